From an optimization exercise on the open Yosys and OpenROAD flow, aimed at small area, a short achievable clock period and few clock cycles per item; shortcuts taken in it are not production practice.
The RTL was checked by simulation tests, not by an equivalence proof against the original design.
The runs stand in the order in which they began. Some may have run side by side, so a run need not build on the results above it, and the first need not be the original design.
Not every run is shown, and edits may drop behaviour that the tests do not exercise.
No activity file was given, so power comes from the tool's default toggle rates.

==> design/flow/config.mk <==
export PLATFORM = sky130hd
export DESIGN_NAME = sliding_window_min_max_mean_core
export DESIGN_NICKNAME = sliding_window_min_max_mean_core
export VERILOG_FILES = /design/flow/design.v
export SDC_FILE = /design/flow/constraint.sdc
export NUM_CORES = 4
export LEC_CHECK = 0
export CAP_MARGIN = 20
export CORE_MARGIN = 2
export CORE_UTILIZATION = 40
export PLACE_DENSITY = 0.6
export SLEW_MARGIN = 20
==> design/flow/constraint.sdc <==
create_clock -name core_clock -period 6.0 [get_ports {clk}]
set_input_delay 1.2000 -clock core_clock [delete_from_list [all_inputs] [get_ports {clk}]]
set_output_delay 1.2000 -clock core_clock [all_outputs]
set_load 0.01 [all_outputs]
==> design/flow/design.v <==
package swmm_pkg;
  localparam logic KIND_PUSH  = 1'b0;
  localparam logic KIND_CLEAR = 1'b1;
  typedef struct packed {
    logic accept;
    logic cfg_write;
    logic update;
    logic scan_step;
    logic div_load;
    logic div_step;
    logic publish;
  } ctl_cmd_t;
  typedef struct packed {
    logic out_free;
    logic is_clear;
    logic need_scan;
    logic scan_done;
    logic div_last;
  } ctl_sts_t;
endpackage
module swmm_ctrl (
  input  logic               clk,
  input  logic               rst,
  input  logic               in_valid,
  output logic               in_ready,
  input  logic               cfg_valid,
  output logic               cfg_ready,
  output swmm_pkg::ctl_cmd_t cmd,
  input  swmm_pkg::ctl_sts_t sts
);
  typedef enum logic [2:0] {
    S_IDLE,
    S_EXEC,
    S_SCAN,
    S_DIV_LOAD,
    S_DIVIDE,
    S_PUBLISH
  } state_t;
  state_t state;
  always_comb begin
    in_ready      = (state == S_IDLE) && !cfg_valid;
    cfg_ready     = (state == S_IDLE);
    cmd.accept    = in_ready && in_valid;
    cmd.cfg_write = cfg_ready && cfg_valid;
    cmd.update    = (state == S_EXEC);
    cmd.scan_step = (state == S_SCAN);
    cmd.div_load  = (state == S_DIV_LOAD);
    cmd.div_step  = (state == S_DIVIDE);
    cmd.publish   = (state == S_PUBLISH) && sts.out_free;
  end
  always_ff @(posedge clk) begin
    if (rst) begin
      state <= S_IDLE;
    end else begin
      case (state)
        S_IDLE: begin
          if (cmd.accept) begin
            state <= S_EXEC;
          end
        end
        S_EXEC: begin
          if (sts.is_clear) begin
            state <= S_PUBLISH;
          end else if (sts.need_scan) begin
            state <= S_SCAN;
          end else begin
            state <= S_DIV_LOAD;
          end
        end
        S_SCAN: begin
          if (sts.scan_done) begin
            state <= S_DIV_LOAD;
          end
        end
        S_DIV_LOAD: begin
          state <= S_DIVIDE;
        end
        S_DIVIDE: begin
          if (sts.div_last) begin
            state <= S_PUBLISH;
          end
        end
        S_PUBLISH: begin
          if (sts.out_free) begin
            state <= S_IDLE;
          end
        end
        default: begin
          state <= S_IDLE;
        end
      endcase
    end
  end
endmodule
module swmm_datapath #(
  parameter int MAX_WINDOW  = 64,
  parameter int SAMPLE_BITS = 32,
  parameter int ADDR_W      = $clog2(MAX_WINDOW),
  parameter int CNT_W       = $clog2(MAX_WINDOW + 1),
  parameter int SUM_W       = SAMPLE_BITS + ADDR_W
) (
  input  logic                          clk,
  input  logic                          rst,
  input  swmm_pkg::ctl_cmd_t            cmd,
  output swmm_pkg::ctl_sts_t            sts,
  input  logic                          in_kind,
  input  logic signed [SAMPLE_BITS-1:0] in_sample,
  input  logic        [CNT_W-1:0]       cfg_data,
  input  logic                          out_ready,
  output logic                          out_valid,
  output logic        [CNT_W-1:0]       out_count,
  output logic signed [SUM_W-1:0]       out_sum,
  output logic signed [SAMPLE_BITS-1:0] out_mean,
  output logic signed [SAMPLE_BITS-1:0] out_min,
  output logic signed [SAMPLE_BITS-1:0] out_max
);
  localparam int W1     = CNT_W + 1;
  localparam int DIV_CW = $clog2(SUM_W);
  logic        [CNT_W-1:0]       len_eff;
  logic        [ADDR_W-1:0]      oldest_pos;
  logic        [CNT_W-1:0]       held_count;
  logic signed [SUM_W-1:0]       running_sum;
  logic        [ADDR_W-1:0]      min_pos;
  logic        [ADDR_W-1:0]      max_pos;
  logic signed [SAMPLE_BITS-1:0] min_val;
  logic signed [SAMPLE_BITS-1:0] max_val;
  logic                          item_kind;
  logic signed [SAMPLE_BITS-1:0] item_sample;
  logic                          lost_max;
  logic                          lost_min;
  logic        [ADDR_W-1:0]      scan_addr;
  logic        [CNT_W-1:0]       scan_cnt;
  logic                          scan_first;
  logic                          tag_valid;
  logic        [ADDR_W-1:0]      tag_pos;
  logic        [SUM_W-1:0]       dq;
  logic        [CNT_W-1:0]       rem;
  logic        [DIV_CW-1:0]      div_cnt;
  logic                          div_neg;
  logic        [SAMPLE_BITS-1:0] sample_mem [MAX_WINDOW];
  logic signed [SAMPLE_BITS-1:0] rd_data;
  logic        [ADDR_W-1:0]      rd_addr;
  logic                          mem_we;
  logic        [ADDR_W-1:0]      mem_waddr;
  logic                          is_full;
  logic        [W1-1:0]          push_sum_w;
  logic        [ADDR_W-1:0]      push_pos;
  logic        [W1-1:0]          oldest_inc_w;
  logic        [ADDR_W-1:0]      oldest_inc;
  logic        [W1-1:0]          scan_inc_w;
  logic        [ADDR_W-1:0]      scan_inc;
  logic                          fv_ge_max;
  logic                          fv_le_min;
  logic                          lost_max_c;
  logic                          lost_min_c;
  logic signed [SUM_W-1:0]       fv_ext;
  logic signed [SUM_W-1:0]       old_ext;
  logic        [SUM_W-1:0]       abs_sum;
  logic        [W1-1:0]          rem_sh;
  logic        [W1-1:0]          rem_sub;
  logic                          div_ge;
  logic        [SUM_W-1:0]       quot_signed;
  always_comb begin
    is_full      = (held_count == len_eff);
    push_sum_w   = W1'(oldest_pos) + W1'(held_count);
    push_pos     = (push_sum_w >= W1'(len_eff)) ? ADDR_W'(push_sum_w - W1'(len_eff))
                                                : ADDR_W'(push_sum_w);
    oldest_inc_w = W1'(oldest_pos) + W1'(1);
    oldest_inc   = (oldest_inc_w == W1'(len_eff)) ? '0 : ADDR_W'(oldest_inc_w);
    scan_inc_w   = W1'(scan_addr) + W1'(1);
    scan_inc     = (scan_inc_w == W1'(len_eff)) ? '0 : ADDR_W'(scan_inc_w);
    fv_ge_max    = (item_sample >= max_val);
    fv_le_min    = (item_sample <= min_val);
    lost_max_c   = is_full && !fv_ge_max && (max_pos == oldest_pos);
    lost_min_c   = is_full && !fv_le_min && (min_pos == oldest_pos);
    fv_ext       = {{(SUM_W-SAMPLE_BITS){item_sample[SAMPLE_BITS-1]}}, item_sample};
    old_ext      = {{(SUM_W-SAMPLE_BITS){rd_data[SAMPLE_BITS-1]}}, rd_data};
    abs_sum      = running_sum[SUM_W-1] ? (SUM_W'(0) - running_sum) : running_sum;
    rem_sh       = {rem, dq[SUM_W-1]};
    rem_sub      = rem_sh - W1'(held_count);
    div_ge       = (rem_sh >= W1'(held_count));
    quot_signed  = div_neg ? (SUM_W'(0) - dq) : dq;
    mem_we       = cmd.update && (item_kind == swmm_pkg::KIND_PUSH);
    mem_waddr    = is_full ? oldest_pos : push_pos;
    rd_addr      = cmd.scan_step ? scan_addr : oldest_pos;
  end
  always_comb begin
    sts.out_free  = !out_valid || out_ready;
    sts.is_clear  = (item_kind == swmm_pkg::KIND_CLEAR);
    sts.need_scan = (item_kind == swmm_pkg::KIND_PUSH) && (lost_max_c || lost_min_c);
    sts.scan_done = (scan_cnt == held_count) && !tag_valid;
    sts.div_last  = (div_cnt == DIV_CW'(SUM_W - 1));
  end
  always_ff @(posedge clk) begin
    if (mem_we) begin
      sample_mem[mem_waddr] <= item_sample;
    end
    rd_data <= sample_mem[rd_addr];
  end
  always_ff @(posedge clk) begin
    if (rst) begin
      len_eff     <= CNT_W'(MAX_WINDOW);
      oldest_pos  <= '0;
      held_count  <= '0;
      running_sum <= '0;
      min_pos     <= '0;
      max_pos     <= '0;
      tag_valid   <= 1'b0;
      scan_cnt    <= '0;
    end else if (cmd.cfg_write) begin
      if (cfg_data == '0) begin
        len_eff <= CNT_W'(1);
      end else if (cfg_data > CNT_W'(MAX_WINDOW)) begin
        len_eff <= CNT_W'(MAX_WINDOW);
      end else begin
        len_eff <= cfg_data;
      end
      oldest_pos  <= '0;
      held_count  <= '0;
      running_sum <= '0;
      min_pos     <= '0;
      max_pos     <= '0;
    end else if (cmd.update) begin
      tag_valid  <= 1'b0;
      scan_cnt   <= '0;
      scan_first <= 1'b1;
      scan_addr  <= oldest_inc;
      lost_max   <= lost_max_c;
      lost_min   <= lost_min_c;
      if (item_kind == swmm_pkg::KIND_CLEAR) begin
        oldest_pos  <= '0;
        held_count  <= '0;
        running_sum <= '0;
        min_pos     <= '0;
        max_pos     <= '0;
      end else if (!is_full) begin
        held_count <= held_count + CNT_W'(1);
        if (held_count == '0) begin
          running_sum <= fv_ext;
          min_pos     <= push_pos;
          max_pos     <= push_pos;
          min_val     <= item_sample;
          max_val     <= item_sample;
        end else begin
          running_sum <= running_sum + fv_ext;
          if (fv_ge_max) begin
            max_pos <= push_pos;
            max_val <= item_sample;
          end
          if (fv_le_min) begin
            min_pos <= push_pos;
            min_val <= item_sample;
          end
        end
      end else begin
        running_sum <= running_sum - old_ext + fv_ext;
        oldest_pos  <= oldest_inc;
        if (fv_ge_max) begin
          max_pos <= oldest_pos;
          max_val <= item_sample;
        end
        if (fv_le_min) begin
          min_pos <= oldest_pos;
          min_val <= item_sample;
        end
      end
    end else if (cmd.scan_step) begin
      if (scan_cnt != held_count) begin
        scan_cnt  <= scan_cnt + CNT_W'(1);
        scan_addr <= scan_inc;
        tag_pos   <= scan_addr;
        tag_valid <= 1'b1;
      end else begin
        tag_valid <= 1'b0;
      end
      if (tag_valid) begin
        scan_first <= 1'b0;
        if (lost_max && (scan_first || rd_data >= max_val)) begin
          max_val <= rd_data;
          max_pos <= tag_pos;
        end
        if (lost_min && (scan_first || rd_data <= min_val)) begin
          min_val <= rd_data;
          min_pos <= tag_pos;
        end
      end
    end
  end
  always_ff @(posedge clk) begin
    if (cmd.accept) begin
      item_kind   <= in_kind;
      item_sample <= in_sample;
    end
    if (cmd.div_load) begin
      dq      <= abs_sum;
      rem     <= '0;
      div_cnt <= '0;
      div_neg <= running_sum[SUM_W-1];
    end else if (cmd.div_step) begin
      dq      <= {dq[SUM_W-2:0], div_ge};
      rem     <= div_ge ? rem_sub[CNT_W-1:0] : rem_sh[CNT_W-1:0];
      div_cnt <= div_cnt + DIV_CW'(1);
    end
  end
  always_ff @(posedge clk) begin
    if (rst) begin
      out_valid <= 1'b0;
    end else if (cmd.publish) begin
      out_valid <= 1'b1;
    end else if (out_ready) begin
      out_valid <= 1'b0;
    end
  end
  always_ff @(posedge clk) begin
    if (cmd.publish) begin
      out_count <= held_count;
      out_sum   <= running_sum;
      if (held_count == '0) begin
        out_mean <= '0;
        out_min  <= '0;
        out_max  <= '0;
      end else begin
        out_mean <= quot_signed[SAMPLE_BITS-1:0];
        out_min  <= min_val;
        out_max  <= max_val;
      end
    end
  end
endmodule
module sliding_window_min_max_mean_core #(
  parameter int MAX_WINDOW  = 64,
  parameter int SAMPLE_BITS = 32,
  parameter int ADDR_W      = $clog2(MAX_WINDOW),
  parameter int CNT_W       = $clog2(MAX_WINDOW + 1),
  parameter int SUM_W       = SAMPLE_BITS + ADDR_W
) (
  input  logic                          clk,
  input  logic                          rst,
  input  logic                          in_valid,
  output logic                          in_ready,
  input  logic                          in_kind,
  input  logic signed [SAMPLE_BITS-1:0] in_sample,
  input  logic                          cfg_valid,
  output logic                          cfg_ready,
  input  logic        [CNT_W-1:0]       cfg_data,
  output logic                          out_valid,
  input  logic                          out_ready,
  output logic        [CNT_W-1:0]       out_count,
  output logic signed [SUM_W-1:0]       out_sum,
  output logic signed [SAMPLE_BITS-1:0] out_mean,
  output logic signed [SAMPLE_BITS-1:0] out_min,
  output logic signed [SAMPLE_BITS-1:0] out_max
);
  swmm_pkg::ctl_cmd_t cmd;
  swmm_pkg::ctl_sts_t sts;
  swmm_ctrl u_ctrl (
    .clk       (clk),
    .rst       (rst),
    .in_valid  (in_valid),
    .in_ready  (in_ready),
    .cfg_valid (cfg_valid),
    .cfg_ready (cfg_ready),
    .cmd       (cmd),
    .sts       (sts)
  );
  swmm_datapath #(
    .MAX_WINDOW  (MAX_WINDOW),
    .SAMPLE_BITS (SAMPLE_BITS),
    .ADDR_W      (ADDR_W),
    .CNT_W       (CNT_W),
    .SUM_W       (SUM_W)
  ) u_datapath (
    .clk       (clk),
    .rst       (rst),
    .cmd       (cmd),
    .sts       (sts),
    .in_kind   (in_kind),
    .in_sample (in_sample),
    .cfg_data  (cfg_data),
    .out_ready (out_ready),
    .out_valid (out_valid),
    .out_count (out_count),
    .out_sum   (out_sum),
    .out_mean  (out_mean),
    .out_min   (out_min),
    .out_max   (out_max)
  );
endmodule
==> design/flow/run.sh <==
#!/bin/bash
# synth_recipe.tcl (not shown) runs the flow's synth.tcl, then flattens the netlist and writes it again
# the make line also repeats each setting of config.mk as NAME=value (left out here)
make -C /OpenROAD-flow-scripts/flow DESIGN_CONFIG=/design/flow/config.mk WORK_HOME=/design/flow/orfs CLKGATE_MAP_FILE= SYNTH_SCRIPT=/design/flow/synth_recipe.tcl finish
==> results of run 1 <==
[metal layers]
metal  GRT usage [%]  vias up
met5               0        -
met4            13.6        2
met3            4.23      602
met2            38.8     3374
met1            34.2    37300
li1                -    33500
[worst min path at each step]
stage	from	to	slack, ns	depth (start not counted)
final	u_datapath.rem[6]	u_datapath.rem[6]	0.47	2
after global routing	u_datapath.rem[6]	u_datapath.rem[6]	0.51	2
after CTS	u_datapath.rem[6]	u_datapath.rem[6]	0.48	2
after detailed placement	u_datapath.rem[6]	u_datapath.rem[6]	0.47	2
after global placement	u_datapath.rem[6]	u_datapath.rem[6]	0.44	2
after floorplan	u_datapath.held_count[6]	u_datapath.out_count[6]	0.41	0
[registers in the layout, indices dropped and copies added, names as in the netlist, 32 cells and up]
signal / flops
u_datapath.min_val: 32
u_datapath.item_sample: 32
u_datapath.out_max: 32
u_datapath.out_sum: 38
u_datapath.max_val: 32
u_datapath.dq: 38
u_datapath.running_sum: 38
u_datapath.out_min: 32
u_datapath.sample_mem: 2048
u_datapath.rd_data: 32
u_datapath.out_mean: 32
[power by group]
part / switching (uW) / internal, uW
Clock: 6770 / 9700
Combinational: 4170 / 1950
Sequential: 485 / 19300
[worst max-delay path, delay by kind of cell, from the launching register on]
family	cells	cell delay, ns
simple gates	8	1.07
buf+inv	5	1.03
compound gates	4	0.96
fa+ha+maj	2	0.79
flops	1	0.50
mux	1	0.36
xor+xnor	1	0.28
[metrics by stage]
stage	hold WS [ns]	setup WS (ns)	instance area [sq um]	utilization (%)	total power, uW
3_5_place_dp	0.466	0.676	116000	43.5	26100
2_1_floorplan	0.406	0.149	108000	-	23600
4_1_cts	0.481	0.629	125000	46.7	42500
6_report	0.471	0.657	125000	46.8	42400
3_3_place_gp	0.440	0.487	116000	43.5	26100
5_1_grt	0.509	0.240	125000	46.8	43800
[cell families (layout without fill, tap and decap cells)]
kind of cell | count (synthesis) | count (layout)
fa+ha+maj | 274 | 274
simple gates | 3713 | 3713
other cells | 0 | 48
flops | 2467 | 2467
buf+inv | 812 | 1278
xor+xnor | 202 | 202
compound gates | 1468 | 1468
mux | 27 | 27
[area by class of cell]
class / instances / area (sq um)
multi-input cells: 5684 / 32300
clock buffers: 352 / 7580
well taps: 3552 / 4440
fillers: 23800 / 142000
inverters: 259 / 973
clock inverters: 130 / 1120
repair buffers: 537 / 5880
flip-flops and latches: 2467 / 72800
diodes: 48 / 120
[cells in the final DEF (no fill, tap or decap), types with 12 or more instances in the layout]
master and n:
nand2_1 2339, diode_2 48, nor2_4 60, nand3_1 562, clkdlybuf4s50_1 188, nor4_1 15, buf_4 239, a311oi_1 385
clkbuf_1 56, xor2_1 87, o31ai_1 20, clkinv_1 59, dfxtp_1 127, nor2_1 256, edfxtp_1 2340, o21a_1 13
o21bai_1 16, o211ai_1 41, o41ai_1 13, or3_1 12, inv_1 257, o21ai_0 230, buf_12 108, and3_1 271
clkbuf_16 293, a21o_1 43, a211oi_1 110, fa_1 41, nor2b_1 22, a21oi_1 365, bufinv_16 18, nand4_1 48
xnor2_1 115, nand2b_1 15, a31oi_1 141, nor3_1 63, clkinv_2 38, ha_1 233, mux2i_1 12
==> results.cfg, run 1 <==
[outcome]
status = finished clean

[clock_network]
cts_resized = 0
post_cts_buffers = 0
clock_latency_ns = 0.97
ctsLongestPathBuffers = 4
hold_buffers = 0
numCtsBuffers = 284
cts_tree = built
clock-root-buffer = clkbuf_16
cts_num_sinks = 2467
h-tree-depth = 5
clk_pin_slew_ns = 0.06

[worst_setup_path]
critPathRequiredTime_ns = 6.61
critPathLaunch = u_datapath.oldest_pos[1]
endpoint_kind = register
cp-start-kind = register
reg2regPathDepth = 21
path_cells = inv_1 -> fa_1 -> nor2b_1 -> o21ai_0 -> nand2b_1 -> xor2_1 -> ha_1 -> nand4_1 -> nor2_1 -> a2111oi_0 -> nor2_1 -> a211oi_2 -> buf_4 -> mux2_2 -> a21o_1 -> nor2_1 -> buf_4 -> nand2_1 -> buf_4 -> nor2_4 -> buf_12
r2r_end = u_datapath.sample_mem[21][7]
worst_path_max_delay_cell = dfxtp_1
r2r_slack_ns = 0.66
cp.arrival_ns = 5.95
path_max_fanout = 26
crit_type = register to register
crit_path_end = u_datapath.sample_mem[21][7]
max_stage_delay_ns = 0.50
r2r-start = u_datapath.oldest_pos[1]

[logic_synthesis]
synth-simple-area-share_pct = 14.8
synth_comb_area_leader = simple AND/OR/NAND/NOR gates
synth_adder_area_share_pct = 3.48
ys_warn_count = 2
ys_types = 75
yosysTopAreaCellShare_pct = 65.4
synth_cells = 8963
synth_common_cells = edfxtp_1, nand2_1, nand3_1
seq_area_frac_synth_pct = 67.7
avgSynthCellArea_sq_um = 12.0
synthMuxAreaShare_pct = 0.263
synth_top_area_cell = edfxtp_1
synth_compound_area_share_pct = 9.27
synth_fp_nets = 9282
synth.area.top_cells = edfxtp_1, nand2_1, a311oi_1
async_reset_ff_share_pct = 0
syn_area_sq_um = 108000
ys_ff_latch = 2467
synth_xor_area_share_pct = 1.65
ys.flop_type = edfxtp_1
synth_edf_count = 2340

[sta]
fmax_mhz = 187
drv_slew = 0
tightestPinTransition_ns = 1.16
finalSetupTns_ns = 0
fin_skew_ns = 0.0721
hold_violations = 0
period_minus_slack_ns = 5.34
post-route-period-util_pct = 89.0
rsz0062_at_grt = false
max_slew_margin_pct = 22.1
setup_violations = 0

[detailed_routing]
vias_per_cell = 5.74
wl_met3_um = 28000
wire_per_inst_um = 27.0
drc = 0
routed.top_layer = met5
wl_met1_um = 145000
first_pass_iters = 6
drt_first_iter_violations = 9105
met2_length_um = 160000
num_vias = 74800
ant_nets = 0
wl_um = 352000

[layout]
layout-drive-gt1-share_pct = 8.80
area_growth_pct = 16.4
nets = 9552
fin_cells = 13000

[power_and_ir_drop]
power.static_leakage_uw = 0.0440
powerDensity_nw_per_um2 = 338
peakVddDrop_mv = 0.336

[die]
dieHeight_um = 522
design.die.area_sq_um = 273000
start_util_pct = 40.2
io_pins = 189
die_x_um = 522
rows = 190
core_area_sq_um = 268000

[global_routing]
grt_use_total_pct = 25.2
grt_pass1_wl_um = 501000
antenna_found_initial = 39
grt_pass1_vias = 71200
grt_start_max_net_pins = 129
grt_overflow = 0

[min_path]
hold_path.class = register to register

[placed_design]
place.port_buffers = 188
gp_congestion = 0.997
dp_hpwl_um = 228000
dp_cells = 12500

[job]
max_cap_violations = 0
Testbench counts, summed over its fixed seeds: cycles 567,480, items 12,800.
==> run 2, diff against run 1 <==
==> design/flow/design.v (replaced) <==
package swmm_pkg;
  localparam logic KIND_PUSH  = 1'b0;
  localparam logic KIND_CLEAR = 1'b1;
  localparam logic [1:0] OP_PUSH  = 2'd0;
  localparam logic [1:0] OP_CLEAR = 2'd1;
  localparam logic [1:0] OP_CFG   = 2'd2;
endpackage
module swmm_ctrl (
  input  logic out_valid,
  input  logic out_ready,
  input  logic in_valid,
  output logic in_ready,
  input  logic cfg_valid,
  output logic cfg_ready,
  output logic adv,
  output logic in_take,
  output logic cfg_take
);
  always_comb begin
    adv       = !(out_valid && !out_ready);
    in_ready  = adv && !cfg_valid;
    cfg_ready = adv;
    in_take   = in_valid && in_ready;
    cfg_take  = cfg_valid && cfg_ready;
  end
endmodule
module swmm_datapath (
  input  logic               clk,
  input  logic               rst,
  input  logic               adv,
  input  logic               in_take,
  input  logic               cfg_take,
  input  logic               in_kind,
  input  logic signed [31:0] in_sample,
  input  logic        [6:0]  cfg_data,
  output logic               out_valid,
  output logic        [6:0]  out_count,
  output logic signed [37:0] out_sum,
  output logic signed [31:0] out_mean,
  output logic signed [31:0] out_min,
  output logic signed [31:0] out_max
);
  localparam int NST = 9;
  localparam logic [NST*8-1:0] CUM = {8'd16, 8'd16, 8'd14, 8'd12, 8'd10, 8'd8, 8'd6, 8'd4, 8'd2};
  function automatic logic [7:0] div4(input logic [5:0] r, input logic [1:0] b,
                                      input logic [6:0] d, input logic [7:0] d3);
    logic [7:0] t;
    logic [8:0] t1;
    logic [8:0] t2;
    logic [8:0] t3;
    t  = {r, b};
    t1 = {1'b0, t} - {2'b00, d};
    t2 = {1'b0, t} - {1'b0, d, 1'b0};
    t3 = {1'b0, t} - {1'b0, d3};
    if (!t3[8])      div4 = {2'd3, t3[5:0]};
    else if (!t2[8]) div4 = {2'd2, t2[5:0]};
    else if (!t1[8]) div4 = {2'd1, t1[5:0]};
    else             div4 = {2'd0, t[5:0]};
  endfunction
  function automatic logic lt32(input logic [31:0] a, input logic [31:0] b);
    logic [31:0] g;
    logic [31:0] l;
    logic [31:0] ua;
    logic [31:0] ub;
    ua = {~a[31], a[30:0]};
    ub = {~b[31], b[30:0]};
    g  = ua & ~ub;
    l  = ~ua & ub;
    for (int w = 16; w >= 1; w = w / 2) begin
      for (int i = 0; i < w; i++) begin
        g[i] = g[2*i+1] | (~l[2*i+1] & g[2*i]);
        l[i] = l[2*i+1] | (~g[2*i+1] & l[2*i]);
      end
    end
    lt32 = l[0];
  endfunction
  function automatic logic seg_src(input logic [5:0] l, input int j, input int c);
    logic hit;
    hit = 1'b1;
    for (int i = 0; i < 6; i++) begin
      if (i < j && i >= c && l[i]) hit = 1'b0;
    end
    if (c > 0 && !l[c-1]) hit = 1'b0;
    seg_src = hit;
  endfunction
  function automatic logic [37:0] add38(input logic [37:0] a, input logic [37:0] b, input logic ci);
    logic [37:0] g;
    logic [37:0] p;
    logic [37:0] h;
    g = a & b;
    p = a ^ b;
    h = p;
    g[0] = g[0] | (p[0] & ci);
    for (int l = 0; l < 6; l++) begin
      for (int i = 0; i < 38; i++) begin
        if (((i >> l) & 1) == 1) begin
          g[i] = g[i] | (p[i] & g[((i >> (l + 1)) << (l + 1)) + (1 << l) - 1]);
          p[i] = p[i] & p[((i >> (l + 1)) << (l + 1)) + (1 << l) - 1];
        end
      end
    end
    add38 = h ^ {g[36:0], ci};
  endfunction
  logic [31:0] r_x;
  assign r_x = in_sample;
  logic [31:0] mem [64];
  logic [63:0] fmin;
  logic [63:0] fmax;
  logic [6:0]  cnt;
  logic [7:0]  cnt3;       
  logic [5:0]  lm1;        
  logic [37:0] sum;
  logic        min_ev;     
  logic        max_ev;
  logic        b_v;        
  logic        do_push;
  logic        do_empty;
  logic        full;
  logic [63:0] lt;
  logic [63:0] gmin;
  logic [63:0] gmax;
  logic [31:0] din  [7];
  logic        gnin [7];
  logic        gxin [7];
  logic        fnin [7];
  logic        fxin [7];
  logic [63:0] fmin_n;
  logic [63:0] fmax_n;
  logic [5:0]  lm1_cfg;
  logic [37:0] add_x;
  logic [37:0] add_e;
  logic [37:0] cs_s;
  logic [37:0] cs_c;
  always_comb begin
    do_push  = in_take && (in_kind == swmm_pkg::KIND_PUSH);
    do_empty = cfg_take || (in_take && (in_kind == swmm_pkg::KIND_CLEAR));
    full     = (cnt == {1'b0, lm1} + 7'd1);
    for (int k = 0; k < 64; k++) begin
      lt[k]   = lt32(r_x, mem[k]);
      gmin[k] = fmin[k] && !lt[k];
      gmax[k] = fmax[k] && lt[k];
    end
    for (int j = 0; j < 7; j++) begin
      din[j]  = '0;
      gnin[j] = 1'b0;
      gxin[j] = 1'b0;
      fnin[j] = 1'b0;
      fxin[j] = 1'b0;
      for (int c = 0; c <= j; c++) begin
        if (seg_src(lm1, j, c)) begin
          din[j]  = din[j]  | mem[(1 << c) - 1];
          gnin[j] = gnin[j] | gmin[(1 << c) - 1];
          gxin[j] = gxin[j] | gmax[(1 << c) - 1];
          fnin[j] = fnin[j] | fmin[(1 << c) - 1];
          fxin[j] = fxin[j] | fmax[(1 << c) - 1];
        end
      end
    end
    fmin_n    = {gmin[62:0], 1'b1};
    fmax_n    = {gmax[62:0], 1'b1};
    for (int j = 0; j < 6; j++) begin
      fmin_n[1 << j] = lm1[j] && gnin[j];
      fmax_n[1 << j] = lm1[j] && gxin[j];
    end
    add_x = {{6{r_x[31]}}, r_x};
    add_e = ~(full ? {{6{din[6][31]}}, din[6]} : 38'd0);
    cs_s  = sum ^ add_x ^ add_e;
    cs_c  = {(sum[36:0] & add_x[36:0]) | (sum[36:0] & add_e[36:0]) | (add_x[36:0] & add_e[36:0]), 1'b1};
    if (cfg_data == 7'd0)       lm1_cfg = 6'd0;
    else if (cfg_data > 7'd64)  lm1_cfg = 6'd63;
    else                        lm1_cfg = cfg_data[5:0] - 6'd1;
  end
  always_ff @(posedge clk) begin
    if (do_push) begin
      mem[0] <= r_x;
      for (int k = 1; k < 64; k++) begin
        mem[k] <= mem[k-1];
      end
      for (int j = 0; j < 6; j++) begin
        mem[1 << j] <= din[j];
      end
    end
  end
  always_ff @(posedge clk) begin
    if (rst) begin
      fmin   <= '0;
      fmax   <= '0;
      cnt    <= '0;
      cnt3   <= '0;
      lm1    <= 6'd63;
      sum    <= '0;
      min_ev <= 1'b0;
      max_ev <= 1'b0;
    end else if (do_empty) begin
      fmin   <= '0;
      fmax   <= '0;
      cnt    <= '0;
      cnt3   <= '0;
      sum    <= '0;
      min_ev <= 1'b0;
      max_ev <= 1'b0;
      if (cfg_take) begin
        lm1 <= lm1_cfg;
      end
    end else if (do_push) begin
      fmin   <= fmin_n;
      fmax   <= fmax_n;
      cnt    <= full ? cnt : cnt + 7'd1;
      cnt3   <= full ? cnt3 : cnt3 + 8'd3;
      sum    <= add38(cs_s, cs_c, 1'b0);
      min_ev <= full && fnin[6];
      max_ev <= full && fxin[6];
    end
  end
  always_ff @(posedge clk) begin
    if (rst) begin
      b_v <= 1'b0;
    end else if (adv) begin
      b_v <= in_take;
    end
  end
  logic [63:0] sel;
  logic [63:0] sfx;
  logic [63:0] oh;
  logic [31:0] port;
  logic        only0_min;
  logic        only0_max;
  logic [31:0] minv;
  logic [31:0] maxv;
  logic [31:0] p_mn [NST];
  logic [31:0] p_mx [NST];
  always_comb begin
    sel = min_ev ? fmin : fmax;
    sfx = sel;
    for (int sh = 1; sh < 64; sh = sh * 2) begin
      sfx = sfx | (sfx >> sh);
    end
    oh   = sel & ~(sfx >> 1);
    port = '0;
    for (int k = 0; k < 64; k++) begin
      port = port | (oh[k] ? mem[k] : 32'd0);
    end
    only0_min = !(|fmin[63:1]);
    only0_max = !(|fmax[63:1]);
    if (cnt == 7'd0)     minv = '0;
    else if (min_ev)     minv = port;
    else if (only0_min)  minv = mem[0];
    else                 minv = p_mn[0];
    if (cnt == 7'd0)     maxv = '0;
    else if (max_ev)     maxv = port;
    else if (only0_max)  maxv = mem[0];
    else                 maxv = p_mx[0];
  end
  logic        p_v   [NST];
  logic [37:0] p_sum [NST];
  logic [6:0]  p_cnt [NST];
  logic [7:0]  p_d3  [NST];
  logic [5:0]  p_r   [NST];
  logic [31:0] p_q   [NST];
  logic        i_v   [NST];
  logic [37:0] i_sum [NST];
  logic [6:0]  i_cnt [NST];
  logic [7:0]  i_d3  [NST];
  logic [5:0]  i_r   [NST];
  logic [31:0] i_q   [NST];
  logic [31:0] i_mn  [NST];
  logic [31:0] i_mx  [NST];
  always_comb begin
    i_v[0]   = b_v;
    i_sum[0] = sum;
    i_cnt[0] = cnt;
    i_d3[0]  = cnt3;
    i_r[0]   = {1'b0, sum[36:32] ^ {5{sum[37]}}};
    i_q[0]   = '0;
    i_mn[0]  = minv;
    i_mx[0]  = maxv;
    for (int s = 1; s < NST; s++) begin
      i_v[s]   = p_v[s-1];
      i_sum[s] = p_sum[s-1];
      i_cnt[s] = p_cnt[s-1];
      i_d3[s]  = p_d3[s-1];
      i_r[s]   = p_r[s-1];
      i_q[s]   = p_q[s-1];
      i_mn[s]  = p_mn[s-1];
      i_mx[s]  = p_mx[s-1];
    end
  end
  for (genvar s = 0; s < NST; s++) begin : g_st
    localparam int C0 = (s == 0) ? 0 : CUM[((s == 0) ? 0 : s - 1)*8 +: 8];
    localparam int C1 = CUM[s*8 +: 8];
    logic [5:0]  r;
    logic [31:0] q;
    logic [31:0] dd;
    logic [7:0]  st;
    always_comb begin
      dd = i_sum[s][31:0] ^ {32{i_sum[s][37]}};
      r  = i_r[s];
      q  = i_q[s];
      for (int t = C0; t < C1; t++) begin
        st = div4(r, dd[31-2*t -: 2], i_cnt[s], i_d3[s]);
        r  = st[5:0];
        q  = {q[29:0], st[7:6]};
      end
      if (s == NST - 1) begin
        if (i_cnt[s] == 7'd0)                        q = '0;
        else if (!i_sum[s][37])                      q = q;
        else if ({1'b0, r} == i_cnt[s] - 7'd1)       q = ~q;
        else                                         q = ~q + 32'd1;
      end
    end
    always_ff @(posedge clk) begin
      if (rst) begin
        p_v[s] <= 1'b0;
      end else if (adv) begin
        p_v[s] <= i_v[s];
      end
    end
    always_ff @(posedge clk) begin
      if (adv && i_v[s]) begin
        p_sum[s] <= i_sum[s];
        p_cnt[s] <= i_cnt[s];
        p_d3[s]  <= i_d3[s];
        p_r[s]   <= r;
        p_q[s]   <= q;
        p_mn[s]  <= i_mn[s];
        p_mx[s]  <= i_mx[s];
      end
    end
  end
  always_comb begin
    out_valid = p_v[NST-1];
    out_count = p_cnt[NST-1];
    out_sum   = p_sum[NST-1];
    out_mean  = p_q[NST-1];
    out_min   = p_mn[NST-1];
    out_max   = p_mx[NST-1];
  end
endmodule
module sliding_window_min_max_mean_core #(
  parameter int MAX_WINDOW  = 64,
  parameter int SAMPLE_BITS = 32,
  parameter int ADDR_W      = $clog2(MAX_WINDOW),
  parameter int CNT_W       = $clog2(MAX_WINDOW + 1),
  parameter int SUM_W       = SAMPLE_BITS + ADDR_W
) (
  input  logic                          clk,
  input  logic                          rst,
  input  logic                          in_valid,
  output logic                          in_ready,
  input  logic                          in_kind,
  input  logic signed [SAMPLE_BITS-1:0] in_sample,
  input  logic                          cfg_valid,
  output logic                          cfg_ready,
  input  logic        [CNT_W-1:0]       cfg_data,
  output logic                          out_valid,
  input  logic                          out_ready,
  output logic        [CNT_W-1:0]       out_count,
  output logic signed [SUM_W-1:0]       out_sum,
  output logic signed [SAMPLE_BITS-1:0] out_mean,
  output logic signed [SAMPLE_BITS-1:0] out_min,
  output logic signed [SAMPLE_BITS-1:0] out_max
);
  logic adv;
  logic in_take;
  logic cfg_take;
  swmm_ctrl u_ctrl (
    .out_valid (out_valid),
    .out_ready (out_ready),
    .in_valid  (in_valid),
    .in_ready  (in_ready),
    .cfg_valid (cfg_valid),
    .cfg_ready (cfg_ready),
    .adv       (adv),
    .in_take   (in_take),
    .cfg_take  (cfg_take)
  );
  swmm_datapath u_datapath (
    .clk       (clk),
    .rst       (rst),
    .adv       (adv),
    .in_take   (in_take),
    .cfg_take  (cfg_take),
    .in_kind   (in_kind),
    .in_sample (in_sample),
    .cfg_data  (cfg_data),
    .out_valid (out_valid),
    .out_count (out_count),
    .out_sum   (out_sum),
    .out_mean  (out_mean),
    .out_min   (out_min),
    .out_max   (out_max)
  );
endmodule
--- a/design/flow/config.mk
+++ b/design/flow/config.mk
@@ -9,4 +9,5 @@
 export CORE_MARGIN = 2
 export CORE_UTILIZATION = 40
 export PLACE_DENSITY = 0.6
+export SETUP_SLACK_MARGIN = 1.0
 export SLEW_MARGIN = 20
==> results.cfg, run 2 <==
[power_and_ir_drop]
power.static_leakage_uw = 0.0715
peakVddDrop_mv = 0.224
p_total_uw = 58700
powerDensity_nw_per_um2 = 277

[detailed_routing]
drt_first_iter_violations = 20200
num_vias = 138000
wl_um = 748000
first_pass_iters = 10
ant_nets = 0
wire_per_inst_um = 34.1
drc = 0
vias_per_cell = 6.27

[logic_synthesis]
ys_types = 105
ys_warn_count = 31
async_reset_ff_share_pct = 0
synth_edf_count = 3309
synth_common_cells = edfxtp_1, maj3_1, nand2_1
seq_area_frac_synth_pct = 57.0
ys.flop_type = edfxtp_1
avgSynthCellArea_sq_um = 12.2
synth_cells = 14900
synth_fp_nets = 15400
synth.area.top_cells = edfxtp_1, maj3_1, ha_1
ys_ff_latch = 3507
synth_top_area_cell = edfxtp_1
yosysTopAreaCellShare_pct = 54.8
syn_area_sq_um = 181000
synthMostInstantiatedCell = edfxtp_1

[die]
start_util_pct = 40.1
design.die.area_sq_um = 459000
rows = 247
die_x_um = 677
io_pins = 189
dieHeight_um = 677
core_area_sq_um = 452000

[worst_setup_path]
cp-start-kind = register
r2r_end = u_datapath.sum[34]
crit_type = register to register
path_max_fanout = 4
r2r_slack_ns = 0.47
critical_path.top_delay_family = compound AO/OA/AOI/OAI gates
critPathRequiredTime_ns = 6.86
reg2regPathDepth = 25
crit_path_end = u_datapath.sum[34]
worst_path_max_delay_cell = fa_1
critPathMostFrequentCell = a21o_1
max_stage_delay_ns = 0.55
cp.depth = 25
cp.arrival_ns = 6.38
endpoint_kind = register
critPathLaunch = u_datapath.lm1[0]
critPathBufInv = 6
r2r-start = u_datapath.lm1[0]

[sta]
drv_slew = 0
tightestPinTransition_ns = 1.36
period_minus_slack_ns = 5.53
hold_violations = 0
layout_setup_ws_ns = 0.474
fin_skew_ns = 0.0537
rsz0062_at_grt = true
fmax_mhz = 181
post-route-period-util_pct = 92.1
max_slew_margin_pct = 8.25
setup_violations = 0

[min_path]
min-delay-start = u_datapath.p_mn[6][28]
whs_path_depth = 0
hold_path.class = register to register

[global_routing]
grt_pass1_vias = 129000
grt_use_total_pct = 31.4
grt_pass1_wl_um = 1020000
grt_overflow = 0
antenna_found_initial = 49
grt_start_max_net_pins = 151

[clock_network]
ctsLongestPathBuffers = 4
clk_pin_slew_ns = 0.06
numCtsBuffers = 387
h-tree-depth = 5
clock_latency_ns = 1.00
cts_num_sinks = 3507
clock-root-buffer = clkbuf_16
cts_tree = built

[job]
max_cap_violations = 0

[layout]
regArea_sq_um = 103000
nets = 16200
multi_input_area_sq_um = 74900
area_growth_pct = 16.7
largest_reg_flops = 2048
fillers = 40900
fin_cells = 21900
final_cell_mix = edfxtp_1, maj3_1, nand2_1
reg_top3 = u_datapath.mem x2048, u_datapath.p_sum x342
regMostFlops = u_datapath.mem
layout-drive-gt1-share_pct = 14.0
layout_commonest_cell = edfxtp_1

[placed_design]
place.port_buffers = 188
dp_hpwl_um = 570000
pre_cts_ws_ns = -0.425
gp_congestion = 1.03
dp_cells = 21100

[outcome]
status = finished clean
[run 2: layout make-up]
cell class	count	share of cell area (%)
Sequential cell	3507	48.8
Multi-Input combinational cell	9920	35.4
Timing Repair Buffer	1137	4.98
Clock buffer	485	4.87
Tap cell	5976	3.53
Inverter	677	1.24
Clock inverter	225	1.13
Antenna cell	18	0.0213
[run 2: kinds of logic after synthesis]
family	share of synthesized area, %
flops	57.0
xor+xnor	1.31
buf+inv	3.18
fa+ha+maj	12.7
compound gates	13.9
mux	1.24
simple gates	10.6
[run 2: worst min path at each step]
stage                                  end  slack (ns)
finish              u_datapath.p_mn[7][28]        0.40
global route         u_datapath.p_q[4][19]        0.42
CTS                 u_datapath.p_mn[7][28]        0.40
detailed placement  u_datapath.p_mn[1][10]        0.40
global placement    u_datapath.p_mn[6][29]        0.40
floorplan            u_datapath.p_mn[1][0]        0.40
[run 2: metal layers]
metal	global-route usage (%)	routed length, um	vias up
met5	0	0	-
met4	18.9	54700	0
met3	8.91	88900	1500
met2	46.0	316000	8256
met1	41.3	289000	69100
li1	-	-	58700
[run 2: per-stage QoR]
stage	instance area (sq um)	setup TNS [ns]	hold WS (ns)	utilization [%]
after floorplan	181000	-3139.55	0.400	-
after global placement	195000	-3.88	0.400	43.3
after detailed placement	195000	-2.76	0.405	43.3
after CTS	209000	0	0.399	46.4
after global routing	212000	0	0.415	46.8
final	212000	0	0.402	46.8
[run 2: power breakdown]
part	total (uW)	internal (uW)	switching, uW
Combinational	6420	2410	4010
Clock	24500	14100	10400
Sequential	27700	27100	607
[run 2: timing repair]
action	in CTS	in global routing
setup buffers	50	73
hold buffers	0	0
pin swaps	60	164
gates resized for setup	255	360
endpoints found under the hold margin	0	0
endpoints found under the setup margin	157	143
Testbench counts for the RTL of run 2, summed over its fixed seeds: cycles 12,944, items 12,800.
==> run 3, diff against run 2 <==
--- a/design/flow/design.v
+++ b/design/flow/design.v
@@ -41,7 +41,7 @@
   output logic signed [31:0] out_max
 );
   localparam int NST = 9;
-  localparam logic [NST*8-1:0] CUM = {8'd16, 8'd16, 8'd14, 8'd12, 8'd10, 8'd8, 8'd6, 8'd4, 8'd2};
+  localparam logic [NST*8-1:0] CUM = {8'd16, 8'd15, 8'd13, 8'd11, 8'd9, 8'd7, 8'd5, 8'd3, 8'd1};
   function automatic logic [7:0] div4(input logic [5:0] r, input logic [1:0] b,
                                       input logic [6:0] d, input logic [7:0] d3);
     logic [7:0] t;
@@ -52,10 +52,10 @@
     t1 = {1'b0, t} - {2'b00, d};
     t2 = {1'b0, t} - {1'b0, d, 1'b0};
     t3 = {1'b0, t} - {1'b0, d3};
-    if (!t3[8])      div4 = {2'd3, t3[5:0]};
-    else if (!t2[8]) div4 = {2'd2, t2[5:0]};
-    else if (!t1[8]) div4 = {2'd1, t1[5:0]};
-    else             div4 = {2'd0, t[5:0]};
+    div4 = ({8{!t3[8]}}           & {2'd3, t3[5:0]})
+         | ({8{!t2[8] &&  t3[8]}} & {2'd2, t2[5:0]})
+         | ({8{!t1[8] &&  t2[8]}} & {2'd1, t1[5:0]})
+         | ({8{ t1[8]}}           & {2'd0, t[5:0]});
   endfunction
   function automatic logic lt32(input logic [31:0] a, input logic [31:0] b);
     logic [31:0] g;
@@ -115,7 +115,9 @@
   logic        b_v;        
   logic        do_push;
   logic        do_empty;
-  logic        full;
+  logic        full;       
+  logic [31:0] e_r;        
+  logic [31:0] e_next;
   logic [63:0] lt;
   logic [63:0] gmin;
   logic [63:0] gmax;
@@ -134,7 +136,14 @@
   always_comb begin
     do_push  = in_take && (in_kind == swmm_pkg::KIND_PUSH);
     do_empty = cfg_take || (in_take && (in_kind == swmm_pkg::KIND_CLEAR));
-    full     = (cnt == {1'b0, lm1} + 7'd1);
+    if (lm1 == 6'd0)      e_next = r_x;
+    else if (lm1 == 6'd1) e_next = mem[0];
+    else begin
+      e_next = '0;
+      for (int j = 1; j < 6; j++) begin
+        if ((lm1 >> (j + 1)) == 6'd0 && lm1[j]) e_next = mem[(2 << j) - 2];
+      end
+    end
     for (int k = 0; k < 64; k++) begin
       lt[k]   = lt32(r_x, mem[k]);
       gmin[k] = fmin[k] && !lt[k];
@@ -163,7 +172,7 @@
       fmax_n[1 << j] = lm1[j] && gxin[j];
     end
     add_x = {{6{r_x[31]}}, r_x};
-    add_e = ~(full ? {{6{din[6][31]}}, din[6]} : 38'd0);
+    add_e = ~(full ? {{6{e_r[31]}}, e_r} : 38'd0);
     cs_s  = sum ^ add_x ^ add_e;
     cs_c  = {(sum[36:0] & add_x[36:0]) | (sum[36:0] & add_e[36:0]) | (add_x[36:0] & add_e[36:0]), 1'b1};
     if (cfg_data == 7'd0)       lm1_cfg = 6'd0;
@@ -172,6 +181,7 @@
   end
   always_ff @(posedge clk) begin
     if (do_push) begin
+      e_r    <= e_next;
       mem[0] <= r_x;
       for (int k = 1; k < 64; k++) begin
         mem[k] <= mem[k-1];
@@ -187,6 +197,7 @@
       fmax   <= '0;
       cnt    <= '0;
       cnt3   <= '0;
+      full   <= 1'b0;
       lm1    <= 6'd63;
       sum    <= '0;
       min_ev <= 1'b0;
@@ -196,6 +207,7 @@
       fmax   <= '0;
       cnt    <= '0;
       cnt3   <= '0;
+      full   <= 1'b0;
       sum    <= '0;
       min_ev <= 1'b0;
       max_ev <= 1'b0;
@@ -207,6 +219,7 @@
       fmax   <= fmax_n;
       cnt    <= full ? cnt : cnt + 7'd1;
       cnt3   <= full ? cnt3 : cnt3 + 8'd3;
+      full   <= full || (cnt == {1'b0, lm1});
       sum    <= add38(cs_s, cs_c, 1'b0);
       min_ev <= full && fnin[6];
       max_ev <= full && fxin[6];
@@ -230,12 +243,13 @@
   logic [31:0] p_mn [NST];
   logic [31:0] p_mx [NST];
   always_comb begin
-    sel = min_ev ? fmin : fmax;
-    sfx = sel;
+    sfx = fmin;
+    sel = fmax;
     for (int sh = 1; sh < 64; sh = sh * 2) begin
       sfx = sfx | (sfx >> sh);
+      sel = sel | (sel >> sh);
     end
-    oh   = sel & ~(sfx >> 1);
+    oh   = min_ev ? (fmin & ~(sfx >> 1)) : (fmax & ~(sel >> 1));
     port = '0;
     for (int k = 0; k < 64; k++) begin
       port = port | (oh[k] ? mem[k] : 32'd0);
@@ -267,7 +281,7 @@
   logic [31:0] i_mx  [NST];
   always_comb begin
     i_v[0]   = b_v;
-    i_sum[0] = sum;
+    i_sum[0] = {sum[37], sum[36:0] ^ {37{sum[37]}}};
     i_cnt[0] = cnt;
     i_d3[0]  = cnt3;
     i_r[0]   = {1'b0, sum[36:32] ^ {5{sum[37]}}};
@@ -293,7 +307,7 @@
     logic [31:0] dd;
     logic [7:0]  st;
     always_comb begin
-      dd = i_sum[s][31:0] ^ {32{i_sum[s][37]}};
+      dd = i_sum[s][31:0];
       r  = i_r[s];
       q  = i_q[s];
       for (int t = C0; t < C1; t++) begin
@@ -330,7 +344,7 @@
   always_comb begin
     out_valid = p_v[NST-1];
     out_count = p_cnt[NST-1];
-    out_sum   = p_sum[NST-1];
+    out_sum   = {p_sum[NST-1][37], p_sum[NST-1][36:0] ^ {37{p_sum[NST-1][37]}}};
     out_mean  = p_q[NST-1];
     out_min   = p_mn[NST-1];
     out_max   = p_mx[NST-1];
--- a/design/flow/config.mk
+++ b/design/flow/config.mk
@@ -8,6 +8,7 @@
 export CAP_MARGIN = 20
 export CORE_MARGIN = 2
 export CORE_UTILIZATION = 40
+export CTS_BUF_LIST = sky130_fd_sc_hd__clkbuf_8
 export PLACE_DENSITY = 0.6
-export SETUP_SLACK_MARGIN = 1.0
+export SETUP_SLACK_MARGIN = 1.6
 export SLEW_MARGIN = 20
==> results.cfg, run 3 <==
[outcome]
status = finished clean

[logic_synthesis]
ys.flop_type = edfxtp_1
avgSynthCellArea_sq_um = 11.8
yosysTopAreaCellShare_pct = 55.2
synth_fp_nets = 16000
synth_top_area_cell = edfxtp_1
synthMostInstantiatedCell = edfxtp_1
ys_ff_latch = 3532
synth_edf_count = 3333
async_reset_ff_share_pct = 0
syn_area_sq_um = 181000
synth_common_cells = edfxtp_1, inv_1, nand2_1
synth_cells = 15400
synth.area.top_cells = edfxtp_1, maj3_1, ha_1
ys_warn_count = 31
ys_types = 105
seq_area_frac_synth_pct = 57.4

[clock_network]
clock_latency_ns = 1.38
hold_buffers = 0
cts_num_sinks = 3532
clk_pin_slew_ns = 0.06
h-tree-depth = 6
ctsLongestPathBuffers = 4
clock-root-buffer = clkbuf_8
cts_tree = built
numCtsBuffers = 619

[sta]
fin_skew_ns = 0.139
setup_violations = 0
tightestPinTransition_ns = 1.33
post-route-period-util_pct = 80.6
layout_setup_ws_ns = 1.17
max_slew_margin_pct = 10.1
drv_slew = 0
fmax_mhz = 207
hold_violations = 0
period_minus_slack_ns = 4.83
hold_slack_ns = 0.374
rsz0062_at_grt = true

[die]
core_area_sq_um = 452000
io_pins = 189
dieHeight_um = 677
design.die.area_sq_um = 459000
rows = 247
die_x_um = 677
start_util_pct = 40.1

[detailed_routing]
drt_first_iter_violations = 24900
wl_um = 837000
vias_per_cell = 6.55
ant_nets = 0
num_vias = 151000
first_pass_iters = 12
wire_per_inst_um = 36.3
drc = 0

[worst_setup_path]
path_max_fanout = 6
endpoint_kind = register
cp.arrival_ns = 5.86
r2r-start = u_datapath.p_sum[6][4]
critPathRequiredTime_ns = 7.02
crit_type = register to register
cp-start-kind = register
r2r_slack_ns = 1.17
reg2regPathDepth = 23
r2r_end = u_datapath.p_r[7][4]

[job]
max_cap_violations = 0

[global_routing]
grt_use_total_pct = 34.9
grt_start_max_net_pins = 127
grt_overflow = 0
grt_pass1_wl_um = 1120000
grtUsageMet1_pct = 43.5
globalRoute.busiestLayer = met2
grt_pass1_vias = 138000
antenna_found_initial = 99
grt_util_met2_pct = 50.0
gr-usage-met3_pct = 12.2

[layout]
nets = 17000
layout-drive-gt1-share_pct = 15.6
largest_reg_flops = 2048
reg_top3 = u_datapath.mem x2048, u_datapath.p_sum x342
fillers = 41000
regMostFlops = u_datapath.mem
final_cell_mix = edfxtp_1, inv_1, nand2_1
layout_commonest_cell = edfxtp_1
area_growth_pct = 17.4

[min_path]
min_to = u_datapath.mem[0][18]
hold_path.class = input port to register
min-delay-start = in_sample[18]
whs_path_depth = 1

[power_and_ir_drop]
peakVddDrop_mv = 0.245
power.static_leakage_uw = 0.0756
powerDensity_nw_per_um2 = 260

[placed_design]
place.port_buffers = 188
gp_congestion = 1.08
dp_hpwl_um = 621000
pre_cts_ws_ns = 0.123
==> run 3: what timing repair did <==
action / CTS / global route
pin swaps: 249 / 169
gates cloned: 8 / 4
endpoints found under the setup margin: 195 / 172
setup buffers: 236 / 120
gates resized for setup: 464 / 249
==> run 3: final cells by class <==
| cell class | instances | area [sq um] | area share (%) |
|---|---|---|---|
| Antenna cell | 75 | 188 | 0.0881 |
| Clock buffer | 659 | 9070 | 4.26 |
| Clock inverter | 453 | 2500 | 1.17 |
| Inverter | 1028 | 3970 | 1.86 |
| Multi-Input combinational cell | 9996 | 73000 | 34.3 |
| Sequential cell | 3532 | 104000 | 48.9 |
| Tap cell | 5976 | 7480 | 3.51 |
| Timing Repair Buffer | 1338 | 12600 | 5.94 |
==> run 3: routing by layer <==
metal  share of wire [%]  up-vias  routed length, um
li1                    -    62000                  -
met1                  36    74500             300000
met2                  41    11700             343000
met3                  14     2820             116000
met4                 9.2       56              76800
met5               0.045        -                377
==> run 3: worst max path at each step <==
stage                            start                    to  slack, ns  cells after the start
6_report        u_datapath.p_sum[6][4]  u_datapath.p_r[7][4]       1.17                     23
5_1_grt         u_datapath.p_sum[6][4]  u_datapath.p_r[7][3]       0.99                     25
4_1_cts        u_datapath.p_sum[3][16]  u_datapath.p_r[4][5]       1.38                     24
3_5_place_dp              in_sample[0]    u_datapath.sum[36]       0.12                     18
3_3_place_gp              in_sample[0]    u_datapath.sum[35]     -0.001                     19
2_1_floorplan                out_ready     u_datapath.e_r[0]      -1.58                      9
==> run 3: per-stage QoR <==
stage	utilization, %	cells	power [uW]	cell area [sq um]	TNS [ns]
after floorplan	-	15400	31100	181000	-3289.71
after CTS	46.6	22900	55200	211000	0
after global placement	43.2	21500	33400	195000	-0.00126
final	47.1	23100	55400	213000	0
after global routing	47.1	23000	56800	213000	0
after detailed placement	43.2	21500	33400	195000	0
==> run 3: logic make-up after synthesis <==
kind of cell / count (synthesis) / synth area share (%)
buf+inv: 1910 / 4.09
flops: 3532 / 57.4
xor+xnor: 317 / 1.53
compound gates: 4496 / 17.5
mux: 69 / 0.421
simple gates: 3646 / 9.97
fa+ha+maj: 1467 / 9.15
==> run 3: power breakdown <==
group	internal, uW	switching [uW]	leakage (uW)
logic	1930	3700	0.0368
clock network	10800	11000	0.00670
registers	27300	691	0.0321
total	40000	15400	0.0756
==> run 3: worst max-delay path: stages, from the launching register on <==
cell and delay [ns]:
edfxtp_1 0.44, inv_2 0.13, ha_4 0.15, inv_4 0.04, fa_2 0.35, a21o_1 0.21
a21o_1 0.17, a21o_1 0.16, a21o_1 0.18, a21o_1 0.18, a21o_4 0.23, a222oi_1 0.37
o31ai_2 0.18, buf_4 0.18, buf_6 0.11, ha_4 0.23, a21oi_2 0.14, nor2b_1 0.08
o21ai_1 0.14, nand2b_1 0.09, a211oi_2 0.25, buf_4 0.21, nor4_4 0.06, a211o_1 0.29
Testbench counts for the RTL of run 3, summed over its fixed seeds: cycles 12,944, items 12,800.
==> run 4, diff against run 3 <==
--- a/design/flow/config.mk
+++ b/design/flow/config.mk
@@ -10,5 +10,5 @@
 export CORE_UTILIZATION = 40
 export CTS_BUF_LIST = sky130_fd_sc_hd__clkbuf_8
 export PLACE_DENSITY = 0.6
-export SETUP_SLACK_MARGIN = 1.6
+export SETUP_SLACK_MARGIN = 1.3
 export SLEW_MARGIN = 20
==> results.cfg, run 4 <==
[die]
start_util_pct = 40.1
io_pins = 189
core_area_sq_um = 452000
die_x_um = 677
design.die.area_sq_um = 459000
rows = 247
dieHeight_um = 677

[logic_synthesis]
ys_types = 105
seq_area_frac_synth_pct = 57.4
synth_common_cells = edfxtp_1, inv_1, nand2_1
ys_ff_latch = 3532
synth_xor_area_share_pct = 1.53
synth_compound_area_share_pct = 17.5
synth_comb_area_leader = compound AO/OA/AOI/OAI gates
synth_top_area_cell = edfxtp_1
avgSynthCellArea_sq_um = 11.8
async_reset_ff_share_pct = 0
synthMuxAreaShare_pct = 0.421
synth_edf_count = 3333
yosysTopAreaCellShare_pct = 55.2
ys.flop_type = edfxtp_1
synth_cells = 15400
ys_warn_count = 31
syn_area_sq_um = 181000
synth_fp_nets = 16000
synth.area.top_cells = edfxtp_1, maj3_1, ha_1
synth-simple-area-share_pct = 9.97
synthMostInstantiatedCell = edfxtp_1
synth_adder_area_share_pct = 9.15

[worst_setup_path]
endpoint_kind = register
crit_type = register to register
critPathLaunch = u_datapath.fmax[53]
path_max_fanout = 15
cp-start-kind = register
critPathRequiredTime_ns = 7.01
r2r-start = u_datapath.fmax[53]
r2r_end = u_datapath.p_mx[0][18]
cp.arrival_ns = 5.96
reg2regPathDepth = 13
r2r_slack_ns = 1.05

[job]
max_cap_violations = 0

[placed_design]
place.port_buffers = 188
place_area_sq_um = 195000
dp_hpwl_um = 621000
dp_cells = 21500
gp_congestion = 1.08

[detailed_routing]
vias_per_cell = 6.56
num_vias = 151000
drt_first_iter_violations = 24900
drc = 0
first_pass_iters = 11
wl_um = 834000
wire_per_inst_um = 36.3
ant_nets = 0

[layout]
final_cell_mix = edfxtp_1, inv_1, nand2_1
fillers = 41100
regMostFlops = u_datapath.mem
reg_top3 = u_datapath.mem x2048, u_datapath.p_sum x342
final_cell_area_sq_um = 211000
fin_cells = 23000
nets = 16900
layout-drive-gt1-share_pct = 14.4
area_growth_pct = 16.4
largest_reg_flops = 2048
layout_commonest_cell = edfxtp_1

[clock_network]
numCtsBuffers = 619
h-tree-depth = 6
cts_tree = built
clk_pin_slew_ns = 0.06
cts_num_sinks = 3532
hold_buffers = 0
ctsLongestPathBuffers = 4
clock-root-buffer = clkbuf_8
clock_latency_ns = 1.41

[power_and_ir_drop]
power.static_leakage_uw = 0.0748
peakVddDrop_mv = 0.242
powerDensity_nw_per_um2 = 262

[global_routing]
grt_pass1_vias = 137000
grt_pass1_wl_um = 1120000
grt_use_total_pct = 34.8
grt_overflow = 0
grt_start_max_net_pins = 127
antenna_found_initial = 91

[sta]
fin_skew_ns = 0.131
setup_violations = 0
drv_slew = 0
hold_violations = 0
max_slew_margin_pct = 10.8
period_minus_slack_ns = 4.95
rsz0062_at_grt = true
tightestPinTransition_ns = 1.32
hold_slack_ns = 0.345
fmax_mhz = 202
post-route-period-util_pct = 82.5
finalSetupTns_ns = 0

[min_path]
hold_path.class = input port to register
min-delay-start = in_sample[18]
min_to = u_datapath.mem[0][18]
whs_path_depth = 1

[outcome]
status = finished clean
run 4: changes by cell type in the layout (fill, tap and decap cells not counted), moves of 10 or more:
cell     change
buf_12      -20
buf_4       -59
nand2_1     +11
dfxtp_1     +13
dfxtp_2     -10
nor3_1      +11
buf_6       -24
run 4: cells by family after synthesis:
kind of cell	count (synthesis)
XOR/XNOR	317
AND/OR/NAND/NOR	3646
adder cells (fa/ha/maj)	1467
AO/OA/AOI/OAI	4496
flip-flops	3532
multiplexers	69
buffers and inverters	1910
run 4: critical path, stage by stage, from the launching register on:
cell and delay [ns]:
dfxtp_1 0.44, nor3_1 0.15, and4_1 0.31, buf_4 0.18, and4_2 0.29, and4b_1 0.24, a41o_2 0.48, buf_4 0.31
a22o_1 0.25, nor4_2 1.06, nand4_1 0.31, nor2_1 0.19, and4_4 0.31, a211oi_1 0.10
run 4: how the worst max path moves through the flow:
stage,endpoint,depth (start not counted)
final,u_datapath.p_mx[0][18],13
after global routing,u_datapath.p_r[7][4],25
after CTS,u_datapath.p_r[4][5],24
after detailed placement,u_datapath.sum[36],18
after global placement,u_datapath.sum[35],19
after floorplan,u_datapath.e_r[0],9
run 4: what timing repair did:
action / 4_1_cts / 5_1_grt
resized for setup: 221 / 277
endpoints found under the hold margin: 0 / 0
setup buffers: 142 / 109
pin swaps: 89 / 215
cloned: 7 / 1
endpoints found under the setup margin: 175 / 148
run 4: layout make-up:
class	count	area [sq um]	area share (%)
flip-flops and latches	3532	104000	49.3
multi-input cells	9995	72400	34.3
repair buffers	1231	11400	5.41
clock buffers	659	9070	4.30
well taps	5976	7480	3.54
inverters	1028	3960	1.87
clock inverters	453	2500	1.18
diodes	80	200	0.0948
run 4: stage by stage:
step | utilization, % | power (uW) | setup WS (ns)
CTS | 46.2 | 55100 | 1.28
detailed placement | 43.2 | 33400 | 0.123
finish | 46.7 | 55300 | 1.05
global placement | 43.2 | 33400 | -0.00126
global route | 46.7 | 56700 | 0.928
floorplan | - | 31100 | -1.58
run 4: metal layers:
metal / vias up / track usage [%] / wire length (um)
li1: 61800 / - / -
met1: 74500 / 43.4 / 302000
met2: 11500 / 49.9 / 345000
met3: 2697 / 12.3 / 114000
met4: 38 / 25.0 / 72900
met5: - / 0.135 / 253
run 4: report_power, final:
| part | total (uW) | internal, uW | leakage [uW] | switching, uW |
|---|---|---|---|---|
| logic | 5550 | 1890 | 0.0360 | 3660 |
| clock network | 21800 | 10800 | 0.00670 | 11000 |
| registers | 28000 | 27300 | 0.0321 | 694 |
==> run 5, diff against run 4 <==
--- a/design/flow/design.v
+++ b/design/flow/design.v
@@ -40,10 +40,12 @@
   output logic signed [31:0] out_min,
   output logic signed [31:0] out_max
 );
-  localparam int NST = 9;
-  localparam logic [NST*8-1:0] CUM = {8'd16, 8'd15, 8'd13, 8'd11, 8'd9, 8'd7, 8'd5, 8'd3, 8'd1};
-  function automatic logic [7:0] div4(input logic [5:0] r, input logic [1:0] b,
-                                      input logic [6:0] d, input logic [7:0] d3);
+  localparam int NST = 11;
+  function automatic int SDE(input int k);
+    SDE = (k % 2 == 0) ? 3 * (k / 2) + 1 : 3 * ((k + 1) / 2);
+  endfunction
+  function automatic logic [10:0] cmp4(input logic [5:0] r, input logic [1:0] b,
+                                       input logic [6:0] d, input logic [7:0] d3);
     logic [7:0] t;
     logic [8:0] t1;
     logic [8:0] t2;
@@ -52,10 +54,16 @@
     t1 = {1'b0, t} - {2'b00, d};
     t2 = {1'b0, t} - {1'b0, d, 1'b0};
     t3 = {1'b0, t} - {1'b0, d3};
-    div4 = ({8{!t3[8]}}           & {2'd3, t3[5:0]})
-         | ({8{!t2[8] &&  t3[8]}} & {2'd2, t2[5:0]})
-         | ({8{!t1[8] &&  t2[8]}} & {2'd1, t1[5:0]})
-         | ({8{ t1[8]}}           & {2'd0, t[5:0]});
+    cmp4 = {t, !t3[8], !t2[8], !t1[8]};
+  endfunction
+  function automatic logic [7:0] sel4(input logic [10:0] c, input logic [6:0] d,
+                                      input logic [7:0] d3);
+    logic [5:0] t;
+    t = c[8:3];
+    sel4 = ({8{c[2]}}          & {2'd3, t - d3[5:0]})
+         | ({8{c[1] && !c[2]}} & {2'd2, t - {d[4:0], 1'b0}})
+         | ({8{c[0] && !c[1]}} & {2'd1, t - d[5:0]})
+         | ({8{!c[0]}}         & {2'd0, t});
   endfunction
   function automatic logic lt32(input logic [31:0] a, input logic [31:0] b);
     logic [31:0] g;
@@ -269,13 +277,13 @@
   logic [37:0] p_sum [NST];
   logic [6:0]  p_cnt [NST];
   logic [7:0]  p_d3  [NST];
-  logic [5:0]  p_r   [NST];
+  logic [10:0] p_r   [NST];
   logic [31:0] p_q   [NST];
   logic        i_v   [NST];
   logic [37:0] i_sum [NST];
   logic [6:0]  i_cnt [NST];
   logic [7:0]  i_d3  [NST];
-  logic [5:0]  i_r   [NST];
+  logic [10:0] i_r   [NST];
   logic [31:0] i_q   [NST];
   logic [31:0] i_mn  [NST];
   logic [31:0] i_mx  [NST];
@@ -284,7 +292,7 @@
     i_sum[0] = {sum[37], sum[36:0] ^ {37{sum[37]}}};
     i_cnt[0] = cnt;
     i_d3[0]  = cnt3;
-    i_r[0]   = {1'b0, sum[36:32] ^ {5{sum[37]}}};
+    i_r[0]   = {5'd0, 1'b0, sum[36:32] ^ {5{sum[37]}}};
     i_q[0]   = '0;
     i_mn[0]  = minv;
     i_mx[0]  = maxv;
@@ -300,25 +308,34 @@
     end
   end
   for (genvar s = 0; s < NST; s++) begin : g_st
-    localparam int C0 = (s == 0) ? 0 : CUM[((s == 0) ? 0 : s - 1)*8 +: 8];
-    localparam int C1 = CUM[s*8 +: 8];
-    logic [5:0]  r;
+    localparam int  SD0  = (s == 0) ? 0 : SDE(s - 1);
+    localparam bit  PIN  = (s % 2 == 1);
+    localparam bit  POUT = (s % 2 == 0) && (s != NST - 1);
+    logic [10:0] r;
     logic [31:0] q;
     logic [31:0] dd;
     logic [7:0]  st;
+    logic [10:0] cm;
     always_comb begin
       dd = i_sum[s][31:0];
       r  = i_r[s];
       q  = i_q[s];
-      for (int t = C0; t < C1; t++) begin
-        st = div4(r, dd[31-2*t -: 2], i_cnt[s], i_d3[s]);
-        r  = st[5:0];
+      if (PIN) begin
+        st = sel4(r, i_cnt[s], i_d3[s]);
+        r  = {5'd0, st[5:0]};
         q  = {q[29:0], st[7:6]};
       end
+      cm = cmp4(r[5:0], dd[31-2*(SD0+PIN) -: 2], i_cnt[s], i_d3[s]);
+      st = sel4(cm, i_cnt[s], i_d3[s]);
+      r  = {5'd0, st[5:0]};
+      q  = {q[29:0], st[7:6]};
+      if (POUT) begin
+        r = cmp4(r[5:0], dd[31-2*(SD0+1) -: 2], i_cnt[s], i_d3[s]);
+      end
       if (s == NST - 1) begin
         if (i_cnt[s] == 7'd0)                        q = '0;
         else if (!i_sum[s][37])                      q = q;
-        else if ({1'b0, r} == i_cnt[s] - 7'd1)       q = ~q;
+        else if ({1'b0, r[5:0]} == i_cnt[s] - 7'd1)  q = ~q;
         else                                         q = ~q + 32'd1;
       end
     end
--- a/design/flow/config.mk
+++ b/design/flow/config.mk
@@ -10,5 +10,5 @@
 export CORE_UTILIZATION = 40
 export CTS_BUF_LIST = sky130_fd_sc_hd__clkbuf_8
 export PLACE_DENSITY = 0.6
-export SETUP_SLACK_MARGIN = 1.3
+export SETUP_SLACK_MARGIN = 1.6
 export SLEW_MARGIN = 20
==> results.cfg, run 5 <==
[worst_setup_path]
critPathRequiredTime_ns = 6.90
r2r_slack_ns = 1.43
reg2regPathDepth = 16
cp-start-kind = register
crit_type = register to register
path_max_fanout = 8
cp.arrival_ns = 5.48
endpoint_kind = register

[global_routing]
grt_pass1_vias = 132000
grt_overflow = 0
grt_pass1_wl_um = 994000
antenna_found_initial = 41
grt_start_max_net_pins = 125
grt_use_total_pct = 29.4

[sta]
drv_slew = 0
fin_skew_ns = 0.123
max_slew_margin_pct = 9.69
setup_violations = 0
fmax_mhz = 219
finalSetupTns_ns = 0
rsz0062_at_grt = true
hold_violations = 0
tightestPinTransition_ns = 1.34
post-route-period-util_pct = 76.2
period_minus_slack_ns = 4.57

[placed_design]
dp_hpwl_um = 532000
dp_cells = 21400
place.port_buffers = 188
gp_congestion = 1.01

[layout]
reg_top3 = u_datapath.mem x2048, u_datapath.p_sum x416
regMostFlops = u_datapath.mem
largest_reg_flops = 2048
layout-drive-gt1-share_pct = 13.5
area_growth_pct = 15.8
regArea_sq_um = 113000
multi_input_area_sq_um = 70600
nets = 16600
final_cell_mix = edfxtp_1, inv_1, maj3_1
fillers = 42400
fin_cells = 22800
layout_commonest_cell = edfxtp_1

[power_and_ir_drop]
peakVddDrop_mv = 0.195
powerDensity_nw_per_um2 = 267
power.static_leakage_uw = 0.0762
p_total_uw = 57800

[job]
max_cap_violations = 0

[die]
design.die.area_sq_um = 474000
start_util_pct = 40.1
die_x_um = 688
rows = 251
io_pins = 189
dieHeight_um = 688
core_area_sq_um = 467000

[logic_synthesis]
synth_fp_nets = 15800
synth-simple-area-share_pct = 8.32
synth_adder_area_share_pct = 9.81
synth_cells = 15200
ys_types = 92
avgSynthCellArea_sq_um = 12.3
synth_edf_count = 3616
synth_top_area_cell = edfxtp_1
ys.flop_type = edfxtp_1
syn_area_sq_um = 187000
async_reset_ff_share_pct = 0
synth.area.top_cells = edfxtp_1, maj3_1, ha_1
synth_xor_area_share_pct = 1.59
synthMuxAreaShare_pct = 0.538
seq_area_frac_synth_pct = 60.1
synthMostInstantiatedCell = edfxtp_1
ys_warn_count = 31
yosysTopAreaCellShare_pct = 58.0
synth_compound_area_share_pct = 15.9
synth_common_cells = edfxtp_1, maj3_1, inv_1
ys_ff_latch = 3817
synth_comb_area_leader = compound AO/OA/AOI/OAI gates

[clock_network]
clk_pin_slew_ns = 0.06
clock_latency_ns = 1.32
h-tree-depth = 6
cts_num_sinks = 3817
clock-root-buffer = clkbuf_8
numCtsBuffers = 657
ctsLongestPathBuffers = 4
cts_tree = built

[detailed_routing]
num_vias = 141000
wl_um = 723000
wire_per_inst_um = 31.7
first_pass_iters = 9
drc = 0
drt_first_iter_violations = 20300
vias_per_cell = 6.17
ant_nets = 0

[min_path]
hold_path.class = input port to register
whs_path_depth = 1

[outcome]
status = finished clean
## run 5: cell count changes in the layout (fill, tap and decap cells not counted), moves of 49 or more
cell / change
a22oi_1: +128
nand3_1: -76
buf_4: -237
nor2_1: -93
o21ai_0: +87
maj3_1: +110
diode_2: -63
ha_1: +80
edfxtp_1: +283
a221oi_1: -64
nor3_1: -49
a222oi_1: -73
nor2b_1: -59
## run 5: metrics by stage
step	instance area, sq um	hold WS, ns	setup slack, ns	utilization (%)
after global routing	217000	0.307	1.45	46.5
after CTS	214000	0.246	1.44	45.9
after global placement	200000	0.400	0.0181	42.9
final	217000	0.379	1.43	46.5
after detailed placement	200000	0.405	0.0732	42.9
after floorplan	187000	0.400	-1.30	-
## run 5: final timing paths
| path | startpoint | endpoint |
|---|---|---|
| hold reg to reg | u_datapath.p_sum[5][14] | u_datapath.p_sum[6][14] |
| setup reg to reg | u_datapath.min_ev | u_datapath.p_mn[0][12] |
| hold / removal | in_sample[27] | u_datapath.mem[0][27] |
| setup / recovery | u_datapath.min_ev | u_datapath.p_mn[0][12] |
## run 5: layout make-up
type                       instances  area share [%]
timing repair buffer             986            4.42
clock buffer                     693            4.40
inverter                        1046            1.86
antenna                           17          0.0196
multi-input combinational       9553            32.5
clock inverter                   491            1.23
sequential                      3817            52.0
tap                             6198            3.58
## run 5: kinds of logic (layout without fill, tap and decap cells)
| kind of cell | count (synthesis) | after routing |
|---|---|---|
| and+or+nand+nor | 3193 | 3193 |
| DFF | 3817 | 3817 |
| other | 0 | 17 |
| buffers and inverters | 1856 | 3216 |
| adders and majority gates | 1632 | 1632 |
| AOI/OAI and AO/OA | 4293 | 4297 |
| muxes | 90 | 90 |
| xor gates and xnor gates | 341 | 341 |
## run 5: critical path: stages, from the launching register on
cell      delay, ns
dfxtp_4        0.36
buf_12         0.15
nor2b_4        0.15
a32o_4         0.38
buf_6          0.15
buf_12         0.14
a222oi_1       0.27
nand2_1        0.10
a221o_1        0.29
a221oi_2       0.28
nand4_1        0.27
a211oi_2       0.39
and3_4         0.26
nand4_1        0.34
nor3_2         0.31
buf_4          0.21
a211oi_1       0.09
## run 5: per-layer routing
metal  vias up  global-route usage (%)  wire length, um
met3      1561                    7.48            78600
met4        22                    17.8            52900
li1      60600                       -                -
met1     70300                    39.0           284000
met5         -                       0              158
met2      8293                    43.2           307000
## run 5: timing repair
action                     in CTS  in global routing
setup endpoints to repair     182                148
pin swaps                      66                174
setup buffers                  63                103
cloned                          4                  5
hold buffers                    0                  0
gates resized for setup       199                364
## run 5: where the power goes
| part | switching (uW) | internal [uW] |
|---|---|---|
| registers | 585 | 29500 |
| logic | 3280 | 1710 |
| clock network | 11300 | 11500 |
| total | 15200 | 42600 |
Testbench counts for the RTL of run 5, summed over its fixed seeds: cycles 12,960, items 12,800.

## separate check: timing with driven ports
No port has a modelled driver above. Below, the same layouts with a new extraction and two added sets of constraints. Step 1 assumes that a clkbuf_16 drives the clock port and a buf_2 every other input. Step 2 adds t to the input delays and takes it off the output delays; t is the mean of the earliest and latest rising clock arrival at the registers after step 1. Input paths then give back, and output paths get back, about the clock's delay inside the block. a / b / c = ideal / step 1 / step 2; a / b = the first two.
| run | shift t [ns] | setup WS [ns] | hold slack, ns | worst setup path after step 2 | worst register clock-pin slew, ns |
|---|---|---|---|---|---|
| run 1 | 1.027 | 0.657 / 0.657 / 0.657 | 0.471 / 0.471 / 0.471 | register to register | 0.07 / 0.07 |
| run 2 | 1.080 | 0.474 / 0.474 / 0.063 | 0.402 / 0.402 / 0.402 | input to register | 0.07 / 0.07 |
| run 3 | 1.424 | 1.165 / 1.165 / 0.109 | 0.374 / 0.275 / 0.380 | input to register | 0.08 / 0.08 |
| run 4 | 1.441 | 1.049 / 1.049 / 0.110 | 0.345 / 0.266 / 0.389 | input to register | 0.09 / 0.09 |
| run 5 | 1.365 | 1.427 / 1.427 / 0.420 | 0.379 / 0.287 / 0.386 | input to register | 0.08 / 0.08 |
After both steps every run listed still meets setup and hold. For run 3, which loses most, drivers alone change the setup slack by 0.000 ns; drivers and shift together by -1.056 ns.
